Background: an optimization exercise with open tools, aiming at small area. Do not read the settings as production practice. In this exercise RTL edits were held to simulation tests only and were not proved equivalent to the original. Order is by start time. A run may have started before the one above it ended, and the first run may already hold edits. Some runs may be left out. An edit can pass the tests and still lose a function that they never use. No activity file was given, so power comes from the tool's default toggle rates.

--- design/flow/config.mk ---
export PLATFORM = sky130hd
export DESIGN_NAME = cube_display_driver
export DESIGN_NICKNAME = cube_display_driver
export VERILOG_FILES = /design/flow/design.v
export SDC_FILE = /design/flow/constraint.sdc
export NUM_CORES = 4
export LEC_CHECK = 0
export CAP_MARGIN = 20
export CORE_MARGIN = 2
export CORE_UTILIZATION = 40
export SLEW_MARGIN = 20
--- design/flow/run.sh ---
#!/bin/bash
# synth_recipe.tcl (not shown) runs the flow's synth.tcl, then flattens the netlist and writes it again
# the make line also repeats each setting of config.mk as NAME=value (left out here)
make -C /OpenROAD-flow-scripts/flow DESIGN_CONFIG=/design/flow/config.mk WORK_HOME=/design/flow/orfs CLKGATE_MAP_FILE= SYNTH_SCRIPT=/design/flow/synth_recipe.tcl finish
--- design/flow/constraint.sdc ---
create_clock -name core_clock -period 5.0 [get_ports {Clk}]
set_input_delay 1.0000 -clock core_clock [delete_from_list [all_inputs] [get_ports {Clk}]]
set_output_delay 1.0000 -clock core_clock [all_outputs]
set_load 0.01 [all_outputs]
--- design/flow/design.v ---
package cube_pkg;
  localparam int N_SIDE     = 8;
  localparam int N_CELLS    = 512;
  localparam int LAYER_BITS = 64;
  typedef enum logic [1:0] {
    ST_START = 2'd0,
    ST_SHIFT = 2'd1,
    ST_LATCH = 2'd2,
    ST_HOLD  = 2'd3
  } disp_state_t;
  function automatic int idx(input int x,
                          input int y,
                          input int z);
    idx = z * 64 + y * 8 + x;
  endfunction
  function automatic int cnt_width(input int a, input int b);
    cnt_width = (((a > b) ? a : b) < 2) ? 1 : $clog2((a > b) ? a : b);
  endfunction
endpackage
import cube_pkg::*;
module layer_serializer
#(
  parameter int CLK_DIV = 2,
  parameter int CNT_W   = 2
) (
  input  logic                  Clk,
  input  logic                  Reset,
  input  logic                  load,
  input  logic [LAYER_BITS-1:0] data,
  output logic                  SR_data,
  output logic                  SR_clk,
  output logic                  done
);
  localparam logic [CNT_W-1:0] DIV_LAST = CNT_W'(CLK_DIV - 1);
  logic [LAYER_BITS-1:0] shreg;
  logic [5:0]            bit_cnt;
  logic [CNT_W-1:0]      div_cnt;
  logic                  phase;    
  logic                  active;
  logic                  half_end;
  assign half_end = active && (div_cnt == DIV_LAST);
  always_ff @(posedge Clk or posedge Reset) begin
    if (Reset) begin
      shreg   <= '0;
      bit_cnt <= 6'd63;
      div_cnt <= '0;
      phase   <= 1'b0;
      active  <= 1'b0;
    end else if (load) begin
      shreg   <= data;
      bit_cnt <= 6'd63;
      div_cnt <= '0;
      phase   <= 1'b0;
      active  <= 1'b1;
    end else if (active) begin
      if (half_end) begin
        div_cnt <= '0;
        if (!phase) begin
          phase <= 1'b1;
        end else begin
          phase <= 1'b0;
          shreg <= {shreg[LAYER_BITS-2:0], 1'b0};
          if (bit_cnt == 6'd0) begin
            active <= 1'b0;
          end else begin
            bit_cnt <= bit_cnt - 6'd1;
          end
        end
      end else begin
        div_cnt <= div_cnt + CNT_W'(1);
      end
    end
  end
  assign SR_data = active & shreg[LAYER_BITS-1];
  assign SR_clk  = active & phase;
  assign done    = half_end & phase & (bit_cnt == 6'd0);
endmodule
import cube_pkg::*;
module cube_display_driver
#(
  parameter int CLK_DIV    = 2,
  parameter int LAYER_HOLD = 64
) (
  input  logic                  Clk,
  input  logic                  Reset,
  input  logic [N_CELLS-1:0]    Cells,
  input  logic                  Cells_valid,
  output logic                  Frame_taken,
  output logic                  SR_data,
  output logic                  SR_clk,
  output logic                  SR_latch,
  output logic [N_SIDE-1:0]     Layer_en,
  output logic                  Frame_done
);
  localparam int               CNT_W     = cube_pkg::cnt_width(CLK_DIV, LAYER_HOLD);
  localparam logic [CNT_W-1:0] HOLD_LAST = CNT_W'(LAYER_HOLD - 1);
  cube_pkg::disp_state_t state, state_nx;
  logic [N_CELLS-1:0]    frame_buf;
  logic [2:0]            z;
  logic [CNT_W-1:0]      hold_cnt;
  logic                  hold_last;
  logic                  capture;
  logic                  ser_load;
  logic                  ser_done;
  logic [LAYER_BITS-1:0] layer_dat;
  logic                  latch_c;
  logic                  frame_done_c;
  logic [N_SIDE-1:0]     layer_en_c;
  assign capture  = (state == ST_START) && (z == 3'd0) && Cells_valid && !Reset;
  assign ser_load = (state == ST_START);
  assign layer_dat = capture ? Cells[LAYER_BITS-1:0]
                             : frame_buf[{z, 6'd0} +: LAYER_BITS];
  assign hold_last = (hold_cnt == HOLD_LAST);
  layer_serializer #(
    .CLK_DIV (CLK_DIV),
    .CNT_W   (CNT_W)
  ) u_ser (
    .Clk     (Clk),
    .Reset   (Reset),
    .load    (ser_load),
    .data    (layer_dat),
    .SR_data (SR_data),
    .SR_clk  (SR_clk),
    .done    (ser_done)
  );
  always_ff @(posedge Clk or posedge Reset) begin
    if (Reset) begin
      state     <= ST_START;
      frame_buf <= '0;
      z         <= 3'd0;
      hold_cnt  <= '0;
    end else begin
      state <= state_nx;
      if (capture) begin
        frame_buf <= Cells;
      end
      if (state == ST_HOLD) begin
        if (hold_last) begin
          hold_cnt <= '0;
          z        <= z + 3'd1;   
        end else begin
          hold_cnt <= hold_cnt + CNT_W'(1);
        end
      end
    end
  end
  always_comb begin
    state_nx     = state;
    latch_c      = 1'b0;
    frame_done_c = 1'b0;
    layer_en_c   = '0;
    case (state)
      ST_START: begin
        state_nx = ST_SHIFT;
      end
      ST_SHIFT: begin
        if (ser_done) begin
          state_nx = ST_LATCH;
        end
      end
      ST_LATCH: begin
        latch_c  = 1'b1;
        state_nx = ST_HOLD;
      end
      ST_HOLD: begin
        layer_en_c[z] = 1'b1;
        if (hold_last) begin
          frame_done_c = (z == 3'd7);
          state_nx     = ST_START;
        end
      end
      default: begin
        state_nx = ST_START;
      end
    endcase
  end
  assign Frame_taken = capture;
  assign SR_latch    = latch_c;
  assign Layer_en    = layer_en_c;
  assign Frame_done  = frame_done_c;
endmodule
==> results of run 1 <==
## cell type report
class / count / area [um2] / area share
inverters: 13 / 62.6 / 0.00173
repair buffers: 566 / 5730 / 0.159
well taps: 931 / 1160 / 0.0323
diodes: 10 / 25.0 / 0.000693
flip-flops and latches: 601 / 15100 / 0.417
clock buffers: 102 / 2010 / 0.0557
clock inverters: 17 / 211 / 0.00586
multi-input cells: 2355 / 11900 / 0.328
## per-layer routing
layer,global-route usage,share of wire,up-vias
met2,0.369,0.47,584
met4,0.0794,0.025,10
met3,0.0396,0.052,133
li1,-,-,11200
met1,0.335,0.46,11100
met5,0,0.00076,-
## power by group
| group | switching (mW) | leakage [nW] | internal, mW | total, mW |
|---|---|---|---|---|
| combinational | 0.346 | 8.17 | 0.485 | 0.831 |
| clock | 2.04 | 1.10 | 2.99 | 5.03 |
| sequential | 0.0927 | 8.07 | 5.04 | 5.13 |
| total | 2.48 | 17.3 | 8.51 | 11.0 |
## cell usage after synthesis, types with 2 or more instances
master / count
nand2_1: 1646
dfrtp_1: 595
mux2i_1: 261
a22oi_1: 154
a21oi_1: 96
clkbuf_1: 94
buf_2: 90
nand3_1: 67
a32oi_1: 35
buf_1: 23
ha_1: 15
nor2_1: 12
inv_1: 11
and2_1: 9
o21ai_0: 9
nand4_1: 7
buf_6: 6
dfstp_2: 6
nor2b_1: 6
and3_1: 5
or3_1: 4
xnor2_1: 4
xor2_1: 4
nor3_1: 3
and3b_1: 2
buf_4: 2
inv_2: 2
mux2_2: 2
o311ai_1: 2
## cell families (layout without fill, tap and decap cells)
family / after synthesis / after routing / share of synthesized area
AND/OR/NAND/NOR: 1767 / 1767 / 0.246
flip-flops: 601 / 601 / 0.540
AO/OA/AOI/OAI: 302 / 302 / 0.0737
multiplexers: 263 / 263 / 0.0946
buffers and inverters: 228 / 698 / 0.0366
adder cells (fa/ha/maj): 15 / 15 / 0.00674
XOR/XNOR: 8 / 8 / 0.00251
other: 0 / 10 / 0
## worst max-delay path, stage by stage (launching register included)
cell             delay (ns)
dfrtp_4                0.65
inv_1                  0.19
ha_1                   0.17
ha_1                   0.19
and3b_4                0.25
nand2_8                0.12
inv_8                  0.30
clkdlybuf4s50_1        0.61
## flip-flops by register name, summed over array words and instances (netlist names)
| register | count |
|---|---|
| frame_buf | 512 |
| u_ser.shreg | 64 |
| hold_cnt | 6 |
| u_ser.bit_cnt | 6 |
| u_ser.div_cnt | 6 |
| z | 3 |
| state | 2 |
| u_ser.active | 1 |
| u_ser.phase | 1 |
## how the worst max path moves through the flow
stage	end	slack, ns	cells past startpoint
after CTS	Frame_taken	0.85	7
after detailed placement	Frame_taken	1.11	5
final	Frame_taken	0.91	7
after floorplan	frame_buf[0]	-4.19	1
after global placement	Frame_taken	1.14	5
after global routing	Frame_taken	0.76	7
==> reports/metrics.cfg, run 1 <==
[grt]
grt_overflow=0
grt_pass1_vias=23000
grt_pass1_wl_um=132000
grt_usage=0.237
antenna_found_initial=15
grt_start_max_net_pins=184

[sta]
period_minus_slack_ns=4.09
worstMarginPinSlew_ns=1.16
finalClockSkew_ns=0.0242
hold_violations=0
slew_violations=0
fin_crit_sh=0.817
relSlewSlack=0.224
holdWs_ns=0.470
setup_viol=0
fmax_ghz=0.245
tns_ns=0
rsz0062_at_grt=false
worst_slack_ns=0.914

[clock_tree]
insertion_delay_ns=0.61
cts_buffers=68
root_buffer=clkbuf_16
tritoncts=done
cts_resized=0
path_clk_slew_ns=0.06
cts_max_level=3
clockBufferDepth=3
post_cts_buffers=0
cts.sinks=601
cts-hold-fix-buffers=0

[synthesis]
synth_top_area_frac=0.534
ys_async_sr_fraction=1.00
synth_area_leader_cell=dfrtp_1
avgSynthCellArea_um2=8.75
yosys.cell_types.count=41
syn_nets=3714
yosys-top-cells-area=dfrtp_1 (53%), nand2_1 (22%), mux2i_1 (9.4%), a22oi_1 (4.1%), a21oi_1 (1.7%)
ys_warn_count=2
synth_edf_count=0
synth_seq_cells=601
synth_ff_type=dfrtp_1
seq_area_frac_synth=0.540
synthesis.area_um2=27900
syn_inst=3184

[routing]
routed_wirelength_um=86000
ant_nets=0
wl_per_cell_um=18.7
drc=0
first_iter_violations=1881
firstDrtPassIters=5
viasPerCell=5.03
vias=23100

[worst_hold_path]
hp-start=frame_buf[141]
min_path_cells=2
holdPathEnd=frame_buf[141]
hp-class=flop to flop

[placement]
post-place-ws_ns=1.11
gp_congestion=0.802
place_area_um2=33900
place_inst=4466
dp_hpwl_um=57000
numPortBuffers=527

[setup_path]
critPathCaptureType=primary output
r2r-end=frame_buf[229]
cp_data_arrival_time_ns=3.09
cp.required_ns=4.00
r2r_start=z[0]
start_kind=flop
critPathMaxFanout=63
rr_worst_depth=9
crit_path_start=z[0]
setup.worst_path.class=flop to primary output
r2r_slack_ns=1.45

[pwr]
ir_drop_mv=0.224
finalPower_mw=11.0
p_leak_nw=17.3
power_density_nw_per_um2=305

[run]
cap_violations=0

[floorplan]
chipHeight_um=268
initial_core_util=0.405
rows=96
core-area_um2=68800
pin_count=528
die_area_um2=71800
die_width_um=268

[cells_and_area]
final_common_cell=nand2_1
layout.cells.non_filler=4595
final_nets=4135
area_delta_synth_final_pct=29.6
fin_util=0.525
mostFrequentLayoutCells=nand2_1 (1645), dfrtp_1 (594), clkdlybuf4s50_1 (527)
fin_area_um2=36100
fill_cells=6479
drive_gt1_frac=0.0446

[run_status]
outcome=timing/DRC/antenna clean

==> run 2: changes to the inputs <==
==> design/flow/design.v (replaced) <==
package cube_pkg;
  localparam int N_SIDE     = 8;
  localparam int N_CELLS    = 512;
  localparam int LAYER_BITS = 64;
  typedef enum logic [1:0] {
    ST_START = 2'd0,
    ST_SHIFT = 2'd1,
    ST_LATCH = 2'd2,
    ST_HOLD  = 2'd3
  } disp_state_t;
  function automatic int idx(input int x,
                          input int y,
                          input int z);
    idx = z * 64 + y * 8 + x;
  endfunction
  function automatic int cnt_width(input int a, input int b);
    cnt_width = (((a > b) ? a : b) < 2) ? 1 : $clog2((a > b) ? a : b);
  endfunction
endpackage
module layer_serializer (
  input  logic [511:0] frame,
  input  logic [2:0]   lo,
  input  logic [2:0]   hi,
  input  logic [2:0]   z,
  output logic         bit_o
);
  logic [7:0]  s1, s2, s3;
  logic [63:0] l1;
  logic [7:0]  l2;
  always_comb begin
    s1 = '0; s1[lo] = 1'b1;
    s2 = '0; s2[hi] = 1'b1;
    s3 = '0; s3[z]  = 1'b1;
    for (int g = 0; g < 64; g++) begin
      l1[g] = |(frame[g*8 +: 8] & s1);
    end
    for (int h = 0; h < 8; h++) begin
      l2[h] = |(l1[h*8 +: 8] & s2);
    end
    bit_o = |(l2 & s3);
  end
endmodule
import cube_pkg::*;
module cube_display_driver
#(
  parameter int CLK_DIV    = 2,
  parameter int LAYER_HOLD = 64
) (
  input  logic                  Clk,
  input  logic                  Reset,
  input  logic [N_CELLS-1:0]    Cells,
  input  logic                  Cells_valid,
  output logic                  Frame_taken,
  output logic                  SR_data,
  output logic                  SR_clk,
  output logic                  SR_latch,
  output logic [N_SIDE-1:0]     Layer_en,
  output logic                  Frame_done
);
  logic [8:0]         pos;
  logic [2:0]         z;
  logic               shown;       
  logic [N_CELLS-1:0] frame_buf;
  logic [N_CELLS-1:0] cells_ord;
  logic start, shift, latch, hold, last, capture, hold_n, dat;
  assign start   = pos[8] & pos[7];
  assign shift   = ~pos[8];
  assign latch   = pos[8] & ~pos[7] & ~pos[6] & (pos[5:0] == 6'd0);
  assign hold    = pos[8] & ~pos[7] & ~latch;
  assign last    = pos[8] & ~pos[7] & pos[6];
  assign capture = start & (z == 3'd0) & Cells_valid & ~Reset;
  assign hold_n  = ~(pos[8] & pos[6] & pos[5] & (z == 3'd0) & Cells_valid & ~Reset);
  always_ff @(posedge Clk or posedge Reset) begin
    if (Reset) begin
      pos   <= '1;
      z     <= 3'd0;
      shown <= 1'b0;
    end else begin
      pos <= last ? 9'h1ff : pos + 9'd1;
      if (last) begin
        z <= z + 3'd1;
      end
      if (capture) begin
        shown <= 1'b1;
      end
    end
  end
  always_comb begin
    for (int l = 0; l < N_SIDE; l++) begin
      for (int j = 0; j < LAYER_BITS; j++) begin
        cells_ord[l*LAYER_BITS + j] = Cells[l*LAYER_BITS + LAYER_BITS - 1 - j];
      end
    end
  end
  always_ff @(posedge Clk) begin
    frame_buf <= ~((cells_ord | {N_CELLS{hold_n}}) & (frame_buf | {N_CELLS{capture}}));
  end
  layer_serializer u_ser (
    .frame (frame_buf),
    .lo    (pos[4:2]),
    .hi    (pos[7:5]),
    .z     (z),
    .bit_o (dat)
  );
  assign Frame_taken = capture;
  assign SR_data     = shown & shift & (dat ^ ~pos[0]);
  assign SR_clk      = shift & pos[1];
  assign SR_latch    = latch;
  assign Frame_done  = last & (z == 3'd7);
  always_comb begin
    Layer_en = '0;
    Layer_en[z] = hold;
  end
endmodule
==> design/flow/flow/run.sh (new file) <==
#!/bin/bash
# Standard ORFS layout, with the port buffers made from the smallest buffer
# cell instead of the one buffer_ports picks by itself.
set -euo pipefail
export BUFFER_PORTS_ARGS="-buffer_cell sky130_fd_sc_hd__buf_1"
bash standard.sh finish > flow_make.log 2>&1
==> design/flow/standard.sh (new file) <==
#!/bin/bash
# synth_recipe.tcl (not shown) runs the flow's synth.tcl, then flattens the netlist and writes it again
# the make line also repeats each setting of config.mk as NAME=value (left out here)
make -C /OpenROAD-flow-scripts/flow DESIGN_CONFIG=/design/flow/config.mk WORK_HOME=/design/flow/orfs CLKGATE_MAP_FILE= SYNTH_SCRIPT=/design/flow/synth_recipe.tcl "${@:-finish}"
removed: design/flow/run.sh
==> run 2 against run 1 <==
The layout now fails its checks (setup timing). Die area decreased by 33%. Non-clock buffer count up 42. Area after synthesis shrank 33%. Worst hold slack got worse by 0.036 ns. Global-route usage increased by 5.1 points.
==> reports/metrics.cfg, run 2 <==
[synthesis]
yosys.cell_types.count=60  ; +46%
ys_warn_count=2  ; unchanged
ys_async_sr_fraction=0.0248  ; -0.975
synth_seq_cells=525  ; -13%
seq_area_frac_synth=0.570  ; +0.0297
synth_top_area_frac=0.552  ; +0.0172
synth_ff_type=dfxtp_1
synthesis.area_um2=18600  ; -33%
syn_nets=2328  ; -37%
yosys-top-cells-area=dfxtp_1 (55%), o22ai_1 (17%), a221oi_1 (3.8%), clkbuf_1 (3.1%), a222oi_1 (3.0%)
synth_area_leader_cell=dfxtp_1
synth_commonest_cells=dfxtp_1 (512), o22ai_1 (512), clkbuf_1 (151), nand2_1 (116), a221oi_1 (80)
syn_inst=1795  ; -44%
avgSynthCellArea_um2=10.4  ; +18%
synth_edf_count=0  ; unchanged

[placement]
place_inst=2794  ; -37%
numPortBuffers=527  ; unchanged
dp_hpwl_um=49100  ; -14%
gp_congestion=0.841  ; +4.9%

[grt]
antenna_found_initial=17  ; +2
met3_usage=0.0582  ; +0.0187
grt_usage=0.288  ; +0.0510
grt_overflow=0  ; unchanged
grt_pass1_vias=17400  ; -24%
grt_pass1_wl_um=105000  ; -21%
grt_start_max_net_pins=215  ; +17%
use_met1=0.376  ; +0.0406
grt.busiest_layer=met2
use_met2=0.456  ; +0.0870

[sta]
rsz0062_at_grt=true
worst_slack_ns=-0.00290  ; -0.917 ns
slew_violations=0  ; unchanged
finalClockSkew_ns=0.0310  ; +0.00683 ns
hold_violations=0  ; unchanged
period_minus_slack_ns=5.00  ; +0.917 ns
tns_ns=-0.00290  ; -0.00290 ns
relSlewSlack=0.249  ; +0.0259
worstMarginPinSlew_ns=1.13  ; -0.0388 ns
fin_crit_sh=1.00  ; +0.183
setup_viol=1  ; +1
fmax_ghz=0.200  ; -18%

[cells_and_area]
largest_register_ffs=512  ; unchanged
final_common_cell=buf_1
regMostFlops=frame_buf
drive_gt1_frac=0.104  ; +0.0597
final_nets=2807  ; -32%
mostFrequentLayoutCells=buf_1 (526), o22ai_1 (512), dfxtp_1 (512)
largestRegisters=frame_buf: 512 flops, pos: 9 flops, z: 3 flops
area_delta_synth_final_pct=28.0
layout.cells.non_filler=2931  ; -36%
fill_cells=4235  ; -35%

[clock_tree]
root_buffer=clkbuf_16
cts-hold-fix-buffers=0  ; unchanged
path_clk_slew_ns=0.06  ; about the same
tritoncts=done
clockBufferDepth=3  ; unchanged
insertion_delay_ns=0.62  ; about the same
cts_max_level=2  ; -1
cts_buffers=56  ; -18%
cts.sinks=525  ; -13%

[setup_path]
r2r_slack_ns=2.28  ; +0.83 ns
critPathMaxFanout=28  ; -56%
critPathCaptureType=primary output
rr_worst_depth=7  ; -2
cp_data_arrival_time_ns=4.00  ; +0.91 ns
r2r-end=frame_buf[365]
cp.required_ns=4.00  ; about the same
setup.worst_path.class=flop to primary output
start_kind=flop
r2r_start=z[0]

[worst_hold_path]
hp-class=input port to asynchronous set/reset pin

[floorplan]
pin_count=528  ; unchanged
die_width_um=220  ; -18%
die_area_um2=48200  ; -33%
rows=78  ; -19%
chipHeight_um=220  ; -18%
initial_core_util=0.408  ; +0.00290
core-area_um2=45600  ; -34%

[routing]
drc=0  ; unchanged
viasPerCell=6.04  ; +20%
routed_wirelength_um=72500  ; -16%
first_iter_violations=1818  ; -3.3%
ant_nets=0  ; unchanged
vias=17700  ; -23%
wl_per_cell_um=24.7  ; +32%
firstDrtPassIters=6  ; +1

[pwr]
ir_drop_mv=0.261  ; +17%
p_leak_nw=8.65  ; -50%
power_density_nw_per_um2=366  ; +20%

[run_status]
violations=setup timing
outcome=finished with violations

[run]
cap_violations=0  ; unchanged

-- run 2: changes by cell type in the layout (fill, tap and decap cells not counted), sizes merged, moves of 134 or more --
cell	before	now
dfrtp	595	4
dfxtp	0	512
a22oi	154	20
buf	39	607
nand2	1647	116
clkdlybuf4s50	527	0
mux2i	261	1
o22ai	0	512
-- run 2: worst max-delay path by stage --
stage                     startpoint       to  slack [ns]  depth (start not counted)
after floorplan               pos[2]  SR_data        0.88                         12
after global placement        pos[2]  SR_data        0.12                         14
after detailed placement      pos[2]  SR_data        0.06                         13
after CTS                     pos[2]  SR_data       0.002                         13
after global routing          pos[2]  SR_data       -0.18                         16
final                         pos[2]  SR_data      -0.003                         13
-- run 2: metrics by stage --
step                      power, mW  utilization  instance area (um2)  worst slack [ns]  hold WS, ns
final                          8.70        0.522                23800          -0.00290        0.434
after global routing           8.94        0.522                23800            -0.177        0.461
after CTS                      8.76        0.521                23700           0.00200        0.419
after detailed placement       4.48        0.467                21300            0.0626        0.440
after global placement         4.48        0.467                21300             0.116        0.434
after floorplan                4.30            -                18600             0.878        0.422
-- run 2: report_power, final --
part / switching, mW / internal, mW / total (mW) / leakage (nW)
logic: 0.0992 / 0.106 / 0.206 / 2.87
registers: 0 / 4.18 / 4.18 / 4.85
clock network: 1.72 / 2.59 / 4.31 / 0.931
-- run 2: what timing repair did --
item,4_1_cts,5_1_grt
cloned,6,0
setup endpoints to repair,1,1
setup buffers,15,1
resized for setup,48,5
pin swaps,19,9
-- run 2: critical path, stage by stage, from the launching register on --
cell and delay, ns:
dfstp_2 0.56, buf_4 0.20, ha_4 0.50, buf_4 0.35, buf_4 0.28, a222oi_1 0.11, a21o_1 0.20, a21o_1 0.18
o311a_1 0.13, nand4_1 0.19, nand3_2 0.14, nand4_1 0.14, mux2i_1 0.20, buf_2 0.18
-- run 2: kinds of logic (layout without fill, tap and decap cells) --
group | Yosys count | count (layout) | share of synthesized area
AO/OA/AOI/OAI | 805 | 805 | 0.301
flip-flops | 525 | 525 | 0.570
AND/OR/NAND/NOR | 210 | 210 | 0.0522
buffers and inverters | 198 | 722 | 0.0422
multiplexers | 30 | 30 | 0.0181
adder cells (fa/ha/maj) | 18 | 18 | 0.0121
XOR/XNOR | 9 | 9 | 0.00424
other | 0 | 12 | 0
-- run 2: area by class of cell --
| class | instances | area [um2] | share of cell area |
|---|---|---|---|
| flip-flops and latches | 525 | 10600 | 0.445 |
| multi-input cells | 1072 | 7450 | 0.313 |
| repair buffers | 608 | 3020 | 0.127 |
| clock buffers | 88 | 1660 | 0.0699 |
| well taps | 600 | 751 | 0.0316 |
| clock inverters | 15 | 245 | 0.0103 |
| inverters | 11 | 43.8 | 0.00184 |
| diodes | 12 | 30.0 | 0.00126 |
-- run 2: metal layers --
metal  wire (um)  part of all wire
met1       30100              0.42
met2       33600              0.46
met3        5900             0.081
met4        2830             0.039
met5          79            0.0011
==> run 3: changes to the inputs <==
--- a/design/flow/design.v
+++ b/design/flow/design.v
@@ -18,4 +18,21 @@
   endfunction
 endpackage
+module aoi3 (
+  input  logic [2:0] d,
+  input  logic [2:0] s,
+  output logic       y_n
+);
+  assign y_n = ~|(d & s);
+endmodule
+module sel8 (
+  input  logic [7:0] d,
+  input  logic [7:0] s,
+  output logic       y
+);
+  logic [1:0] p_n;
+  aoi3 u_a (.d(d[2:0]), .s(s[2:0]), .y_n(p_n[0]));
+  aoi3 u_b (.d(d[5:3]), .s(s[5:3]), .y_n(p_n[1]));
+  assign y = ~(p_n[0] & p_n[1] & ~(d[6] & s[6]) & ~(d[7] & s[7]));
+endmodule
 module layer_serializer (
   input  logic [511:0] frame,
@@ -29,15 +46,17 @@
   logic [7:0]  l2;
   always_comb begin
-    s1 = '0; s1[lo] = 1'b1;
-    s2 = '0; s2[hi] = 1'b1;
-    s3 = '0; s3[z]  = 1'b1;
-    for (int g = 0; g < 64; g++) begin
-      l1[g] = |(frame[g*8 +: 8] & s1);
+    for (int i = 0; i < 8; i++) begin
+      s1[i] = (lo == 3'(i));
+      s2[i] = (hi == 3'(i));
+      s3[i] = (z  == 3'(i));
     end
-    for (int h = 0; h < 8; h++) begin
-      l2[h] = |(l1[h*8 +: 8] & s2);
-    end
-    bit_o = |(l2 & s3);
   end
+  for (genvar g = 0; g < 64; g++) begin : g_l1
+    sel8 u_sel (.d(frame[g*8 +: 8]), .s(s1), .y(l1[g]));
+  end
+  for (genvar h = 0; h < 8; h++) begin : g_l2
+    sel8 u_sel (.d(l1[h*8 +: 8]), .s(s2), .y(l2[h]));
+  end
+  sel8 u_l3 (.d(l2), .s(s3), .y(bit_o));
 endmodule
 import cube_pkg::*;
@@ -63,4 +82,7 @@
   logic [N_CELLS-1:0] frame_buf;
   logic [N_CELLS-1:0] cells_ord;
+  logic [8:0]         pos_inc;
+  logic               sr_data_q;   
+  logic               sr_data_nx;
   logic start, shift, latch, hold, last, capture, hold_n, dat;
   assign start   = pos[8] & pos[7];
@@ -71,11 +93,16 @@
   assign capture = start & (z == 3'd0) & Cells_valid & ~Reset;
   assign hold_n  = ~(pos[8] & pos[6] & pos[5] & (z == 3'd0) & Cells_valid & ~Reset);
+  assign pos_inc = pos + 9'd1;
+  assign sr_data_nx = (shown | capture) & ~pos_inc[8] &
+                      (capture ? Cells[LAYER_BITS-1] : (dat ^ ~pos[0]));
   always_ff @(posedge Clk or posedge Reset) begin
     if (Reset) begin
-      pos   <= '1;
-      z     <= 3'd0;
-      shown <= 1'b0;
+      pos       <= '1;
+      z         <= 3'd0;
+      shown     <= 1'b0;
+      sr_data_q <= 1'b0;
     end else begin
-      pos <= last ? 9'h1ff : pos + 9'd1;
+      pos       <= last ? 9'h1ff : pos_inc;
+      sr_data_q <= sr_data_nx;
       if (last) begin
         z <= z + 3'd1;
@@ -98,11 +125,11 @@
   layer_serializer u_ser (
     .frame (frame_buf),
-    .lo    (pos[4:2]),
-    .hi    (pos[7:5]),
+    .lo    (pos_inc[4:2]),
+    .hi    (pos_inc[7:5]),
     .z     (z),
     .bit_o (dat)
   );
   assign Frame_taken = capture;
-  assign SR_data     = shown & shift & (dat ^ ~pos[0]);
+  assign SR_data     = sr_data_q;
   assign SR_clk      = shift & pos[1];
   assign SR_latch    = latch;
--- a/design/flow/config.mk
+++ b/design/flow/config.mk
@@ -10,2 +10,3 @@
 export CORE_UTILIZATION = 40
 export SLEW_MARGIN = 20
+export SYNTH_HIERARCHICAL = 1
==> run 3 against run 2 <==
Now clean on timing, DRC and antenna. Largest cell class unchanged. Combinational power increased by 3%. Synthesized cell count decreased by 14%. Flip-flop and latch count increased by 1. Sequential power about the same. Clock power decreased by 6.7%. Final cell count decreased by 8.2%. Area after synthesis decreased by 2.5%.
==> reports/metrics.cfg, run 3 <==
[grt]
antenna_found_initial=22  ; +5
grt_pass1_vias=16200  ; -6.8%
grt_pass1_wl_um=97200  ; -7.1%
grt_start_max_net_pins=197  ; -8.4%
grt_overflow=0  ; unchanged
grt_usage=0.271  ; -0.0162
use_met2=0.446  ; -0.00979
met3_usage=0.0693  ; +0.0111
grt.busiest_layer=met2
use_met1=0.335  ; -0.0404

[floorplan]
pin_count=528  ; unchanged
core-area_um2=44500  ; -2.3%
die_width_um=217  ; -1.2%
initial_core_util=0.407  ; -0.000523
die_area_um2=47000  ; -2.4%
chipHeight_um=217  ; -1.2%
rows=77  ; -1.3%

[setup_path]
start_kind=flop
cp.required_ns=5.48  ; +1.48 ns
critPathMaxFanout=43  ; +54%
r2r-end=sr_data_q
cp_data_arrival_time_ns=5.19  ; +1.19 ns
critPathCaptureType=flop
r2r_slack_ns=0.29  ; -1.99 ns
rr_worst_depth=13  ; +6
crit_path_start=pos[0]
setup.worst_path.class=flop to flop
r2r_start=pos[0]

[cells_and_area]
fin_util=0.497  ; -0.0251
final_nets=2561  ; -8.8%
fill_cells=4207  ; -0.66%
multiInputGateArea_um2=6620  ; -11%
largestRegisters=frame_buf: 512 flops, pos: 9 flops, z: 3 flops
area_delta_synth_final_pct=22.0
final_common_cell=buf_1
mostFrequentLayoutCells=buf_1 (527), dfxtp_1 (512), o22ai_1 (473)
regMostFlops=frame_buf
seqCellArea_um2=10600  ; +0.24%
fin_area_um2=22100  ; -7.0%
largest_register_ffs=512  ; unchanged
drive_gt1_frac=0.0950  ; -0.00939

[synthesis]
ys_async_sr_fraction=0.0266  ; +0.00185
synth_top_area_frac=0.566  ; +0.0139
yosysMostFrequentCell=dfxtp_1
synth_ff_type=dfxtp_1
ys_warn_count=8  ; +6
synth_commonest_cells=dfxtp_1 (512), o22ai_1 (473), a222oi_1 (146), nand3_1 (80), a22oi_1 (73)
synthesis.area_um2=18100  ; -2.5%
seq_area_frac_synth=0.585  ; +0.0158
yosys-top-cells-area=dfxtp_1 (57%), o22ai_1 (16%), a222oi_1 (8.1%), a22oi_1 (3.0%), buf_6 (2.9%)
syn_inst=1544  ; -14%
avgSynthCellArea_um2=11.7  ; +13%
yosys.cell_types.count=43  ; -28%
synth_edf_count=0  ; unchanged
syn_nets=2065  ; -11%
synth_seq_cells=526  ; +0.19%
synth_area_leader_cell=dfxtp_1

[pwr]
power_density_nw_per_um2=381  ; +4.2%
seq_power_share=0.498  ; +0.017
p_leak_nw=7.82  ; -9.6%
finalPower_mw=8.43  ; -3.1%
ir_drop_mv=0.258  ; -1.0%
intPower_mw=6.62  ; -3.8%
p_comb_frac=0.025  ; about the same
p_clk_frac=0.477  ; -0.018
p_sw_frac=0.215  ; +0.00540
p_switching_mw=1.81  ; -0.63%

[sta]
fin_crit_sh=0.943  ; -0.0578
fmax_ghz=0.212  ; +6.1%
relSlewSlack=0.307  ; +0.0572
finalClockSkew_ns=0.0287  ; -0.00233 ns
slew_violations=0  ; unchanged
hold_violations=0  ; unchanged
tns_ns=0  ; +0.00290 ns
worstMarginPinSlew_ns=1.04  ; -0.0858 ns
period_minus_slack_ns=4.71  ; -0.289 ns
rsz0062_at_grt=false
worst_slack_ns=0.286  ; +0.289 ns
setup_viol=0  ; -1

[run]
cap_violations=0  ; unchanged

[placement]
dp_hpwl_um=44900  ; -8.5%
place_area_um2=20300  ; -4.6%
post-place-ws_ns=0.387  ; +0.325 ns
gp_congestion=0.834  ; -0.82%
numPortBuffers=527  ; unchanged

[clock_tree]
tritoncts=done
clockBufferDepth=3  ; unchanged
cts_max_level=2  ; unchanged
root_buffer=clkbuf_16
insertion_delay_ns=0.60  ; -0.02 ns
cts_resized=0  ; -100%
path_clk_slew_ns=0.06  ; about the same
cts_buffers=54  ; -3.6%
cts.sinks=526  ; +0.19%
cts-hold-fix-buffers=0  ; unchanged
post_cts_buffers=0  ; -15

[routing]
wl_per_cell_um=25.0  ; +1.1%
first_iter_violations=2047  ; +13%
viasPerCell=6.18  ; +2.3%
firstDrtPassIters=10  ; +4
ant_nets=0  ; unchanged
vias=16600  ; -6.1%
routed_wirelength_um=67300  ; -7.2%
drc=0  ; unchanged

[worst_hold_path]
holdPathEnd=frame_buf[446]
hp-start=frame_buf[446]
hp-class=flop to flop
min_path_cells=1

[run_status]
outcome=timing/DRC/antenna clean

## run 3: modules after synthesis, one instance, submodules excluded
module / cells inside / area [um2] / copies in the design
layer_serializer: 24 / 195 / 1
cube_display_driver: 1228 / 15600 / 1
aoi3: 1 / 10.0 / 146
sel8: 2 / 12.5 / 73
## run 3: cells by family after synthesis
logic type | Yosys count | synth area share
AOI/OAI and AO/OA | 740 | 0.307
xor gates and xnor gates | 6 | 0.00290
adders and majority gates | 6 | 0.00414
buffers and inverters | 125 | 0.0537
DFF | 526 | 0.585
muxes | 2 | 0.00124
and+or+nand+nor | 139 | 0.0458
## run 3: final cells by class
class	instances	area share
sequential	526	0.480
inverter	11	0.00187
timing repair buffer	554	0.103
clock buffer	77	0.0719
tap	592	0.0335
multi-input combinational	893	0.299
antenna	13	0.00147
clock inverter	24	0.00883
## run 3: how the worst max path moves through the flow
stage,endpoint,slack (ns),depth (start not counted)
after floorplan,sr_data_q,0.43,13
after global placement,sr_data_q,0.39,13
after detailed placement,sr_data_q,0.39,13
after CTS,sr_data_q,0.34,13
after global routing,sr_data_q,0.04,13
final,sr_data_q,0.29,13
## run 3: power groups by stage
stage                     Combinational (mW)  Sequential [mW]  Clock (mW)
final                                  0.213             4.19        4.02
after CTS                              0.212             4.19        4.09
after floorplan                       0.0207             4.28           0
after global routing                   0.226             4.19        4.26
after detailed placement               0.211             4.28           0
after global placement                 0.211             4.28           0
## run 3: per-layer routing
metal	routed length (um)	vias up	part of all wire
li1	-	7587	-
met4	2600	22	0.039
met5	132	-	0.0020
met3	6070	164	0.090
met2	31800	772	0.47
met1	26800	8081	0.40
## run 3: through the flow
stage                     hold slack [ns]  std cells
after floorplan                     0.430       1544
after global placement              0.439       2576
after detailed placement            0.445       2576
after CTS                           0.445       2677
after global routing                0.465       2686
final                               0.452       2690
## run 3: critical path, stage by stage, from the launching register on
cell,delay (ns)
dfstp_2,0.58
ha_1,0.21
xor2_1,0.75
nor3b_4,0.07
buf_4,0.38
a222oi_1,0.48
nand3_1,0.19
a222oi_1,0.47
nand3_1,0.21
a222oi_1,0.40
nand3_1,0.16
xor2_1,0.19
a211o_1,0.26
a211oi_1,0.24
==> run 4: changes to the inputs <==
--- a/design/flow/design.v
+++ b/design/flow/design.v
@@ -18,4 +18,13 @@
   endfunction
 endpackage
+module frame_cell (
+  input  logic c,
+  input  logic take,
+  input  logic keep,
+  input  logic q,
+  output logic d
+);
+  assign d = ~((c | keep) & (q | take));
+endmodule
 module aoi3 (
   input  logic [2:0] d,
@@ -120,6 +129,16 @@
     end
   end
+  logic [N_CELLS-1:0] frame_nx;
+  for (genvar i = 0; i < N_CELLS; i++) begin : g_cell
+    frame_cell u_cell (
+      .c      (cells_ord[i]),
+      .take   (capture),
+      .keep   (hold_n),
+      .q      (frame_buf[i]),
+      .d      (frame_nx[i])
+    );
+  end
   always_ff @(posedge Clk) begin
-    frame_buf <= ~((cells_ord | {N_CELLS{hold_n}}) & (frame_buf | {N_CELLS{capture}}));
+    frame_buf <= frame_nx;
   end
   layer_serializer u_ser (
--- a/design/flow/config.mk
+++ b/design/flow/config.mk
@@ -9,4 +9,5 @@
 export CORE_MARGIN = 2
 export CORE_UTILIZATION = 40
+export CTS_BUF_LIST = sky130_fd_sc_hd__clkbuf_2 sky130_fd_sc_hd__clkbuf_4 sky130_fd_sc_hd__clkbuf_8
 export SLEW_MARGIN = 20
 export SYNTH_HIERARCHICAL = 1
==> run 4 against run 3 <==
Critical endpoint unchanged. Core utilization grew 2.8 points. Setup slack got worse by 0.064 ns. Count of clock-buffer cells in the layout rose by 60. Non-clock buffer count is 5 higher. Global-route usage increased by 1.1 points. Via count is 1.3% higher. Die area down 6.6%. Largest cell class unchanged. Clock skew up 0.013 ns. Fmax fell by 1.3%. Sequential power about the same. Sequential share of layout area is 0.34 points higher.
==> reports/metrics.cfg, run 4 <==
[setup_path]
r2r_start=pos[0]
cp.required_ns=5.54  ; +0.06 ns
rr_worst_depth=15  ; +2
critPathMaxFanout=34  ; -21%
r2r_slack_ns=0.22  ; -0.06 ns
start_kind=flop
critPathCaptureType=flop
setup.worst_path.class=flop to flop
cp_data_arrival_time_ns=5.32  ; +0.13 ns
r2r-end=sr_data_q

[sta]
slew_violations=0  ; unchanged
tns_ns=0  ; unchanged
finalClockSkew_ns=0.0420  ; +0.0133 ns
period_minus_slack_ns=4.78  ; +0.0642 ns
fin_crit_sh=0.956  ; +0.0128
rsz0062_at_grt=false
setup_viol=0  ; unchanged
worstMarginPinSlew_ns=1.06  ; +0.0171 ns
relSlewSlack=0.295  ; -0.0114
hold_violations=0  ; unchanged
holdWs_ns=0.378  ; -0.0742 ns
fmax_ghz=0.209  ; -1.3%

[synthesis]
synthesis.area_um2=16900  ; -6.8%
avgSynthCellArea_um2=11.8  ; +0.53%
syn_inst=1432  ; -7.3%
synth_area_leader_cell=dfxtp_1
synth_ff_type=dfxtp_1
seq_area_frac_synth=0.628  ; +0.0424
syn_nets=1953  ; -5.4%
yosys-top-cells-area=dfxtp_1 (61%), o22ai_1 (19%), a222oi_1 (8.6%), a22oi_1 (3.2%), nand3_1 (2.4%)
synth_top_area_frac=0.607  ; +0.0410
synth_edf_count=0  ; unchanged
yosys.cell_types.count=39  ; -9.3%
synth_commonest_cells=dfxtp_1 (512), o22ai_1 (512), a222oi_1 (146), nand3_1 (80), a22oi_1 (73)
ys_async_sr_fraction=0.0266  ; unchanged
ys_warn_count=8  ; unchanged
synth_seq_cells=526  ; unchanged

[routing]
vias=16800  ; +1.3%
wl_per_cell_um=24.2  ; -3.5%
first_iter_violations=2254  ; +10%
firstDrtPassIters=9  ; -1
ant_nets=0  ; unchanged
drc=0  ; unchanged
wl_met1_um=26200  ; -2.2%
top_layer_used=met5
dr_wl_met2_um=30900  ; -2.6%
routed_wirelength_um=65300  ; -3.1%
wl_met3_um=5950  ; -1.9%
viasPerCell=6.23  ; +0.81%

[worst_hold_path]
hp-class=input port to asynchronous set/reset pin

[floorplan]
chipHeight_um=210  ; -3.4%
die_area_um2=43900  ; -6.6%
initial_core_util=0.404  ; -0.00341
core-area_um2=41900  ; -6.0%
rows=75  ; -2.6%
pin_count=528  ; unchanged
die_width_um=210  ; -3.4%

[placement]
gp_congestion=0.865  ; +3.7%
numPortBuffers=527  ; unchanged
dp_hpwl_um=43900  ; -2.2%
place_area_um2=19900  ; -1.8%

[cells_and_area]
regMostFlops=frame_buf
largest_register_ffs=512  ; unchanged
area_delta_synth_final_pct=29.9
drive_gt1_frac=0.107  ; +0.0116
largestRegisters=frame_buf: 512 flops, pos: 9 flops, z: 3 flops
final_nets=2601  ; +1.6%
fin_area_um2=22000  ; -0.70%
mostFrequentLayoutCells=buf_1 (527), o22ai_1 (512), dfxtp_1 (512)
final_common_cell=buf_1
multiInputGateArea_um2=6330  ; -4.3%
fin_util=0.525  ; +0.0279
seqCellArea_um2=10600  ; unchanged
fill_cells=3892  ; -7.5%

[run_status]
outcome=timing/DRC/antenna clean

[clock_tree]
clockBufferDepth=3  ; unchanged
post_cts_buffers=0  ; unchanged
tritoncts=done
cts-hold-fix-buffers=0  ; unchanged
root_buffer=clkbuf_8
cts_buffers=88  ; +63%
cts_resized=0  ; unchanged
cts_max_level=3  ; +1
cts.sinks=526  ; unchanged
insertion_delay_ns=0.67  ; +0.07 ns
path_clk_slew_ns=0.06  ; about the same

[pwr]
power_density_nw_per_um2=391  ; +2.7%
ir_drop_mv=0.235  ; -8.9%
finalPower_mw=8.59  ; +1.9%
p_leak_nw=8.04  ; +2.9%

[grt]
grt_overflow=0  ; unchanged
antenna_found_initial=17  ; -23%
grt_usage=0.283  ; +0.0114
grt_start_max_net_pins=211  ; +7.1%
grt_pass1_vias=16300  ; +0.84%
grt_pass1_wl_um=95200  ; -2.1%

[run]
cap_violations=0  ; unchanged

==> run 4: cell count changes in the layout (fill, tap and decap cells not counted), moves of 3 or more <==
cell	delta
clkbuf_8	+102
clkbuf_1	-9
clkbuf_4	+22
clkinv_2	-4
nor4b_1	-3
o22ai_1	+39
buf_12	-3
clkbuf_16	-55
buf_4	+8
o22ai_2	-39
nor2_1	+4
==> run 4: worst max-delay path by stage <==
stage / from / endpoint / slack, ns / cells past startpoint
3_3_place_gp: pos[0] / sr_data_q / 0.42 / 13
4_1_cts: pos[0] / sr_data_q / 0.27 / 13
2_1_floorplan: Reset / Frame_taken / 0.02 / 2
6_report: pos[0] / sr_data_q / 0.22 / 15
5_1_grt: pos[0] / sr_data_q / 0.10 / 16
3_5_place_dp: pos[0] / sr_data_q / 0.33 / 14
==> run 4: cells by family after synthesis <==
kind of cell,count (synthesis),synth area share
xor gates and xnor gates,6,0.00311
adders and majority gates,6,0.00444
muxes,2,0.00126
and+or+nand+nor,141,0.0477
buffers and inverters,10,0.00267
AOI/OAI and AO/OA,741,0.313
DFF,526,0.628
==> run 4: stage by stage <==
stage               cells  setup slack, ns
detailed placement   2529            0.328
global route         2697            0.102
finish               2702            0.222
global placement     2529            0.418
floorplan            1432           0.0176
CTS                  2688            0.267
==> run 4: worst max-delay path: stages (launching register included) <==
cell      delay [ns]
dfstp_2         0.57
ha_1            0.25
nand3_1         0.12
xnor2_1         0.14
buf_4           0.21
and3b_4         0.42
buf_4           0.27
a222oi_1        0.39
nand3_1         0.16
a222oi_1        0.74
nand3_1         0.21
a222oi_1        0.34
nand3_1         0.19
xor2_1          0.18
a211o_1         0.27
a211oi_1        0.24
==> run 4: area by class of cell <==
class / instances / share of cell area
tap: 539 / 0.0307
multi-input combinational: 896 / 0.288
clock buffer: 137 / 0.0796
sequential: 526 / 0.483
antenna: 14 / 0.00160
timing repair buffer: 559 / 0.104
clock inverter: 22 / 0.0109
inverter: 9 / 0.00154
==> run 4: where the power goes <==
group / internal (mW) / switching (mW)
clock network: 2.45 / 1.76
registers: 4.19 / 0
logic: 0.0892 / 0.0965
total: 6.73 / 1.86
==> run 4: layer usage <==
metal	up-vias	global-route usage
met2	875	0.460
li1	7670	-
met4	8	0.121
met3	144	0.0789
met1	8138	0.353
met5	-	0
==> run 4: per-module statistics from Yosys (local to each module, per instance) <==
module	cells	flip-flops and latches	area, um2	copies in the design
aoi3	1	0	10.0	146
cube_display_driver	604	526	11100	1
frame_cell	1	0	6.26	512
layer_serializer	24	0	195	1
sel8	2	0	12.5	73
==> run 5: changes to the inputs <==
--- a/design/flow/config.mk
+++ b/design/flow/config.mk
@@ -9,5 +9,5 @@
 export CORE_MARGIN = 2
 export CORE_UTILIZATION = 40
-export CTS_BUF_LIST = sky130_fd_sc_hd__clkbuf_2 sky130_fd_sc_hd__clkbuf_4 sky130_fd_sc_hd__clkbuf_8
+export CTS_BUF_LIST = sky130_fd_sc_hd__clkbuf_4
 export SLEW_MARGIN = 20
 export SYNTH_HIERARCHICAL = 1
==> run 5 against run 4 <==
Still clean. Die area is the same. Critical path depth unchanged. Sequential share of layout area grew 0.62 points. First-iteration DRC count shrank 7.3%. Via count is 1.8% higher. Global-route usage is 0.53 points higher. Cell area is 1.3% lower. Combinational power about the same. Total power decreased by 5.9%. Largest power group is now sequential cells.
==> reports/metrics.cfg, run 5 <==
[sta]
finalClockSkew_ns=0.0412  ; -0.000863 ns
fmax_ghz=0.213  ; +1.6%
tns_ns=0  ; unchanged
worstMarginPinSlew_ns=1.02  ; -0.0400 ns
period_minus_slack_ns=4.70  ; -0.0765 ns
fin_crit_sh=0.940  ; -0.0153
rsz0062_at_grt=false
setup_viol=0  ; unchanged
worst_slack_ns=0.299  ; +0.0765 ns
relSlewSlack=0.319  ; +0.0237
hold_violations=0  ; unchanged
holdWs_ns=0.237  ; -0.141 ns
slew_violations=0  ; unchanged

[routing]
ant_nets=0  ; unchanged
top_layer_used=met5
viasPerCell=6.18  ; -0.89%
dr_wl_met2_um=30900  ; -0.11%
wl_met1_um=26000  ; -0.92%
first_iter_violations=2090  ; -7.3%
wl_per_cell_um=23.7  ; -2.0%
routed_wirelength_um=65700  ; +0.60%
vias=17100  ; +1.8%
drc=0  ; unchanged
wl_met3_um=6360  ; +6.9%
firstDrtPassIters=7  ; -2

[placement]
post-place-ws_ns=0.328  ; unchanged
dp_hpwl_um=43900  ; unchanged
gp_congestion=0.865  ; unchanged
numPortBuffers=527  ; unchanged
place_area_um2=19900  ; unchanged

[setup_path]
r2r_slack_ns=0.30  ; +0.08 ns
critPathCaptureType=flop
cp_data_arrival_time_ns=5.52  ; +0.20 ns
cp.required_ns=5.82  ; +0.28 ns
critPathMaxFanout=34  ; unchanged
setup.worst_path.class=flop to flop
start_kind=flop

[synthesis]
ys_warn_count=8  ; unchanged
synthesis.area_um2=16900  ; unchanged
yosys-top-cells-area=dfxtp_1 (61%), o22ai_1 (19%), a222oi_1 (8.6%), a22oi_1 (3.2%), nand3_1 (2.4%)
seq_area_frac_synth=0.628  ; unchanged
yosys.cell_types.count=39  ; unchanged
synth_ff_type=dfxtp_1
synth_area_leader_cell=dfxtp_1
synth_seq_cells=526  ; unchanged
synth_top_area_frac=0.607  ; unchanged
avgSynthCellArea_um2=11.8  ; unchanged
syn_inst=1432  ; unchanged
synth_commonest_cells=dfxtp_1 (512), o22ai_1 (512), a222oi_1 (146), nand3_1 (80), a22oi_1 (73)
ys_async_sr_fraction=0.0266  ; unchanged
syn_nets=1953  ; unchanged
synth_edf_count=0  ; unchanged

[floorplan]
rows=75  ; unchanged
chipHeight_um=210  ; unchanged
core-area_um2=41900  ; unchanged
die_width_um=210  ; unchanged
pin_count=528  ; unchanged
die_area_um2=43900  ; unchanged
initial_core_util=0.404  ; unchanged

[clock_tree]
cts.sinks=526  ; unchanged
cts_max_level=4  ; +1
tritoncts=done
path_clk_slew_ns=0.07  ; about the same
insertion_delay_ns=0.95  ; +0.28 ns
root_buffer=clkbuf_4
clockBufferDepth=3  ; unchanged
cts_buffers=139  ; +58%

[cells_and_area]
largest_register_ffs=512  ; unchanged
fin_area_um2=21700  ; -1.3%
drive_gt1_frac=0.127  ; +0.0202
area_delta_synth_final_pct=28.3
largestRegisters=frame_buf: 512 flops, pos: 9 flops, z: 3 flops
mostFrequentLayoutCells=buf_1 (527), o22ai_1 (512), dfxtp_1 (512)
regMostFlops=frame_buf
final_nets=2653  ; +2.0%
seqCellArea_um2=10600  ; unchanged
fill_cells=3988  ; +2.5%
multiInputGateArea_um2=6330  ; unchanged
final_common_cell=buf_1

[worst_hold_path]
hp-class=input port to flop

[grt]
grt_pass1_vias=16700  ; +2.1%
grt_overflow=0  ; unchanged
antenna_found_initial=22  ; +5
grt_start_max_net_pins=211  ; unchanged
grt_usage=0.288  ; +0.00527
grt_pass1_wl_um=96000  ; +0.78%

[pwr]
intPower_mw=6.26  ; -6.9%
p_sw_frac=0.225  ; +0.00786
ir_drop_mv=0.175  ; -26%
p_switching_mw=1.81  ; -2.5%
p_leak_nw=8.02  ; -0.37%
seq_power_share=0.519  ; +0.031
p_comb_frac=0.023  ; about the same
finalPower_mw=8.08  ; -5.9%
p_clk_frac=0.458  ; -0.032
power_density_nw_per_um2=373  ; -4.7%

[run]
cap_violations=0  ; unchanged

[run_status]
outcome=timing/DRC/antenna clean

run 5: cell counts after synthesis:
No cell type changed its count.
run 5: cell families after synthesis:
| family | synth area share |
|---|---|
| AND/OR/NAND/NOR | 0.0477 |
| XOR/XNOR | 0.00311 |
| adder cells (fa/ha/maj) | 0.00444 |
| AO/OA/AOI/OAI | 0.313 |
| flip-flops | 0.628 |
| multiplexers | 0.00126 |
| buffers and inverters | 0.00267 |
run 5: area by class of cell:
class	instances	area share
Antenna cell	20	0.00231
Clock inverter	23	0.00773
Multi-Input combinational cell	896	0.292
Inverter	9	0.00156
Timing Repair Buffer	560	0.106
Sequential cell	526	0.489
Tap cell	539	0.0311
Clock buffer	202	0.0700
run 5: repair_timing:
item	in CTS	in global routing
gates resized for setup	0	1
setup endpoints to repair	0	1
endpoints found under the hold margin	5	0
setup buffers	0	0
hold buffers	1	0
run 5: Yosys stat by module (local to each module, per instance):
module	flip-flops and latches	cell area [um2]	copies in the design	cells inside
frame_cell	0	6.26	512	1
layer_serializer	0	195	1	24
aoi3	0	10.0	146	1
sel8	0	12.5	73	2
cube_display_driver	526	11100	1	604
run 5: worst paths after layout:
kind                            cells after the start        endpoint      startpoint
worst max-delay path                               15       sr_data_q          pos[0]
worst min-delay path                                2  frame_buf[451]      Cells[508]
worst max register to register                     15       sr_data_q          pos[0]
worst min register to register                      1  frame_buf[423]  frame_buf[423]
max in group asynchronous                           3          pos[5]           Reset
min in group asynchronous                           3            z[1]           Reset
run 5: routing by layer:
layer,GRT usage,up-vias
met5,0,-
met4,0.146,10
met2,0.456,937
met3,0.0995,147
met1,0.349,8198
li1,-,7844
run 5: through the flow:
stage               utilization  std cells
floorplan                     -       1432
finish                    0.518       2775
CTS                       0.517       2755
global route              0.518       2770
global placement          0.476       2529
detailed placement        0.476       2529
run 5: power groups by stage:
stage / clock, mW / combinational (mW) / sequential [mW]
final: 3.70 / 0.187 / 4.19
after global routing: 4.01 / 0.199 / 4.19
after CTS: 3.79 / 0.186 / 4.19
after detailed placement: 0 / 0.183 / 4.28
after global placement: 0 / 0.184 / 4.28
after floorplan: 0 / 0.00172 / 4.28
run 5: critical path, stage by stage (launching register included):
cell and delay, ns:
dfstp_2 0.58, ha_1 0.24, nand3_1 0.12, xnor2_1 0.14, buf_4 0.21, and3b_4 0.41, buf_4 0.27, a222oi_1 0.39
nand3_1 0.13, a222oi_1 0.66, nand3_1 0.21, a222oi_1 0.34, nand3_1 0.19, xor2_1 0.18, a211o_1 0.27, a211oi_1 0.24
==> run 6: changes to the inputs <==
--- a/design/flow/config.mk
+++ b/design/flow/config.mk
@@ -8,6 +8,8 @@
 export CAP_MARGIN = 20
 export CORE_MARGIN = 2
-export CORE_UTILIZATION = 40
-export CTS_BUF_LIST = sky130_fd_sc_hd__clkbuf_4
+export CORE_UTILIZATION = 60
+export CTS_BUF_LIST = sky130_fd_sc_hd__clkbuf_8
+export CTS_CLUSTER_DIAMETER = 60
+export CTS_CLUSTER_SIZE = 20
 export SLEW_MARGIN = 20
 export SYNTH_HIERARCHICAL = 1
==> run 6 against run 5 <==
Highest routed layer unchanged. Total power fell by 17%. Synthesized cell count did not move. Sequential power barely moved. Setup slack improved by 0.0075 ns. Global-route usage rose by 9.4 points. Critical endpoint unchanged. Combinational power rose by 6%. Fmax rose by 0.16%.
==> reports/metrics.cfg, run 6 <==
[run_status]
outcome=timing/DRC/antenna clean

[synthesis]
synthesis.area_um2=16900  ; unchanged
syn_inst=1432  ; unchanged
seq_area_frac_synth=0.628  ; unchanged
synth_top_area_frac=0.607  ; unchanged
synth_ff_type=dfxtp_1
synth_edf_count=0  ; unchanged
avgSynthCellArea_um2=11.8  ; unchanged
synth_seq_cells=526  ; unchanged
synth_area_leader_cell=dfxtp_1
syn_nets=1953  ; unchanged
synth_commonest_cells=dfxtp_1 (512), o22ai_1 (512), a222oi_1 (146), nand3_1 (80), a22oi_1 (73)
ys_async_sr_fraction=0.0266  ; unchanged
yosys-top-cells-area=dfxtp_1 (61%), o22ai_1 (19%), a222oi_1 (8.6%), a22oi_1 (3.2%), nand3_1 (2.4%)
yosys.cell_types.count=39  ; unchanged
ys_warn_count=8  ; unchanged

[setup_path]
rr_worst_depth=15  ; unchanged
r2r_slack_ns=0.31  ; about the same
cp_data_arrival_time_ns=5.15  ; -0.37 ns
critPathMaxFanout=38  ; +12%
r2r_start=pos[0]
cp.required_ns=5.45  ; -0.37 ns
critPathCaptureType=flop
setup.worst_path.class=flop to flop
start_kind=flop
r2r-end=sr_data_q

[grt]
grt_usage=0.382  ; +0.0935
antenna_found_initial=11  ; -50%
grt_overflow=0  ; unchanged
grt_pass1_wl_um=87000  ; -9.3%
grt_pass1_vias=15400  ; -7.5%
grt_start_max_net_pins=220  ; +4.3%

[routing]
first_iter_violations=2673  ; +28%
viasPerCell=6.86  ; +11%
vias=16600  ; -2.9%
firstDrtPassIters=11  ; +4
routed_wirelength_um=60000  ; -8.7%
wl_per_cell_um=24.7  ; +4.4%
ant_nets=0  ; unchanged
drc=0  ; unchanged

[pwr]
intPower_mw=5.23  ; -16%
p_sw_frac=0.224  ; -0.00101
ir_drop_mv=0.333  ; +91%
p_comb_frac=0.029  ; +0.006
seq_power_share=0.622  ; +0.103
p_clk_frac=0.349  ; -0.109
p_switching_mw=1.51  ; -17%
power_density_nw_per_um2=328  ; -12%
p_leak_nw=7.41  ; -7.6%

[sta]
tns_ns=0  ; unchanged
worstMarginPinSlew_ns=1.13  ; +0.113 ns
rsz0062_at_grt=false
period_minus_slack_ns=4.69  ; -0.00748 ns
hold_violations=0  ; unchanged
relSlewSlack=0.242  ; -0.0767
finalClockSkew_ns=0.0257  ; -0.0155 ns
setup_viol=0  ; unchanged
worst_slack_ns=0.306  ; +0.00748 ns
slew_violations=0  ; unchanged
fmax_ghz=0.213  ; +0.16%
fin_crit_sh=0.939  ; -0.00150

[placement]
numPortBuffers=527  ; unchanged
post-place-ws_ns=0.177  ; -0.151 ns
dp_hpwl_um=41700  ; -5.0%
gp_congestion=0.884  ; +2.2%
place_area_um2=19700  ; -1.2%

[cells_and_area]
largestRegisters=frame_buf: 512 flops, pos: 9 flops, z: 3 flops
fill_cells=2102  ; -47%
final_common_cell=buf_1
regMostFlops=frame_buf
largest_register_ffs=512  ; unchanged
fin_area_um2=20500  ; -5.3%
mostFrequentLayoutCells=buf_1 (527), o22ai_1 (512), dfxtp_1 (512)
final_nets=2544  ; -4.1%
drive_gt1_frac=0.0592  ; -0.0676
area_delta_synth_final_pct=21.5

[clock_tree]
root_buffer=clkbuf_8
cts_max_level=2  ; -2
cts_buffers=37  ; -73%
clockBufferDepth=3  ; unchanged
cts-hold-fix-buffers=0  ; -1
path_clk_slew_ns=0.12  ; +0.05 ns
insertion_delay_ns=0.57  ; -0.38 ns
cts.sinks=526  ; unchanged
tritoncts=done

[worst_hold_path]
hp-class=input port to asynchronous set/reset pin

[floorplan]
pin_count=528  ; unchanged
rows=61  ; -19%
die_width_um=172  ; -18%
die_area_um2=29500  ; -33%
initial_core_util=0.608  ; +0.205
chipHeight_um=172  ; -18%
core-area_um2=27800  ; -34%

[run]
cap_violations=0  ; unchanged

[run 6: layout make-up]
class / instances / area (um2) / area share
multi-input cells: 896 / 6330 / 0.308
clock inverters: 20 / 225 / 0.0110
diodes: 5 / 12.5 / 0.000609
repair buffers: 553 / 2290 / 0.112
inverters: 9 / 33.8 / 0.00164
well taps: 378 / 473 / 0.0230
flip-flops and latches: 526 / 10600 / 0.517
clock buffers: 41 / 564 / 0.0275
[run 6: kinds of logic after synthesis]
| group | share of synthesized area |
|---|---|
| mux | 0.00126 |
| compound gates | 0.313 |
| simple gates | 0.0477 |
| buf+inv | 0.00267 |
| flops | 0.628 |
| xor+xnor | 0.00311 |
| fa+ha+maj | 0.00444 |
[run 6: through the flow]
stage	hold slack [ns]	total power, mW	utilization	instances
3_5_place_dp	0.427	4.48	0.708	2360
5_1_grt	0.451	6.91	0.739	2426
4_1_cts	0.437	6.74	0.737	2421
2_1_floorplan	0.411	4.29	-	1432
6_report	0.441	6.74	0.739	2428
3_3_place_gp	0.418	4.48	0.708	2360
[run 6: worst max-delay path: stages, from the launching register on]
cell and delay [ns]:
dfstp_2 0.59, ha_1 0.24, nand3_1 0.11, xnor2_1 0.14, buf_4 0.20, and3b_2 0.45
buf_4 0.39, a222oi_1 0.48, nand3_1 0.11, a222oi_1 0.39, nand3_1 0.16, a222oi_1 0.43
nand3_1 0.14, xor2_1 0.16, a211o_1 0.27, a211oi_1 0.27
[run 6: timing repair]
action                                  CTS  global route
endpoints found under the setup margin    0             1
gates resized for setup                   0             1
setup buffers                             0             0
hold endpoints to repair                  0             0
[run 6: how the worst max path moves through the flow]
stage | slack [ns] | cells past startpoint | end | start
3_3_place_gp | 0.45 | 13 | sr_data_q | pos[0]
5_1_grt | 0.12 | 15 | sr_data_q | pos[0]
4_1_cts | 0.14 | 13 | sr_data_q | pos[0]
2_1_floorplan | 0.02 | 2 | Frame_taken | Reset
3_5_place_dp | 0.18 | 13 | sr_data_q | pos[0]
6_report | 0.31 | 15 | sr_data_q | pos[0]
[run 6: power by group through the flow]
| stage | logic [mW] | registers (mW) | clock network (mW) |
|---|---|---|---|
| CTS | 0.194 | 4.19 | 2.36 |
| floorplan | 0.00172 | 4.28 | 0 |
| global placement | 0.195 | 4.28 | 0 |
| detailed placement | 0.192 | 4.28 | 0 |
| finish | 0.198 | 4.19 | 2.35 |
| global route | 0.208 | 4.19 | 2.51 |
[run 6: metal layers]
metal  GRT usage  wire [um]  vias up
li1            -          -     7522
met1       0.480      22600     7859
met2       0.606      27600     1061
met3      0.0969       6600      190
met4       0.202       3130       12
met5           0         76        -
[run 6: modules after synthesis (local to each module, per instance)]
module,area [um2],copies in the design,cells inside,flip-flops and latches
sel8,12.5,73,2,0
frame_cell,6.26,512,1,0
cube_display_driver,11100,1,604,526
aoi3,10.0,146,1,0
layer_serializer,195,1,24,0
==> run 7: changes to the inputs <==
--- a/design/flow/config.mk
+++ b/design/flow/config.mk
@@ -6,5 +6,5 @@
 export NUM_CORES = 4
 export LEC_CHECK = 0
-export CAP_MARGIN = 20
+export CAP_MARGIN = 5
 export CORE_MARGIN = 2
 export CORE_UTILIZATION = 60
@@ -12,4 +12,4 @@
 export CTS_CLUSTER_DIAMETER = 60
 export CTS_CLUSTER_SIZE = 20
-export SLEW_MARGIN = 20
+export SLEW_MARGIN = 5
 export SYNTH_HIERARCHICAL = 1
==> run 7 against run 6 <==
Largest power group unchanged. Via count decreased by 0.40%. Die area is the same. Non-clock buffer count is 2 lower. Final cell count is 0.12% lower. Area after synthesis unchanged. Critical path depth unchanged. Critical path type unchanged.
==> reports/metrics.cfg, run 7 <==
[run_status]
outcome=timing/DRC/antenna clean

[floorplan]
initial_core_util=0.608  ; unchanged
pin_count=528  ; unchanged
chipHeight_um=172  ; unchanged
core-area_um2=27800  ; unchanged
die_width_um=172  ; unchanged
die_area_um2=29500  ; unchanged
rows=61  ; unchanged

[synthesis]
seq_area_frac_synth=0.628  ; unchanged
synth_seq_cells=526  ; unchanged
synthesis.area_um2=16900  ; unchanged
synth_ff_type=dfxtp_1
yosys.cell_types.count=39  ; unchanged
synth_commonest_cells=dfxtp_1 (512), o22ai_1 (512), a222oi_1 (146), nand3_1 (80), a22oi_1 (73)
syn_nets=1953  ; unchanged
avgSynthCellArea_um2=11.8  ; unchanged
syn_inst=1432  ; unchanged
ys_async_sr_fraction=0.0266  ; unchanged
yosys-top-cells-area=dfxtp_1 (61%), o22ai_1 (19%), a222oi_1 (8.6%), a22oi_1 (3.2%), nand3_1 (2.4%)
synth_top_area_frac=0.607  ; unchanged
synth_area_leader_cell=dfxtp_1
synth_edf_count=0  ; unchanged
ys_warn_count=8  ; unchanged

[placement]
place_inst=2360  ; unchanged
numPortBuffers=527  ; unchanged
dp_hpwl_um=41700  ; unchanged
gp_congestion=0.884  ; unchanged

[cells_and_area]
fill_cells=2110  ; +0.38%
largest_register_ffs=512  ; unchanged
final_nets=2542  ; -0.079%
final_common_cell=buf_1
layout.cells.non_filler=2425  ; -0.12%
seqCellArea_um2=10600  ; unchanged
drive_gt1_frac=0.0582  ; -0.000921
largestRegisters=frame_buf: 512 flops, pos: 9 flops, z: 3 flops
regMostFlops=frame_buf
multiInputGateArea_um2=6330  ; unchanged
area_delta_synth_final_pct=21.2
mostFrequentLayoutCells=buf_1 (527), o22ai_1 (512), dfxtp_1 (512)

[setup_path]
start_kind=flop
rr_worst_depth=15  ; unchanged
cp_cell_sequence=ha_1 > nand3_1 > xnor2_1 > buf_4 > and3b_2 > buf_4 > a222oi_1 > nand3_1 > a222oi_1 > nand3_1 > a222oi_1 > nand3_1 > xor2_1 > a211o_1 > a211oi_1
cp.required_ns=5.46  ; about the same
critPathMaxFanout=38  ; unchanged
r2r-end=sr_data_q
cp_common_cell=nand3_1
crit_path_start=pos[0]
r2r_start=pos[0]
slowest_delay_ns=0.60  ; about the same
crit_path_end=sr_data_q
critical-path-slowest-cell=dfstp_2
critPathCaptureType=flop
r2r_slack_ns=0.29  ; about the same
cp_data_arrival_time_ns=5.16  ; about the same
setup.worst_path.class=flop to flop

[routing]
viasPerCell=6.84  ; -0.27%
ant_nets=0  ; unchanged
first_iter_violations=2622  ; -1.9%
drc=0  ; unchanged
routed_wirelength_um=60000  ; about the same
vias=16600  ; -0.40%
wl_per_cell_um=24.7  ; +0.18%
firstDrtPassIters=10  ; -1

[worst_hold_path]
hp-class=input port to asynchronous set/reset pin

[clock_tree]
cts-hold-fix-buffers=0  ; unchanged
path_clk_slew_ns=0.12  ; about the same
post_cts_buffers=0  ; unchanged
root_buffer=clkbuf_8
cts_max_level=2  ; unchanged
clockBufferDepth=3  ; unchanged
insertion_delay_ns=0.57  ; about the same
cts_buffers=37  ; unchanged
cts_resized=0  ; unchanged
tritoncts=done
cts.sinks=526  ; unchanged

[pwr]
p_leak_nw=7.39  ; -0.30%
power_density_nw_per_um2=329  ; +0.22%
ir_drop_mv=0.327  ; -1.8%

[grt]
grt_start_max_net_pins=220  ; unchanged
grt_pass1_vias=15400  ; unchanged
antenna_found_initial=11  ; unchanged
grt_usage=0.382  ; unchanged
grt_pass1_wl_um=87000  ; unchanged
grt_overflow=0  ; unchanged

[sta]
tns_ns=0  ; unchanged
setup_viol=0  ; unchanged
rsz0062_at_grt=false
hold_violations=0  ; unchanged
fin_crit_sh=0.941  ; +0.00222
worstMarginPinSlew_ns=1.12  ; -0.00899 ns
finalClockSkew_ns=0.0239  ; -0.00174 ns
slew_violations=0  ; unchanged
period_minus_slack_ns=4.71  ; +0.0111 ns
fmax_ghz=0.213  ; -0.24%
relSlewSlack=0.249  ; +0.00682

[run]
cap_violations=0  ; unchanged

==> run 7: changes by cell type in the layout (fill, tap and decap cells not counted), sizes merged <==
cell	before	now
diode	5	4
buf	553	551
==> run 7: Yosys stat by module (local to each module, per instance) <==
| module | copies in the design | cells | flip-flops and latches | cell area, um2 |
|---|---|---|---|---|
| cube_display_driver | 1 | 604 | 526 | 11100 |
| layer_serializer | 1 | 24 | 0 | 195 |
| sel8 | 73 | 2 | 0 | 12.5 |
| aoi3 | 146 | 1 | 0 | 10.0 |
| frame_cell | 512 | 1 | 0 | 6.26 |
==> run 7: kinds of logic after synthesis <==
family | share of synthesized area
AO/OA/AOI/OAI | 0.313
XOR/XNOR | 0.00311
adder cells (fa/ha/maj) | 0.00444
buffers and inverters | 0.00267
flip-flops | 0.628
multiplexers | 0.00126
AND/OR/NAND/NOR | 0.0477
==> run 7: area by class of cell <==
cell class,instances,share of cell area
Clock inverter,20,0.0110
Multi-Input combinational cell,896,0.309
Clock buffer,41,0.0275
Tap cell,378,0.0231
Inverter,9,0.00165
Sequential cell,526,0.518
Timing Repair Buffer,551,0.110
Antenna cell,4,0.000489
==> run 7: worst min-delay path by stage <==
| stage | from | to | slack [ns] | depth (start not counted) |
|---|---|---|---|---|
| 2_1_floorplan | frame_buf[0] | frame_buf[0] | 0.41 | 1 |
| 3_3_place_gp | frame_buf[307] | frame_buf[307] | 0.42 | 1 |
| 3_5_place_dp | frame_buf[144] | frame_buf[144] | 0.43 | 1 |
| 4_1_cts | Reset | z[0] | 0.44 | 2 |
| 5_1_grt | frame_buf[156] | frame_buf[156] | 0.45 | 1 |
| 6_report | Reset | z[0] | 0.44 | 2 |
==> run 7: critical path, delay by kind of cell, from the launching register on <==
kind / cells / cell delay [ns]
DFF: 1 / 0.60
AOI/OAI and AO/OA: 5 / 1.82
adders and majority gates: 1 / 0.24
xor gates and xnor gates: 2 / 0.31
and+or+nand+nor: 5 / 0.98
buffers and inverters: 2 / 0.60
==> run 7: layer usage <==
metal / GRT usage / vias to the layer above / share of wire
li1: - / 7513 / -
met2: 0.606 / 1080 / 0.46
met4: 0.202 / 12 / 0.054
met3: 0.0969 / 203 / 0.11
met5: 0 / - / 0.0013
met1: 0.480 / 7770 / 0.38
==> run 7: report_power, final <==
group,internal (mW),switching (mW)
registers,4.19,0
clock network,0.955,1.40
logic,0.0892,0.109
total,5.23,1.51
==> run 7: through the flow <==
stage	utilization	hold WS [ns]	setup WS [ns]	total power, mW	cell area, um2
after floorplan	-	0.411	0.0176	4.29	16900
after global placement	0.708	0.418	0.448	4.48	19700
after detailed placement	0.708	0.427	0.177	4.48	19700
after CTS	0.737	0.437	0.136	6.74	20500
after global routing	0.737	0.451	0.123	6.91	20500
final	0.738	0.441	0.295	6.74	20500
==> run 8: changes to the inputs <==
--- a/design/flow/design.v
+++ b/design/flow/design.v
@@ -94,4 +94,5 @@
   logic               sr_data_q;   
   logic               sr_data_nx;
+  logic               sr_load;
   logic start, shift, latch, hold, last, capture, hold_n, dat;
   assign start   = pos[8] & pos[7];
@@ -103,6 +104,7 @@
   assign hold_n  = ~(pos[8] & pos[6] & pos[5] & (z == 3'd0) & Cells_valid & ~Reset);
   assign pos_inc = pos + 9'd1;
+  assign sr_load    = &pos[1:0];
   assign sr_data_nx = (shown | capture) & ~pos_inc[8] &
-                      (capture ? Cells[LAYER_BITS-1] : (dat ^ ~pos[0]));
+                      (capture ? Cells[LAYER_BITS-1] : dat);
   always_ff @(posedge Clk or posedge Reset) begin
     if (Reset) begin
@@ -113,5 +115,7 @@
     end else begin
       pos       <= last ? 9'h1ff : pos_inc;
-      sr_data_q <= sr_data_nx;
+      if (sr_load) begin
+        sr_data_q <= sr_data_nx;
+      end
       if (last) begin
         z <= z + 3'd1;
@@ -124,6 +128,7 @@
   always_comb begin
     for (int l = 0; l < N_SIDE; l++) begin
-      for (int j = 0; j < LAYER_BITS; j++) begin
-        cells_ord[l*LAYER_BITS + j] = Cells[l*LAYER_BITS + LAYER_BITS - 1 - j];
+      for (int k = 0; k < LAYER_BITS; k++) begin
+        cells_ord[l*LAYER_BITS + k] =
+          Cells[l*LAYER_BITS + LAYER_BITS - 1 - ((k + 1) % LAYER_BITS)];
       end
     end
@@ -144,6 +149,6 @@
   layer_serializer u_ser (
     .frame (frame_buf),
-    .lo    (pos_inc[4:2]),
-    .hi    (pos_inc[7:5]),
+    .lo    (pos[4:2]),
+    .hi    (pos[7:5]),
     .z     (z),
     .bit_o (dat)
--- a/design/flow/config.mk
+++ b/design/flow/config.mk
@@ -6,5 +6,5 @@
 export NUM_CORES = 4
 export LEC_CHECK = 0
-export CAP_MARGIN = 5
+export CAP_MARGIN = 20
 export CORE_MARGIN = 2
 export CORE_UTILIZATION = 60
@@ -12,4 +12,4 @@
 export CTS_CLUSTER_DIAMETER = 60
 export CTS_CLUSTER_SIZE = 20
-export SLEW_MARGIN = 5
+export SLEW_MARGIN = 20
 export SYNTH_HIERARCHICAL = 1
==> run 8 against run 7 <==
Global-route usage down 0.28 points. Die area down 0.25%. Flip-flop and latch count unchanged. Critical endpoint is now sr_data_q. Core utilization about the same. Synthesized cell count down 0.35%. Sequential share of layout area up 0.18 points. Critical path depth down 5. Via count down 0.48%. Non-clock buffer count down 1. Largest cell class unchanged. First-iteration DRC count down 7.6%.
==> reports/metrics.cfg, run 8 <==
[clock_tree]
cts_max_level=2  ; unchanged
clockBufferDepth=3  ; unchanged
path_clk_slew_ns=0.12  ; about the same
cts.sinks=526  ; unchanged
cts_resized=0  ; unchanged
insertion_delay_ns=0.57  ; about the same
tritoncts=done
root_buffer=clkbuf_8
cts_buffers=37  ; unchanged
post_cts_buffers=0  ; unchanged
cts-hold-fix-buffers=0  ; unchanged

[grt]
grt_pass1_vias=15300  ; -0.61%
grt_usage=0.379  ; -0.00277
grt_start_max_net_pins=266  ; +21%
grt_pass1_wl_um=86800  ; -0.28%
antenna_found_initial=16  ; +5
grt_overflow=0  ; unchanged

[setup_path]
cp_common_cell=nand3_1
start_kind=flop
critPathMaxFanout=42  ; +11%
cp_cell_sequence=and3b_2 > buf_4 > a222oi_1 > nand3_1 > a222oi_1 > nand3_1 > a222oi_1 > nand3_1 > nand3_1 > a221oi_1
cp_data_arrival_time_ns=4.20  ; -0.96 ns
cp.required_ns=5.44  ; -0.02 ns
cp_top_family=compound AO/OA/AOI/OAI gates
critical-path-slowest-cell=dfstp_2
crit_path_start=pos[4]
critPathBufInv=1  ; -1
critPathCaptureType=flop
setup.worst_path.class=flop to flop
slowest_delay_ns=0.66  ; +0.06 ns
r2r_start=pos[4]

[sta]
relSlewSlack=0.240  ; -0.00889
worstMarginPinSlew_ns=1.14  ; +0.0183 ns
finalClockSkew_ns=0.0204  ; -0.00355 ns
hold_violations=0  ; unchanged
fmax_ghz=0.266  ; +25%
tns_ns=0  ; unchanged
worst_slack_ns=1.24  ; +0.944 ns
setup_viol=0  ; unchanged
rsz0062_at_grt=false
period_minus_slack_ns=3.76  ; -0.944 ns
fin_crit_sh=0.752  ; -0.189
slew_violations=0  ; unchanged

[worst_hold_path]
hp-start=frame_buf[382]
hp-class=flop to flop

[cells_and_area]
final_nets=2537  ; -0.20%
final_common_cell=buf_1
largest_register_ffs=512  ; unchanged
drive_gt1_frac=0.0584  ; +0.000114
regMostFlops=frame_buf
multiInputGateArea_um2=6250  ; -1.2%
fin_area_um2=20400  ; -0.34%
seqCellArea_um2=10600  ; unchanged
area_delta_synth_final_pct=21.1  ; about the same
mostFrequentLayoutCells=buf_1 (527), o22ai_1 (512), dfxtp_1 (512)
largestRegisters=frame_buf: 512 flops, pos: 9 flops, z: 3 flops
fill_cells=2106  ; -0.19%

[placement]
place_area_um2=19600  ; -0.60%
numPortBuffers=527  ; unchanged
dp_hpwl_um=40800  ; -2.3%
gp_congestion=0.864  ; -2.2%
post-place-ws_ns=1.35  ; +1.18 ns

[synthesis]
ys_warn_count=8  ; unchanged
synth_area_leader_cell=dfxtp_1
synth_ff_type=dfxtp_1
synth-xor-area-share=0.00260  ; -0.000512
syn_nets=1948  ; -0.26%
ys_async_sr_fraction=0.0266  ; unchanged
yosys-top-cells-area=dfxtp_1 (61%), o22ai_1 (19%), a222oi_1 (8.7%), a22oi_1 (3.3%), nand3_1 (2.3%)
synth_compound_area_frac=0.313  ; about the same
synth.area.mux_share=0.00134  ; +0.0000774
synth_fa_ha_area_frac=0.00445  ; +0.0000112
synth_comb_area_leader=compound AO/OA/AOI/OAI gates
synthSimpleGateAreaFrac=0.0471  ; -0.000622
seq_area_frac_synth=0.629  ; +0.00158
avgSynthCellArea_um2=11.8  ; about the same
synth_commonest_cells=dfxtp_1 (512), o22ai_1 (512), a222oi_1 (146), nand3_1 (76), a22oi_1 (73)
synth_edf_count=0  ; unchanged
synthesis.area_um2=16900  ; -0.25%
synth_top_area_frac=0.608  ; +0.00153
synth_seq_cells=526  ; unchanged
syn_inst=1427  ; -0.35%
yosys.cell_types.count=36  ; -7.7%

[run]
cap_violations=0  ; unchanged

[floorplan]
die_width_um=172  ; -0.13%
rows=61  ; unchanged
die_area_um2=29500  ; -0.25%
chipHeight_um=172  ; -0.13%
initial_core_util=0.608  ; about the same
pin_count=528  ; unchanged
core-area_um2=27700  ; -0.27%

[run_status]
outcome=timing/DRC/antenna clean

[routing]
first_iter_violations=2424  ; -7.6%
viasPerCell=6.78  ; -0.77%
drc=0  ; unchanged
wl_per_cell_um=24.5  ; -0.87%
ant_nets=0  ; unchanged
firstDrtPassIters=10  ; unchanged
vias=16500  ; -0.48%
routed_wirelength_um=59600  ; -0.59%

## run 8: metal layers
metal,global-route usage,routed length [um],up-vias
met3,0.101,6780,180
met5,0,37,-
met1,0.473,22200,7834
met4,0.195,3140,6
met2,0.604,27500,976
li1,-,-,7502
## run 8: worst paths after layout
kind	slack, ns	end	cells past startpoint
worst max-delay path	1.24	sr_data_q	10
worst min-delay path	0.44	frame_buf[382]	1
worst max register to register	1.24	sr_data_q	10
worst min register to register	0.44	frame_buf[382]	1
max in group asynchronous	4.15	z[2]	2
min in group asynchronous	0.46	sr_data_q	2
## run 8: kinds of logic (layout without fill, tap and decap cells)
group / after synthesis / in the layout
and+or+nand+nor: 138 / 138
buffers and inverters: 10 / 622
DFF: 526 / 526
muxes: 2 / 2
other: 0 / 15
xor gates and xnor gates: 5 / 5
adders and majority gates: 6 / 6
AOI/OAI and AO/OA: 740 / 740
## run 8: final cells by class
class,count,share of cell area
Timing Repair Buffer,550,0.107
Sequential cell,526,0.520
Multi-Input combinational cell,891,0.306
Tap cell,378,0.0232
Clock buffer,44,0.0297
Antenna cell,15,0.00184
Clock inverter,18,0.0104
Inverter,10,0.00202
## run 8: per-module statistics from Yosys (local to each module, per instance)
module	area [um2]	times used
sel8	12.5	73
frame_cell	6.26	512
layer_serializer	195	1
aoi3	10.0	146
cube_display_driver	11100	1
## run 8: through the flow
stage,utilization,std cells,hold WS (ns)
after detailed placement,0.706,2355,0.427
after global routing,0.737,2429,0.453
after floorplan,-,1427,0.411
after global placement,0.706,2355,0.417
after CTS,0.736,2417,0.432
final,0.737,2432,0.441
Power of run 8 is not shown: the default activity estimate is doubtful for this run.
==> run 9: changes to the inputs <==
==> design/flow/flow/run.sh (replaced) <==
#!/bin/bash
# Standard ORFS layout, with the port buffers made from the smallest buffer
# cell instead of the one buffer_ports picks by itself, and a clock tree
# without dummy balancing loads.
set -euo pipefail
export BUFFER_PORTS_ARGS="-buffer_cell sky130_fd_sc_hd__buf_1"
export CTS_ARGS="-sink_clustering_enable -repair_clock_nets -sink_clustering_size 20 -sink_clustering_max_diameter 60 -buf_list sky130_fd_sc_hd__clkbuf_8 -dont_use_dummy_load"
bash standard.sh finish > flow_make.log 2>&1
==> run 9 against run 8 <==
Die area did not move. Final cell count fell by 1.1%. Flip-flop and latch count did not move. Register-to-register slack improved by 0.06 ns. Critical path depth did not move. Area after synthesis did not move. Critical path type unchanged. Critical endpoint unchanged. Largest cell class unchanged.
==> reports/metrics.cfg, run 9 <==
[routing]
routed_wirelength_um=59200  ; -0.79%
top_layer_used=met5
firstDrtPassIters=11  ; +1
drc=0  ; unchanged
first_iter_violations=2416  ; -0.33%
viasPerCell=6.83  ; +0.61%
ant_nets=0  ; unchanged
vias=16400  ; -0.46%
wl_per_cell_um=24.6  ; +0.29%
wl_met3_um=6560  ; -3.2%
dr_wl_met2_um=27700  ; +0.73%
wl_met1_um=22100  ; -0.50%

[sta]
rsz0062_at_grt=false
hold_violations=0  ; unchanged
period_minus_slack_ns=3.70  ; -0.0611 ns
relSlewSlack=0.205  ; -0.0356
setup_viol=0  ; unchanged
worstMarginPinSlew_ns=1.19  ; +0.0534 ns
finalClockSkew_ns=0.0431  ; +0.0228 ns
fmax_ghz=0.270  ; +1.7%
fin_crit_sh=0.740  ; -0.0122
slew_violations=0  ; unchanged

[run]
cap_violations=0  ; unchanged

[cells_and_area]
largestRegisters=frame_buf: 512 flops, pos: 9 flops, z: 3 flops
largest_register_ffs=512  ; unchanged
final_common_cell=buf_1
fin_area_um2=20100  ; -1.5%
drive_gt1_frac=0.0472  ; -0.0112
mostFrequentLayoutCells=buf_1 (527), o22ai_1 (512), dfxtp_1 (512)
final_nets=2537  ; unchanged
area_delta_synth_final_pct=19.3
regMostFlops=frame_buf
fin_util=0.726  ; -0.0112

[run_status]
outcome=timing/DRC/antenna clean

[floorplan]
pin_count=528  ; unchanged
rows=61  ; unchanged
initial_core_util=0.608  ; unchanged
chipHeight_um=172  ; unchanged
die_area_um2=29500  ; unchanged
core-area_um2=27700  ; unchanged
die_width_um=172  ; unchanged

[placement]
gp_congestion=0.864  ; unchanged
numPortBuffers=527  ; unchanged
place_area_um2=19600  ; unchanged
dp_hpwl_um=40800  ; unchanged

[synthesis]
syn_nets=1948  ; unchanged
synth_ff_type=dfxtp_1
synth_area_leader_cell=dfxtp_1
synth_top_area_frac=0.608  ; unchanged
synth_edf_count=0  ; unchanged
avgSynthCellArea_um2=11.8  ; unchanged
yosys.cell_types.count=36  ; unchanged
ys_async_sr_fraction=0.0266  ; unchanged
ys_warn_count=8  ; unchanged
syn_inst=1427  ; unchanged
seq_area_frac_synth=0.629  ; unchanged
synth_seq_cells=526  ; unchanged
yosys-top-cells-area=dfxtp_1 (61%), o22ai_1 (19%), a222oi_1 (8.7%), a22oi_1 (3.3%), nand3_1 (2.3%)
synthesis.area_um2=16900  ; unchanged
synth_commonest_cells=dfxtp_1 (512), o22ai_1 (512), a222oi_1 (146), nand3_1 (76), a22oi_1 (73)

[clock_tree]
cts_resized=0  ; unchanged
cts.sinks=526  ; unchanged
root_buffer=clkbuf_8
path_clk_slew_ns=0.10  ; -0.02 ns
cts-hold-fix-buffers=0  ; unchanged
insertion_delay_ns=0.57  ; about the same
post_cts_buffers=0  ; unchanged
clockBufferDepth=3  ; unchanged
cts_max_level=2  ; unchanged
tritoncts=done
cts_buffers=37  ; unchanged

[setup_path]
setup.worst_path.class=flop to flop
critPathCaptureType=flop
start_kind=flop
cp_data_arrival_time_ns=4.13  ; -0.07 ns
critPathMaxFanout=42  ; unchanged
cp.required_ns=5.43  ; about the same

[grt]
grt_start_max_net_pins=266  ; unchanged
antenna_found_initial=15  ; -1
grt_pass1_vias=15200  ; -0.54%
grt_usage=0.377  ; -0.00145
grt_overflow=0  ; unchanged
grt_pass1_wl_um=86500  ; -0.31%

[worst_hold_path]
hp-class=flop to flop

[run 9: path summary, 6_finish.rpt]
kind,from,to,slack (ns),depth (start not counted)
min,frame_buf[422],frame_buf[422],0.44,1
max,pos[4],sr_data_q,1.30,10
min in group asynchronous,Reset,z[1],0.46,2
min reg2reg,frame_buf[422],frame_buf[422],0.44,1
max reg2reg,pos[4],sr_data_q,1.30,10
max in group asynchronous,Reset,pos[2],4.12,2
[run 9: layout make-up]
cell class,instances,area (um2)
flip-flops and latches,526,10600
diodes,14,35.0
repair buffers,550,2190
fillers,2158,7600
well taps,378,473
inverters,10,41.3
clock buffers,37,509
multi-input cells,891,6250
[run 9: layer usage]
layer  vias up  GRT usage
met4         6      0.182
li1       7460          -
met2       956      0.604
met1      7847      0.474
met3       153      0.100
met5         -          0
[run 9: cell families (layout without fill, tap and decap cells)]
| family | Yosys count | after routing | share of synthesized area |
|---|---|---|---|
| compound gates | 740 | 740 | 0.313 |
| fa+ha+maj | 6 | 6 | 0.00445 |
| xor+xnor | 5 | 5 | 0.00260 |
| simple gates | 138 | 138 | 0.0471 |
| flops | 526 | 526 | 0.629 |
| mux | 2 | 2 | 0.00134 |
| other cells | 0 | 14 | 0 |
| buf+inv | 10 | 597 | 0.00223 |
[run 9: metrics by stage]
stage	TNS [ns]	hold slack [ns]	setup slack [ns]	instances
5_1_grt	0	0.453	1.17	2403
3_5_place_dp	0	0.427	1.35	2355
3_3_place_gp	0	0.417	1.48	2355
2_1_floorplan	-893.71	0.411	-1.74	1427
6_report	0	0.440	1.30	2406
4_1_cts	0	0.437	1.34	2392
[run 9: per-module statistics from Yosys (local to each module, per instance)]
module               flip-flops and latches  cells
cube_display_driver                     526    599
layer_serializer                          0     24
sel8                                      0      2
aoi3                                      0      1
frame_cell                                0      1
[run 9: worst max-delay path: stages, from the launching register on]
cell and delay, ns:
dfstp_2 0.65, and3b_2 0.57, buf_4 0.40, a222oi_1 0.35
nand3_1 0.19, a222oi_1 0.52, nand3_1 0.15, a222oi_1 0.38
nand3_1 0.13, nand3_1 0.11, a221oi_1 0.09
Power of run 9 is not shown: the default activity estimate is doubtful for this run.
==> run 10: changes to the inputs <==
--- a/design/flow/config.mk
+++ b/design/flow/config.mk
@@ -8,5 +8,5 @@
 export CAP_MARGIN = 20
 export CORE_MARGIN = 2
-export CORE_UTILIZATION = 60
+export CORE_UTILIZATION = 70
 export CTS_BUF_LIST = sky130_fd_sc_hd__clkbuf_8
 export CTS_CLUSTER_DIAMETER = 60
==> run 10 against run 9 <==
Still clean on timing, DRC and antenna. Final cell count down 2.5%. Cell area fell by 0.51%. Setup slack better by 0.013 ns. Critical path type unchanged. Critical endpoint unchanged.
==> reports/metrics.cfg, run 10 <==
[run_status]
outcome=timing/DRC/antenna clean

[clock_tree]
insertion_delay_ns=0.63  ; +0.06 ns
cts_buffers=30  ; -19%
root_buffer=clkbuf_8
cts_resized=0  ; unchanged
cts.sinks=526  ; unchanged
clockBufferDepth=3  ; unchanged
path_clk_slew_ns=0.12  ; +0.02 ns
cts_max_level=1  ; -1
tritoncts=done
cts-hold-fix-buffers=0  ; unchanged
post_cts_buffers=0  ; unchanged

[routing]
drc=0  ; unchanged
wl_per_cell_um=25.6  ; +4.2%
routed_wirelength_um=60100  ; +1.6%
viasPerCell=7.25  ; +6.3%
first_iter_violations=3198  ; +32%
ant_nets=0  ; unchanged
vias=17000  ; +3.7%
firstDrtPassIters=15  ; +4

[setup_path]
critical-path-slowest-cell=dfstp_2
critPathBufInv=1  ; unchanged
critPathMaxFanout=37  ; -12%
cp_cell_sequence=and3b_2 > buf_4 > a222oi_1 > nand3_1 > a222oi_1 > nand3_1 > a222oi_1 > nand3_1 > nand3_1 > a221oi_1
cp_top_family=compound AO/OA/AOI/OAI gates
r2r_start=pos[4]
cp_data_arrival_time_ns=4.19  ; +0.06 ns
cp_common_cell=nand3_1
setup.worst_path.class=flop to flop
start_kind=flop
cp.required_ns=5.51  ; +0.08 ns
slowest_delay_ns=0.65  ; about the same
crit_path_start=pos[4]
critPathCaptureType=flop

[pwr]
power_density_nw_per_um2=306
p_leak_nw=7.16
ir_drop_mv=0.312
finalPower_mw=6.13

[cells_and_area]
final_common_cell=buf_1
largest_register_ffs=512  ; unchanged
area_delta_synth_final_pct=18.7
largestRegisters=frame_buf: 512 flops, pos: 9 flops, z: 3 flops
multiInputGateArea_um2=6250  ; unchanged
drive_gt1_frac=0.0448  ; -0.00237
mostFrequentLayoutCells=buf_1 (527), o22ai_1 (512), dfxtp_1 (512)
final_nets=2532  ; -0.20%
seqCellArea_um2=10600  ; unchanged
fill_cells=1379  ; -36%
regMostFlops=frame_buf

[floorplan]
core-area_um2=23500  ; -15%
pin_count=528  ; unchanged
rows=56  ; -8.2%
die_width_um=159  ; -7.2%
die_area_um2=25300  ; -14%
initial_core_util=0.716  ; +0.108
chipHeight_um=159  ; -7.2%

[grt]
grt_overflow=0  ; unchanged
grt_pass1_wl_um=89000  ; +2.8%
grt_pass1_vias=16000  ; +5.0%
grt_usage=0.441  ; +0.0639
grt_start_max_net_pins=287  ; +7.9%
antenna_found_initial=16  ; +1

[synthesis]
synth_top_area_frac=0.608  ; unchanged
synth_compound_area_frac=0.313  ; unchanged
syn_inst=1427  ; unchanged
ys_async_sr_fraction=0.0266  ; unchanged
synth_fa_ha_area_frac=0.00445  ; unchanged
seq_area_frac_synth=0.629  ; unchanged
synth_comb_area_leader=compound AO/OA/AOI/OAI gates
synth.area.mux_share=0.00134  ; unchanged
synth_seq_cells=526  ; unchanged
syn_nets=1948  ; unchanged
synthSimpleGateAreaFrac=0.0471  ; unchanged
avgSynthCellArea_um2=11.8  ; unchanged
yosys.cell_types.count=36  ; unchanged
synth_area_leader_cell=dfxtp_1
ys_warn_count=8  ; unchanged
synth_edf_count=0  ; unchanged
yosys-top-cells-area=dfxtp_1 (61%), o22ai_1 (19%), a222oi_1 (8.7%), a22oi_1 (3.3%), nand3_1 (2.3%)
synth_commonest_cells=dfxtp_1 (512), o22ai_1 (512), a222oi_1 (146), nand3_1 (76), a22oi_1 (73)
synthesis.area_um2=16900  ; unchanged
synth-xor-area-share=0.00260  ; unchanged
synth_ff_type=dfxtp_1

[run]
cap_violations=0  ; unchanged

[sta]
finalClockSkew_ns=0.0296  ; -0.0135 ns
rsz0062_at_grt=false
setup_viol=0  ; unchanged
hold_violations=0  ; unchanged
worst_slack_ns=1.31  ; +0.0127 ns
worstMarginPinSlew_ns=1.06  ; -0.133 ns
holdWs_ns=0.378  ; -0.0612 ns
fin_crit_sh=0.737  ; -0.00253
relSlewSlack=0.294  ; +0.0889
period_minus_slack_ns=3.69  ; -0.0127 ns
slew_violations=0  ; unchanged
fmax_ghz=0.271  ; +0.34%

[placement]
gp_congestion=0.929  ; +7.4%
post-place-ws_ns=1.40  ; +0.0504 ns
dp_hpwl_um=41200  ; +1.1%
numPortBuffers=527  ; unchanged

[worst_hold_path]
hp-class=input port to asynchronous set/reset pin

run 10: cell counts after synthesis:
Identical to the previous run, type by type.
run 10: path summary, 6_finish.rpt:
kind,endpoint,slack [ns],cells after the start
max,sr_data_q,1.31,10
min,shown,0.38,2
max reg2reg,sr_data_q,1.31,10
min reg2reg,frame_buf[465],0.45,1
max in group asynchronous,pos[5],4.22,2
min in group core_clock,frame_buf[465],0.45,1
run 10: final cells by class:
type	instances	share of cell area
Sequential cell	526	0.530
Clock buffer	30	0.0206
Timing Repair Buffer	552	0.112
Tap cell	319	0.0200
Multi-Input combinational cell	891	0.312
Inverter	10	0.00206
Antenna cell	19	0.00238
run 10: logic make-up after synthesis:
| group | count (synthesis) |
|---|---|
| AOI/OAI and AO/OA | 740 |
| xor gates and xnor gates | 5 |
| buffers and inverters | 10 |
| adders and majority gates | 6 |
| and+or+nand+nor | 138 |
| muxes | 2 |
| DFF | 526 |
run 10: where the power goes:
group	switching [mW]	leakage [nW]	internal, mW
logic	0.0979	2.08	0.0892
clock network	1.21	0.216	0.540
registers	0	4.86	4.19
run 10: per-stage QoR:
stage / instance area [um2] / std cells / TNS (ns) / utilization
after floorplan: 16900 / 1427 / -893.71 / -
after global placement: 19500 / 2296 / 0 / 0.828
after detailed placement: 19500 / 2296 / 0 / 0.828
after CTS: 19900 / 2326 / 0 / 0.845
after global routing: 20000 / 2344 / 0 / 0.849
final: 20000 / 2347 / 0 / 0.850
run 10: routing by layer:
metal | part of all wire | global-route usage | vias up
li1 | - | - | 7456
met1 | 0.35 | 0.546 | 7881
met2 | 0.45 | 0.703 | 1397
met3 | 0.13 | 0.111 | 289
met4 | 0.072 | 0.264 | 0
met5 | 0 | 0 | -
run 10: Yosys stat by module (local to each module, per instance):
module | copies in the design | cells | area [um2]
sel8 | 73 | 2 | 12.5
aoi3 | 146 | 1 | 10.0
layer_serializer | 1 | 24 | 195
frame_cell | 512 | 1 | 6.26
cube_display_driver | 1 | 599 | 11100
==> run 11: changes to the inputs <==
==> design/flow/flow/run.sh (replaced) <==
#!/bin/bash
# Standard ORFS layout, with the port buffers made from the smallest buffer
# cell instead of the one buffer_ports picks by itself, and a clock tree
# without dummy balancing loads.
set -euo pipefail
export BUFFER_PORTS_ARGS="-buffer_cell sky130_fd_sc_hd__buf_1"
export CTS_ARGS="-sink_clustering_enable -repair_clock_nets -sink_clustering_size 10 -sink_clustering_max_diameter 40 -buf_list sky130_fd_sc_hd__clkbuf_4 -dont_use_dummy_load"
bash standard.sh finish > flow_make.log 2>&1
--- a/design/flow/config.mk
+++ b/design/flow/config.mk
@@ -8,5 +8,5 @@
 export CAP_MARGIN = 20
 export CORE_MARGIN = 2
-export CORE_UTILIZATION = 70
+export CORE_UTILIZATION = 60
 export CTS_BUF_LIST = sky130_fd_sc_hd__clkbuf_8
 export CTS_CLUSTER_DIAMETER = 60
==> run 11 against run 10 <==
Count of clock-buffer cells in the layout grew 31. Core utilization down 12 points. Critical path depth down 3.
==> reports/metrics.cfg, run 11 <==
[cells_and_area]
seqCellArea_um2=10600  ; unchanged
final_nets=2562  ; +1.2%
final_common_cell=buf_1
mostFrequentLayoutCells=buf_1 (527), o22ai_1 (512), dfxtp_1 (512)
multiInputGateArea_um2=6250  ; unchanged
largestRegisters=frame_buf: 512 flops, pos: 9 flops, z: 3 flops
regMostFlops=frame_buf
area_delta_synth_final_pct=19.1
fill_cells=2191  ; +59%
largest_register_ffs=512  ; unchanged
drive_gt1_frac=0.0589  ; +0.0141

[routing]
first_iter_violations=2280  ; -29%
routed_wirelength_um=59300  ; -1.4%
wl_met1_um=22100  ; +6.1%
wl_met3_um=6810  ; -12%
vias=16500  ; -2.9%
firstDrtPassIters=10  ; -5
viasPerCell=6.80  ; -6.3%
drc=0  ; unchanged
dr_wl_met2_um=27000  ; -0.65%
top_layer_used=met5
ant_nets=0  ; unchanged
wl_per_cell_um=24.4  ; -4.8%

[setup_path]
rr_worst_depth=10  ; unchanged
cp_top_family=buffers and inverters
cp_cell_sequence=inv_1 > ha_1 > ha_1 > and4b_1 > nand2_1 > clkinvlp_4 > buf_1
slowest_delay_ns=0.57  ; -0.08 ns
cp_data_arrival_time_ns=2.85  ; -1.34 ns
r2r_start=pos[4]
critPathBufInv=3  ; +2
critPathMaxFanout=15  ; -59%
cp_common_cell=ha_1
crit_path_start=z[0]
setup.worst_path.class=flop to primary output
r2r_slack_ns=1.35  ; +0.04 ns
critPathCaptureType=primary output
r2r-end=sr_data_q
start_kind=flop
cp.required_ns=4.00  ; -1.51 ns
critical-path-slowest-cell=dfrtp_1

[synthesis]
ys_async_sr_fraction=0.0266  ; unchanged
synth_area_leader_cell=dfxtp_1
synth_edf_count=0  ; unchanged
yosys-top-cells-area=dfxtp_1 (61%), o22ai_1 (19%), a222oi_1 (8.7%), a22oi_1 (3.3%), nand3_1 (2.3%)
seq_area_frac_synth=0.629  ; unchanged
synth_comb_area_leader=compound AO/OA/AOI/OAI gates
synth_compound_area_frac=0.313  ; unchanged
synth_fa_ha_area_frac=0.00445  ; unchanged
synth_ff_type=dfxtp_1
syn_inst=1427  ; unchanged
synthesis.area_um2=16900  ; unchanged
synth.area.mux_share=0.00134  ; unchanged
synth_seq_cells=526  ; unchanged
synth_top_area_frac=0.608  ; unchanged
synth-xor-area-share=0.00260  ; unchanged
synth_commonest_cells=dfxtp_1 (512), o22ai_1 (512), a222oi_1 (146), nand3_1 (76), a22oi_1 (73)
synthSimpleGateAreaFrac=0.0471  ; unchanged
ys_warn_count=8  ; unchanged
syn_nets=1948  ; unchanged
yosys.cell_types.count=36  ; unchanged
avgSynthCellArea_um2=11.8  ; unchanged

[clock_tree]
cts.sinks=526  ; unchanged
tritoncts=done
clockBufferDepth=3  ; unchanged
post_cts_buffers=0  ; unchanged
cts_resized=0  ; unchanged
path_clk_slew_ns=0.11  ; about the same
cts_buffers=61  ; +100%
cts-hold-fix-buffers=0  ; unchanged
cts_max_level=2  ; +1
root_buffer=clkbuf_4
insertion_delay_ns=0.77  ; +0.14 ns

[sta]
relSlewSlack=0.243  ; -0.0510
worst_slack_ns=1.15  ; -0.166 ns
setup_viol=0  ; unchanged
slew_violations=0  ; unchanged
rsz0062_at_grt=false
worstMarginPinSlew_ns=1.13  ; +0.0715 ns
fmax_ghz=0.260  ; -4.3%
period_minus_slack_ns=3.85  ; +0.166 ns
finalClockSkew_ns=0.0629  ; +0.0333 ns
fin_crit_sh=0.771  ; +0.0333
hold_violations=0  ; unchanged

[placement]
gp_congestion=0.864  ; -6.9%
post-place-ws_ns=1.35  ; -0.0504 ns
dp_hpwl_um=40800  ; -1.1%
numPortBuffers=527  ; unchanged

[grt]
grt_pass1_wl_um=87000  ; -2.2%
grt_start_max_net_pins=266  ; -7.3%
antenna_found_initial=15  ; -1
grt_pass1_vias=15400  ; -3.5%
grt_overflow=0  ; unchanged
grt_usage=0.380  ; -0.0611

[floorplan]
rows=61  ; +8.9%
die_width_um=172  ; +7.8%
die_area_um2=29500  ; +16%
pin_count=528  ; unchanged
chipHeight_um=172  ; +7.8%
core-area_um2=27700  ; +18%
initial_core_util=0.608  ; -0.108

[worst_hold_path]
hp-class=input port to asynchronous set/reset pin

[run_status]
outcome=timing/DRC/antenna clean

[run]
cap_violations=0  ; unchanged

## run 11: area by class of cell
class,instances,share of cell area
flip-flops and latches,526,0.528
diodes,14,0.00174
repair buffers,551,0.110
well taps,378,0.0235
clock buffers,61,0.0228
multi-input cells,891,0.311
inverters,10,0.00206
## run 11: cell families (layout without fill, tap and decap cells)
group	count (synthesis)	count (layout)
fa+ha+maj	6	6
other cells	0	14
compound gates	740	740
flops	526	526
simple gates	138	138
mux	2	2
xor+xnor	5	5
buf+inv	10	622
## run 11: worst max-delay path by stage
stage / endpoint / slack, ns / cells after the start
5_1_grt: Frame_taken / 1.01 / 7
4_1_cts: Frame_taken / 1.13 / 7
3_5_place_dp: sr_data_q / 1.35 / 10
6_report: Frame_taken / 1.15 / 7
2_1_floorplan: frame_buf[0] / -1.74 / 4
3_3_place_gp: sr_data_q / 1.48 / 10
## run 11: per-layer routing
layer	vias to the layer above	global-route usage
li1	7537	-
met1	7771	0.469
met2	1007	0.595
met3	207	0.113
met4	6	0.215
met5	-	0
## run 11: per-module statistics from Yosys, one instance, submodules excluded
| module | times used | flip-flops and latches | cells | area (um2) |
|---|---|---|---|---|
| cube_display_driver | 1 | 526 | 599 | 11100 |
| aoi3 | 146 | 0 | 1 | 10.0 |
| layer_serializer | 1 | 0 | 24 | 195 |
| frame_cell | 512 | 0 | 1 | 6.26 |
| sel8 | 73 | 0 | 2 | 12.5 |
## run 11: metrics by stage
| stage | utilization | std cells | area, um2 | TNS (ns) | hold slack [ns] |
|---|---|---|---|---|---|
| after floorplan | - | 1427 | 16900 | -893.71 | 0.411 |
| after global placement | 0.706 | 2355 | 19600 | 0 | 0.417 |
| after detailed placement | 0.706 | 2355 | 19600 | 0 | 0.427 |
| after CTS | 0.723 | 2416 | 20000 | 0 | 0.255 |
| after global routing | 0.725 | 2428 | 20100 | 0 | 0.302 |
| final | 0.725 | 2431 | 20100 | 0 | 0.271 |
Power of run 11 is not shown: the default activity estimate is doubtful for this run.
==> run 12: changes to the inputs <==
--- a/design/flow/config.mk
+++ b/design/flow/config.mk
@@ -8,5 +8,5 @@
 export CAP_MARGIN = 20
 export CORE_MARGIN = 2
-export CORE_UTILIZATION = 60
+export CORE_UTILIZATION = 70
 export CTS_BUF_LIST = sky130_fd_sc_hd__clkbuf_8
 export CTS_CLUSTER_DIAMETER = 60
==> run 12 against run 11 <==
Still clean. Cell area shrank 0.44%. Wire length grew 0.79%. Count of clock-buffer cells in the layout decreased by 2. Critical path type unchanged.
==> reports/metrics.cfg, run 12 <==
[run_status]
outcome=timing/DRC/antenna clean

[floorplan]
initial_core_util=0.716  ; +0.108
die_width_um=159  ; -7.2%
chipHeight_um=159  ; -7.2%
rows=56  ; -8.2%
core-area_um2=23500  ; -15%
die_area_um2=25300  ; -14%
pin_count=528  ; unchanged

[sta]
fin_crit_sh=0.761  ; -0.00965
relSlewSlack=0.251  ; +0.00802
hold_violations=0  ; unchanged
tns_ns=0  ; unchanged
period_minus_slack_ns=3.80  ; -0.0483 ns
finalClockSkew_ns=0.0629  ; -0.00000990 ns
setup_viol=0  ; unchanged
worstMarginPinSlew_ns=1.12  ; -0.00708 ns
slew_violations=0  ; unchanged
rsz0062_at_grt=false
fmax_ghz=0.263  ; +1.3%
worst_slack_ns=1.20  ; +0.0483 ns
holdWs_ns=0.266  ; -0.00437 ns

[setup_path]
critPathCaptureType=primary output
cp.required_ns=4.00  ; about the same
start_kind=flop
critPathMaxFanout=15  ; unchanged
cp_data_arrival_time_ns=2.81  ; -0.04 ns
setup.worst_path.class=flop to primary output
critical-path-slowest-cell=dfrtp_1
critPathBufInv=2  ; -1
slowest_delay_ns=0.63  ; +0.06 ns
cp_cell_sequence=inv_1 > ha_1 > ha_1 > nor3_1 > buf_1
cp_common_cell=ha_1
cp_top_family=flip-flops

[cells_and_area]
fin_util=0.849  ; +0.124
regMostFlops=frame_buf
final_nets=2560  ; -0.078%
final_common_cell=buf_1
drive_gt1_frac=0.0579  ; -0.000924
mostFrequentLayoutCells=buf_1 (527), o22ai_1 (512), dfxtp_1 (512)
layout.cells.non_filler=2370  ; -2.5%
fill_cells=1412  ; -36%
largestRegisters=frame_buf: 512 flops, pos: 9 flops, z: 3 flops
fin_area_um2=20000  ; -0.44%
largest_register_ffs=512  ; unchanged
area_delta_synth_final_pct=18.6

[clock_tree]
cts_buffers=59  ; -3.3%
cts.sinks=526  ; unchanged
tritoncts=done
cts_resized=0  ; unchanged
root_buffer=clkbuf_4
path_clk_slew_ns=0.10  ; about the same
clockBufferDepth=3  ; unchanged
cts-hold-fix-buffers=0  ; unchanged
insertion_delay_ns=0.75  ; -0.02 ns
cts_max_level=2  ; unchanged
post_cts_buffers=0  ; unchanged

[routing]
first_iter_violations=2910  ; +28%
vias=17200  ; +3.8%
ant_nets=0  ; unchanged
viasPerCell=7.24  ; +6.5%
drc=0  ; unchanged
firstDrtPassIters=13  ; +3
routed_wirelength_um=59800  ; +0.79%
wl_per_cell_um=25.2  ; +3.4%

[grt]
grt_start_max_net_pins=287  ; +7.9%
grt_pass1_wl_um=89400  ; +2.8%
antenna_found_initial=13  ; -2
grt_usage=0.444  ; +0.0636
grt_overflow=0  ; unchanged
grt_pass1_vias=16200  ; +5.1%

[synthesis]
ys_warn_count=8  ; unchanged
yosys-top-cells-area=dfxtp_1 (61%), o22ai_1 (19%), a222oi_1 (8.7%), a22oi_1 (3.3%), nand3_1 (2.3%)
syn_nets=1948  ; unchanged
synth_commonest_cells=dfxtp_1 (512), o22ai_1 (512), a222oi_1 (146), nand3_1 (76), a22oi_1 (73)
syn_inst=1427  ; unchanged
yosys.cell_types.count=36  ; unchanged
avgSynthCellArea_um2=11.8  ; unchanged
synth_area_leader_cell=dfxtp_1
ys_async_sr_fraction=0.0266  ; unchanged
synth_ff_type=dfxtp_1
synth_edf_count=0  ; unchanged
synth_top_area_frac=0.608  ; unchanged
synth_seq_cells=526  ; unchanged
seq_area_frac_synth=0.629  ; unchanged
synthesis.area_um2=16900  ; unchanged

[pwr]
intPower_mw=4.82
power_density_nw_per_um2=310
ir_drop_mv=0.290
p_switching_mw=1.37
finalPower_mw=6.19
p_sw_frac=0.221
p_leak_nw=7.20
p_comb_frac=0.030
p_clk_frac=0.293
seq_power_share=0.677

[placement]
place_inst=2296  ; -2.5%
numPortBuffers=527  ; unchanged
post-place-ws_ns=1.40  ; +0.0504 ns
place_area_um2=19500  ; -0.38%
dp_hpwl_um=41200  ; +1.1%
gp_congestion=0.929  ; +7.4%

[worst_hold_path]
hp-class=input port to asynchronous set/reset pin

[run]
cap_violations=0  ; unchanged

[run 12: cell counts after synthesis]
No cell type changed its count.
[run 12: metal layers]
| metal | global-route usage | wire, um | vias to the layer above |
|---|---|---|---|
| li1 | - | - | 7510 |
| met1 | 0.552 | 20700 | 7925 |
| met2 | 0.692 | 27200 | 1432 |
| met3 | 0.112 | 7630 | 292 |
| met4 | 0.288 | 4290 | 0 |
| met5 | 0 | 0 | - |
[run 12: final cells by class]
cell class              count  area (um2)  share of cell area
diodes                     14        35.0             0.00175
clock buffers              59         443              0.0222
inverters                  10        41.3             0.00206
multi-input cells         891        6250               0.313
flip-flops and latches    526       10600               0.531
well taps                 319         399              0.0200
repair buffers            551        2220               0.111
[run 12: logic make-up (layout without fill, tap and decap cells)]
| logic type | Yosys count | after routing | synth area share |
|---|---|---|---|
| AOI/OAI and AO/OA | 740 | 740 | 0.313 |
| adders and majority gates | 6 | 6 | 0.00445 |
| xor gates and xnor gates | 5 | 5 | 0.00260 |
| buffers and inverters | 10 | 620 | 0.00223 |
| other | 0 | 14 | 0 |
| and+or+nand+nor | 138 | 138 | 0.0471 |
| muxes | 2 | 2 | 0.00134 |
| DFF | 526 | 526 | 0.629 |
[run 12: modules after synthesis, one instance, submodules excluded]
module,times used,cell area (um2),flops+latches
layer_serializer,1,195,0
frame_cell,512,6.26,0
cube_display_driver,1,11100,526
aoi3,146,10.0,0
sel8,73,12.5,0
[run 12: power by group through the flow]
stage / Combinational (mW) / Sequential (mW) / Clock [mW]
3_3_place_gp: 0.178 / 4.28 / 0
5_1_grt: 0.196 / 4.19 / 1.96
6_report: 0.187 / 4.19 / 1.81
3_5_place_dp: 0.178 / 4.28 / 0
2_1_floorplan: 0.00172 / 4.28 / 0
4_1_cts: 0.180 / 4.19 / 1.80
[run 12: path summary, 6_finish.rpt]
check                          startpoint             end  slack [ns]  cells past startpoint
min reg2reg                frame_buf[170]  frame_buf[170]        0.44                      1
max reg2reg                        pos[4]       sr_data_q        1.22                     10
max in group asynchronous           Reset          pos[2]        4.34                      2
min in group core_clock        Cells[286]  frame_buf[288]        0.41                      2
min                                 Reset           shown        0.27                      2
max                                  z[0]     Layer_en[7]        1.20                      5

-- what the ideal ports hide --
How much do the figures lean on ideal ports? The routed layouts below were timed once more, with nothing changed but the port constraints. Step 1 (the two cells are an assumption about what drives the block):
set clk [get_ports {Clk}]
set_driving_cell -lib_cell sky130_fd_sc_hd__clkbuf_16 $clk
set_driving_cell -lib_cell sky130_fd_sc_hd__buf_2 [delete_from_list [all_inputs] $clk]
Step 2 adds t to the input delays and takes it off the output delays; t is the mean of the earliest and latest rising clock arrival at the registers after step 1. Input paths then give back, and output paths get back, about the clock's delay inside the block. Slacks: ideal ports / drivers / drivers and shift; pairs: ideal ports / drivers.
run	shift t [ns]	slack for setup (ns)	worst setup path at the end	worst register clock-pin slew, ns
run 1	0.662	0.914 / 0.849 / 1.110	input to output	0.06 / 0.06
run 2	0.659	-0.003 / -0.060 / 0.599	register to output	0.07 / 0.07
run 3	0.645	0.286 / 0.286 / 0.286	register to register	0.07 / 0.07
run 4	0.703	0.222 / 0.222 / 0.222	register to register	0.07 / 0.07
run 5	0.978	0.299 / 0.299 / 0.299	register to register	0.07 / 0.07
run 6	0.603	0.306 / 0.306 / 0.306	register to register	0.12 / 0.12
run 7	0.604	0.295 / 0.295 / 0.295	register to register	0.12 / 0.12
run 8	0.611	1.239 / 1.239 / 1.239	register to register	0.12 / 0.12
run 9	0.599	1.300 / 1.279 / 1.300	register to register	0.12 / 0.12
run 10	0.667	1.313 / 1.288 / 1.313	register to register	0.12 / 0.12
run 11	0.786	1.147 / 1.097 / 1.349	register to register	0.11 / 0.11
run 12	0.766	1.195 / 1.149 / 1.221	register to register	0.11 / 0.11
